Source: an optimization exercise on an open RTL-to-GDS flow (aim: small area, a short achievable clock period and few clock cycles). Production flows keep margins and buffers that such runs may drop. Where RTL was checked, it was by simulation tests only, not by an equivalence proof against the original. Order is by start time. A run may have started before the one above it ended, and the first run may already hold edits. The series may have gaps, and a smaller design here may also do less where the tests do not look. The RTL of run 2 was laid out without a check of its function. The clock port is modelled as an ideal driver; clocking choices that lean on that would not hold on a real chip. Power is estimated from default activity; no workload was simulated.

File: run.sh
#!/bin/bash
# synth_recipe.tcl (not shown) runs the flow's synth.tcl, then flattens the netlist and writes it again
# the make line also repeats each setting of config.mk as NAME=value (left out here)
make -C /OpenROAD-flow-scripts/flow DESIGN_CONFIG=/design/flow/config.mk WORK_HOME=/design/flow/orfs CLKGATE_MAP_FILE= SYNTH_SCRIPT=/design/flow/synth_recipe.tcl finish
File: config.mk
export PLATFORM = sky130hd
export DESIGN_NAME = vde_top
export DESIGN_NICKNAME = vde_top
export VERILOG_FILES = /design/flow/design.v
export SDC_FILE = /design/flow/constraint.sdc
export NUM_CORES = 8
export LEC_CHECK = 0
export CAP_MARGIN = 20
export CORE_MARGIN = 2
export CORE_UTILIZATION = 25
export PLACE_DENSITY = 0.4
export SETUP_SLACK_MARGIN = 0.5
export SLEW_MARGIN = 20
File: constraint.sdc
create_clock -name core_clock -period 16.0 [get_ports {clk}]
set_input_delay 3.2000 -clock core_clock [delete_from_list [all_inputs] [get_ports {clk}]]
set_output_delay 3.2000 -clock core_clock [all_outputs]
set_load 0.01 [all_outputs]
File: design.v
`timescale 1ns/1ps
package vde_pkg;
    localparam int MAX_VARS = 64;
    localparam int VAR_W    = $clog2(MAX_VARS) + 1;
    localparam int SLOT_W   = $clog2(MAX_VARS);
    localparam int CNT_W    = 14;
    localparam int KEY_W    = CNT_W + 1;
    localparam int DEC_W    = VAR_W + 2;
    typedef enum logic [2:0] {
        OP_INIT     = 3'd0,
        OP_ASSIGN   = 3'd1,
        OP_UNASSIGN = 3'd2,
        OP_BUMP     = 3'd3,
        OP_DECIDE   = 3'd4
    } op_e;
endpackage
`timescale 1ns/1ps
module cmd_intake #(
    parameter int CAP = 4
) (
    input  logic                       clk,
    input  logic                       reset,
    input  logic                       cmd_valid,
    input  logic [2:0]                 cmd_op,
    input  logic [vde_pkg::VAR_W-1:0]  cmd_var,
    input  logic                       cmd_value,
    output logic                       cmd_ready,
    input  logic                       dec_pop,
    output logic                       c_valid,
    output logic [2:0]                 c_op,
    output logic [vde_pkg::VAR_W-1:0]  c_var,
    output logic                       c_value
);
    localparam int NW = $clog2(CAP + 1);
    logic          take, take_dec;
    logic [NW-1:0] pending, pending_nx;
    logic          stall;
    assign cmd_ready = !stall;
    assign take      = cmd_valid && !stall;
    assign take_dec  = take && (cmd_op == vde_pkg::OP_DECIDE);
    always_comb begin
        pending_nx = pending;
        if (take_dec && !dec_pop) pending_nx = pending + 1'b1;
        if (!take_dec && dec_pop) pending_nx = pending - 1'b1;
    end
    always_ff @(posedge clk or posedge reset) begin
        if (reset) begin
            c_valid <= 1'b0;
            pending <= '0;
            stall   <= 1'b0;
        end else begin
            c_valid <= take;
            pending <= pending_nx;
            stall   <= (pending_nx >= NW'(CAP));
        end
    end
    always_ff @(posedge clk) begin
        c_op    <= cmd_op;
        c_var   <= cmd_var;
        c_value <= cmd_value;
    end
endmodule
`timescale 1ns/1ps
module heap_store (
    input  logic                       clk,
    input  logic                       reset,
    input  logic                       c_valid,
    input  logic [2:0]                 c_op,
    input  logic [vde_pkg::VAR_W-1:0]  c_var,
    input  logic                       c_value,
    output logic                       c_decide,
    output logic                       c_none,
    output logic [vde_pkg::MAX_VARS*vde_pkg::CNT_W-1:0] cnt_flat,
    output logic [vde_pkg::MAX_VARS-1:0] free_flat,
    output logic [vde_pkg::MAX_VARS-1:0] phase_flat
);
    localparam int N  = vde_pkg::MAX_VARS;
    localparam int CW = vde_pkg::CNT_W;
    logic [CW-1:0]              cnt   [N];
    logic [N-1:0]               asg;
    logic [N-1:0]               phase;
    logic [vde_pkg::VAR_W-1:0]  count;
    logic [vde_pkg::VAR_W-1:0]  init_count;
    logic [vde_pkg::SLOT_W-1:0] slot;
    logic                       in_range;
    logic                       do_init, do_assign, do_unassign, do_bump;
    logic [CW-1:0]              bumped;
    assign slot        = c_var[vde_pkg::SLOT_W-1:0];
    assign in_range    = (c_var != '0) && (c_var <= count);
    assign init_count  = (c_var == '0 || c_var > vde_pkg::VAR_W'(N)) ? '0 : c_var;
    assign do_init     = c_valid && (c_op == vde_pkg::OP_INIT);
    assign do_assign   = c_valid && (c_op == vde_pkg::OP_ASSIGN)   && in_range;
    assign do_unassign = c_valid && (c_op == vde_pkg::OP_UNASSIGN) && in_range;
    assign do_bump     = c_valid && (c_op == vde_pkg::OP_BUMP)     && in_range;
    assign c_decide    = c_valid && (c_op == vde_pkg::OP_DECIDE);
    assign c_none      = (count == '0);
    assign bumped      = cnt[slot] + 1'b1;
    always_ff @(posedge clk or posedge reset) begin
        if (reset) begin
            count <= '0;
        end else if (do_init) begin
            count <= init_count;
        end
    end
    always_ff @(posedge clk) begin
        for (int s = 0; s < N; s++) begin
            if (do_init) begin
                cnt[s]   <= '0;
                asg[s]   <= ((s == 0) ? N : s) > init_count;
                phase[s] <= 1'b0;
            end else begin
                if (do_bump && slot == s) cnt[s] <= bumped;
                if (do_assign && slot == s) begin
                    asg[s]   <= 1'b1;
                    phase[s] <= c_value;
                end
                if (do_unassign && slot == s) asg[s] <= 1'b0;
            end
        end
    end
    always_comb begin
        for (int s = 0; s < N; s++) begin
            cnt_flat[s*CW +: CW] = cnt[s];
        end
    end
    assign free_flat  = ~asg;
    assign phase_flat = phase;
endmodule
`timescale 1ns/1ps
module heap_engine #(
    parameter logic [5:0] RANKS = 6'b000100
) (
    input  logic                       clk,
    input  logic                       reset,
    input  logic                       c_decide,
    input  logic                       c_none,
    input  logic [vde_pkg::MAX_VARS*vde_pkg::CNT_W-1:0] cnt_flat,
    input  logic [vde_pkg::MAX_VARS-1:0] free_flat,
    input  logic [vde_pkg::MAX_VARS-1:0] phase_flat,
    output logic                       push,
    output logic [vde_pkg::DEC_W-1:0]  result_w
);
    localparam int N  = vde_pkg::MAX_VARS;
    localparam int CW = vde_pkg::CNT_W;
    localparam int KW = vde_pkg::KEY_W;
    localparam int VW = vde_pkg::VAR_W;
    localparam int NW = KW + VW + 1;         
    localparam int LV = vde_pkg::SLOT_W;     
    function automatic int n_ranks();
        n_ranks = 0;
        for (int l = 0; l < LV; l++) if (RANKS[l]) n_ranks = n_ranks + 1;
    endfunction
    localparam int NR = n_ranks();
    logic [N*NW-1:0] lvl [LV+1];
    genvar j;
    generate
        for (j = 0; j < N; j++) begin : g_leaf
            assign lvl[0][j*NW +: NW] = {free_flat[(j+1)%N], cnt_flat[((j+1)%N)*CW +: CW],
                                         VW'(j+1), phase_flat[(j+1)%N]};
        end
    endgenerate
    genvar l, k;
    generate
        for (l = 1; l <= LV; l++) begin : g_lvl
            logic [(N>>l)*NW-1:0] comb_out;
            for (k = 0; k < (N >> l); k++) begin : g_node
                logic [NW-1:0] a, b;
                logic          take_b;
                assign a      = lvl[l-1][(2*k)*NW +: NW];
                assign b      = lvl[l-1][(2*k+1)*NW +: NW];
                assign take_b = b[NW-1 -: KW] > a[NW-1 -: KW];
                assign comb_out[k*NW +: NW] = take_b ? b : a;
            end
            if (RANKS[l-1]) begin : g_reg
                logic [(N>>l)*NW-1:0] q;
                always_ff @(posedge clk) q <= comb_out;
                assign lvl[l] = (N*NW)'(q);
            end else begin : g_wire
                assign lvl[l] = (N*NW)'(comb_out);
            end
        end
    endgenerate
    logic [NR:0] tok;
    logic [NR:0] none;
    assign tok[0]  = c_decide;
    assign none[0] = c_none;
    generate
        if (NR > 0) begin : g_tok
            always_ff @(posedge clk or posedge reset) begin
                if (reset) tok[NR:1] <= '0;
                else       tok[NR:1] <= tok[NR-1:0];
            end
            always_ff @(posedge clk) none[NR:1] <= none[NR-1:0];
        end
    endgenerate
    logic [NW-1:0] root;
    logic          res_empty;
    assign root      = lvl[LV][NW-1:0];
    assign res_empty = none[NR] || !root[NW-1];
    assign push      = tok[NR];
    assign result_w  = res_empty ? {VW'(0), 1'b0, 1'b1} : {root[VW:1], root[0], 1'b0};
endmodule
`timescale 1ns/1ps
module decision_fifo #(
    parameter int CAP = 4
) (
    input  logic                       clk,
    input  logic                       reset,
    input  logic                       push,
    input  logic [vde_pkg::DEC_W-1:0]  din,
    output logic                       pop,
    output logic                       dec_valid,
    output logic [vde_pkg::VAR_W-1:0]  dec_var,
    output logic                       dec_phase,
    output logic                       dec_empty,
    input  logic                       dec_ready
);
    logic [vde_pkg::DEC_W-1:0] slots [CAP];
    logic [CAP-1:0]            full;
    assign pop       = full[0] && dec_ready;
    assign dec_valid = full[0];
    assign dec_var   = slots[0][vde_pkg::DEC_W-1:2];
    assign dec_phase = slots[0][1];
    assign dec_empty = slots[0][0];
    always_ff @(posedge clk or posedge reset) begin
        if (reset) begin
            full <= '0;
        end else begin
            for (int i = 0; i < CAP; i++) begin
                logic cur, nxt, prv;
                cur = full[i];
                nxt = (i + 1 < CAP) ? full[(i + 1) % CAP] : 1'b0;
                prv = (i > 0) ? full[(i + CAP - 1) % CAP] : 1'b1;
                if (pop) full[i] <= nxt || (push && cur);
                else     full[i] <= cur || (push && prv);
            end
        end
    end
    always_ff @(posedge clk) begin
        for (int i = 0; i < CAP; i++) begin
            logic cur, nxt, prv;
            cur = full[i];
            nxt = (i + 1 < CAP) ? full[(i + 1) % CAP] : 1'b0;
            prv = (i > 0) ? full[(i + CAP - 1) % CAP] : 1'b1;
            if (pop) begin
                if (nxt) slots[i] <= slots[(i + 1) % CAP];
                else if (push && cur) slots[i] <= din;
            end else if (push && !cur && prv) begin
                slots[i] <= din;
            end
        end
    end
endmodule
`timescale 1ns/1ps
module vde_top (
    input  logic                       clk,
    input  logic                       reset,
    input  logic                       cmd_valid,
    input  logic [2:0]                 cmd_op,
    input  logic [vde_pkg::VAR_W-1:0]  cmd_var,
    input  logic                       cmd_value,
    output logic                       cmd_ready,
    output logic                       dec_valid,
    output logic [vde_pkg::VAR_W-1:0]  dec_var,
    output logic                       dec_phase,
    output logic                       dec_empty,
    input  logic                       dec_ready,
    output logic                       busy
);
    localparam int CAP = 4;
    logic                      c_valid, c_value, c_decide, c_none;
    logic [2:0]                c_op;
    logic [vde_pkg::VAR_W-1:0] c_var;
    logic [vde_pkg::MAX_VARS*vde_pkg::CNT_W-1:0] cnt_flat;
    logic [vde_pkg::MAX_VARS-1:0] free_flat, phase_flat;
    logic                      dec_push, dec_pop;
    logic [vde_pkg::DEC_W-1:0] dec_data;
    assign busy = 1'b0;
    cmd_intake #(.CAP(CAP)) u_intake (
        .clk       (clk),
        .reset     (reset),
        .cmd_valid (cmd_valid),
        .cmd_op    (cmd_op),
        .cmd_var   (cmd_var),
        .cmd_value (cmd_value),
        .cmd_ready (cmd_ready),
        .dec_pop   (dec_pop),
        .c_valid   (c_valid),
        .c_op      (c_op),
        .c_var     (c_var),
        .c_value   (c_value)
    );
    heap_store u_store (
        .clk        (clk),
        .reset      (reset),
        .c_valid    (c_valid),
        .c_op       (c_op),
        .c_var      (c_var),
        .c_value    (c_value),
        .c_decide   (c_decide),
        .c_none     (c_none),
        .cnt_flat   (cnt_flat),
        .free_flat  (free_flat),
        .phase_flat (phase_flat)
    );
    heap_engine u_engine (
        .clk        (clk),
        .reset      (reset),
        .c_decide   (c_decide),
        .c_none     (c_none),
        .cnt_flat   (cnt_flat),
        .free_flat  (free_flat),
        .phase_flat (phase_flat),
        .push       (dec_push),
        .result_w   (dec_data)
    );
    decision_fifo #(.CAP(CAP)) u_fifo (
        .clk       (clk),
        .reset     (reset),
        .push      (dec_push),
        .din       (dec_data),
        .pop       (dec_pop),
        .dec_valid (dec_valid),
        .dec_var   (dec_var),
        .dec_phase (dec_phase),
        .dec_empty (dec_empty),
        .dec_ready (dec_ready)
    );
endmodule
==> results of run 1 <==
[stage by stage]
stage	setup slack [ns]	area [µm²]	std cells	util [%]	power (mW)
3_5_place_dp	7.332	90960	13998	27.09	7.385
4_1_cts	7.365	96500	14302	28.74	11.33
5_1_grt	6.539	96660	14309	28.78	11.67
6_report	7.140	96820	14373	28.83	11.32
2_1_floorplan	8.448	84130	9874	-	5.485
3_3_place_gp	6.855	90650	13982	27.00	7.298
[cells by family (layout without fill, tap and decap cells)]
logic type	Yosys count	in the layout	synth area share (%)
AOI/OAI and AO/OA	2529	2529	20.29
xor gates and xnor gates	14	14	0.2171
adders and majority gates	957	957	14.23
buffers and inverters	1537	1562	7.121
DFF	1252	1252	31.08
muxes	1058	1058	12.89
other	1	68	0.004458
and+or+nand+nor	2526	2526	14.16
[power by group through the flow]
stage	Combinational, mW	Sequential [mW]	Clock [mW]
floorplan	2.03	3.46	0
global placement	3.73	3.56	0
detailed placement	3.82	3.56	0
CTS	3.84	3.50	3.99
global route	4.07	3.51	4.09
finish	3.89	3.51	3.93
[per-layer routing]
metal	vias to the layer above	global-route usage, %	share of wire (%)
met1	42016	46.53	43
li1	35748	-	-
met3	1024	7.708	8.7
met2	4579	50.17	41
met4	32	21.75	7.3
met5	-	0	0.035
[worst paths after layout]
check | start | end | slack (ns) | cells past startpoint
min in group asynchronous | reset | u_intake.c_valid$_DFF_PP0_ | 2.73 | 2
max | u_store.cnt[19][1]$_SDFFE_PP0P_ | u_engine.g_lvl[3].g_reg.q[49]$_DFF_P_ | 7.14 | 33
max in group asynchronous | reset | u_fifo.full[3]$_DFF_PP0_ | 12.77 | 2
min reg2reg | u_store.phase[16]$_SDFFE_PP0P_ | u_store.phase[16]$_SDFFE_PP0P_ | 0.48 | 2
min | u_store.phase[16]$_SDFFE_PP0P_ | u_store.phase[16]$_SDFFE_PP0P_ | 0.48 | 2
max reg2reg | u_store.cnt[19][1]$_SDFFE_PP0P_ | u_engine.g_lvl[3].g_reg.q[49]$_DFF_P_ | 7.14 | 33
[registers in the layout, summed over array words and instances (netlist names), named ones only]
register,flops
u_engine.tok,1
u_intake.c_op,3
u_store.asg,64
u_fifo.full,4
u_intake.c_var,7
u_intake.c_valid,1
u_store.cnt,896
u_intake.c_value,1
u_engine.g_lvl.g_reg.q,164
u_store.count,7
u_intake.pending,1
u_fifo.slots,36
u_store.phase,64
u_engine.none,1
[worst max-delay path, delay by kind of cell (launching register included)]
family,cells,cell delay (ns)
flops,1,0.35
buf+inv,3,0.46
mux,2,0.81
compound gates,17,3.15
simple gates,8,2.89
fa+ha+maj,3,0.93
[area by class of cell]
cell class	count	area, µm²	area share, %
Antenna cell	67	167.7	0.1732
Clock buffer	235	4767	4.924
Tap cell	4407	5514	5.695
Inverter	888	3333	3.443
Multi-Input combinational cell	7085	53100	54.85
Clock inverter	69	769.5	0.7948
Sequential cell	1252	26150	27.01
Timing Repair Buffer	370	3007	3.105
[placed cells by master, fill, tap and decap left out, types with 35 or more instances in the layout]
master	count
a2111oi_0	37
inv_1	887
mux2i_1	850
ha_1	956
nor2_2	64
edfxtp_1	100
nand4_1	239
nand2b_1	46
dfxtp_1	1129
a21oi_1	442
nor4_1	41
clkbuf_1	37
nor2_4	35
and3_1	87
o21a_1	83
buf_4	327
nand2_1	263
nor3_1	124
nor2_1	1162
mux2_2	204
diode_2	67
a221oi_1	44
clkbuf_16	169
a211oi_1	698
nand3_1	170
nor2b_1	123
a21o_1	195
a22oi_1	200
o22ai_1	71
o21ai_0	451
==> flow_summary.yaml, run 1 <==
power_and_ir_drop:
  peakVddDrop_mv: 0.2223
  p_switching_mw: 4.485
  seq_power_share_pct: 31.0
  power_per_cell_area_mw_per_mm2: 117.0
  netSwitchingFraction_pct: 39.60
  clkPwrFrac_pct: 34.7
  static-leakage-power_nw: 39.42
  p_int_mw: 6.840
  combPwrFrac_pct: 34.3
sta:
  final_max_slew_viol_count: 0
  hold_viol_final: 0
  rsz0062_at_grt: "no"
  finalClockSkew_ns: 0.07148
  timing.slew.headroom_pct: 4.239
  post_route_hold_slack_ns: 0.4804
  fin_crit_ns: 8.860
  finalSetupTns_ns: 0
  final-setup-viol-count: 0
  maxClockFrequency_mhz: 112.9
  worst_pin_slew_ns: 1.436
  finalCritPeriodShare_pct: 55.37
die:
  die_area_mm2: 0.3412
  die_width_um: 584.1
  floorplan.core_area_mm2: 0.3358
  start_util_pct: 25.05
  floorplan.die.height_um: 584.1
  rows: 213
  io_pins: 27
cts:
  clk_transition_reported_paths_ns: 0.06
  cts_tree: "built"
  cts.repair_timing.setup_buffer_count: 0
  cts_made_buffers: 167
  cts_root_buffer_type: "clkbuf_16"
  post_cts.resized_instances: 0
  cts_hold_repair.buffers: 0
  htreeDepth: 4
  cts.path.max_buffers: 4
  insertion_delay_ns: 0.93
  clkSinkCount: 1252
grt:
  grt_max_degree: 152
  global_route.overflow_total: 0
  grt_pass1_vias: 76843
  antenna_found_initial: 146
  grtUsageTotal_pct: 34.74
  grt_first_pass_wirelength_mm: 786.6
outcome:
  run_status: "complete, no violations"
drt:
  routedWlPerCell_um: 42.51
  vias: 83399
  initialDrtViolationCount: 11242
  ant_nets: 0
  drt-vias-per-instance: 5.802
  post-route-drc-count: 0
  drt_pass1_iterations: 6
  wirelength_mm: 611.0
critical_path:
  startpoint_type: "flop"
  critical_path_rt_ns: 16.62
  cp_max_fo: 20
  cpMaxStageDelayCell: "nor3b_2"
  timing.setup.critical_path_class: "flop to flop"
  critical_path.most_common_cell: "o21ai_0"
  timing.critical_path.slowest_cell_delay_ns: 1.14
  timing.critical_path.to_type: "flop"
  arrival_ns: 9.48
final_layout:
  total_nets_final: 10736
  layout.filler_cells: 35775
  final_layout_size_suffix_gt1_share_pct: 11.07
  area.growth.synth_to_final_pct: 15.08
placed_design:
  detail_placement_hpwl_mm: 490.8
  globalplace.congestion: 1.122
  io_buffer_count: 25
synthesis:
  synth_area_mm2: 0.08413
  gate_count_after_technology_mapping: 9874
  synth_ff_type: "dfxtp_1"
  number_of_flip_flops_and_latches_in_the_synthesized_netlist: 1252
  synth_area_leader_cell: "dfxtp_1"
  synthesis.area_per_instance_um2: 8.520
  synth_commonest_cells: "nor2_1, dfxtp_1, ha_1"
  post-synth-top-count-cell: "nor2_1"
  largest_cells_by_area_after_synthesis: "dfxtp_1, ha_1, mux2i_1"
  yosys_warnings: 7
  synth-async-reset-ratio_pct: 1.278
  postSynthNetCount: 10846
  synth_largest_type_area_fraction_pct: 27.03
  synth.yosys.seq_area_share_pct: 31.08
  synth_cell_type_count: 88
  synth_enable_flop_cells: 100
worst_hold_path:
  hold_class: "flop to flop"
flow_run:
  drv_cap: 0
Testbench counts, summed over its fixed seeds: cycles 56,355.
==> run 2, diff against run 1 <==
==> design.v (replaced) <==
`timescale 1ns/1ps
package vde_pkg;
    localparam int MAX_VARS = 64;
    localparam int VAR_W    = $clog2(MAX_VARS) + 1;
    localparam int SLOT_W   = $clog2(MAX_VARS);
    localparam int CNT_W    = 14;
    localparam int DEC_W    = VAR_W + 2;
    typedef enum logic [2:0] {
        OP_INIT     = 3'd0,
        OP_ASSIGN   = 3'd1,
        OP_UNASSIGN = 3'd2,
        OP_BUMP     = 3'd3,
        OP_DECIDE   = 3'd4
    } op_e;
endpackage
`timescale 1ns/1ps
module cmd_intake #(
    parameter int CAP = 4
) (
    input  logic                       clk,
    input  logic                       reset,
    input  logic                       cmd_valid,
    input  logic [2:0]                 cmd_op,
    input  logic [vde_pkg::VAR_W-1:0]  cmd_var,
    input  logic                       cmd_value,
    output logic                       cmd_ready,
    input  logic                       hold,
    input  logic                       dec_pop,
    output logic                       c_valid,
    output logic [2:0]                 c_op,
    output logic [vde_pkg::VAR_W-1:0]  c_var,
    output logic                       c_value,
    output logic [vde_pkg::VAR_W-1:0]  r_var,
    output logic                       adv
);
    localparam int NW = $clog2(CAP + 1);
    localparam int CW = 3 + vde_pkg::VAR_W + 1;
    logic          take, take_dec, done, c_free, r_free;
    logic [NW-1:0] pending, pending_nx;
    logic          ready_q;
    logic          vc, vr, vs, vc_nx, vr_nx, vs_nx;
    logic [CW-1:0] dc, dr, ds, din;
    assign din       = {cmd_op, cmd_var, cmd_value};
    assign cmd_ready = ready_q;
    assign take      = cmd_valid && ready_q;
    assign take_dec  = take && (cmd_op == vde_pkg::OP_DECIDE);
    assign c_valid   = vc;
    assign {c_op, c_var, c_value} = dc;
    assign r_var     = dr[vde_pkg::VAR_W:1];
    assign done   = vc && !hold;
    assign c_free = !vc || done;
    assign adv    = c_free && vr;
    assign r_free = !vr || adv;
    always_comb begin
        pending_nx = pending;
        if (take_dec && !dec_pop) pending_nx = pending + 1'b1;
        if (!take_dec && dec_pop) pending_nx = pending - 1'b1;
    end
    always_comb begin
        vc_nx = c_free ? vr : 1'b1;
        if (r_free) begin
            vr_nx = vs || take;
            vs_nx = vs && take;
        end else begin
            vr_nx = 1'b1;
            vs_nx = vs || take;
        end
    end
    always_ff @(posedge clk or posedge reset) begin
        if (reset) begin
            vc      <= 1'b0;
            vr      <= 1'b0;
            vs      <= 1'b0;
            pending <= '0;
            ready_q <= 1'b1;
        end else begin
            vc      <= vc_nx;
            vr      <= vr_nx;
            vs      <= vs_nx;
            pending <= pending_nx;
            ready_q <= !vs_nx && (pending_nx < NW'(CAP));
        end
    end
    always_ff @(posedge clk) begin
        if (adv) dc <= dr;
        if (r_free) begin
            dr <= vs ? ds : din;
            if (vs && take) ds <= din;
        end else if (take) begin
            ds <= din;
        end
    end
endmodule
`timescale 1ns/1ps
module heap_store #(
    parameter int PH_DLY = 2
) (
    input  logic                       clk,
    input  logic                       reset,
    input  logic                       c_valid,
    input  logic [2:0]                 c_op,
    input  logic [vde_pkg::VAR_W-1:0]  c_var,
    input  logic                       c_value,
    input  logic                       hold,
    input  logic [vde_pkg::VAR_W-1:0]  r_var,
    input  logic                       adv,
    output logic                       c_decide,
    output logic                       c_cnt_wr,
    output logic                       c_none,
    output logic [vde_pkg::MAX_VARS*vde_pkg::CNT_W-1:0] cnt_flat,
    output logic [vde_pkg::MAX_VARS-1:0] free_flat,
    output logic [vde_pkg::MAX_VARS-1:0] phase_flat
);
    localparam int N  = vde_pkg::MAX_VARS;
    localparam int CW = vde_pkg::CNT_W;
    localparam int SW = vde_pkg::SLOT_W;
    logic [CW-1:0]              cnt   [N];
    logic [N-1:0]               asg;
    logic [N-1:0]               phase;
    logic [vde_pkg::VAR_W-1:0]  count;
    logic [vde_pkg::VAR_W-1:0]  init_count;
    logic [SW-1:0]              slot;
    logic                       in_range, go;
    logic                       do_init, do_assign, do_unassign, do_bump;
    logic [CW-1:0]              bumped;
    assign go          = c_valid && !hold;
    assign slot        = c_var[SW-1:0];
    assign in_range    = (c_var != '0) && (c_var <= count);
    assign init_count  = (c_var == '0 || c_var > vde_pkg::VAR_W'(N)) ? '0 : c_var;
    assign do_init     = go && (c_op == vde_pkg::OP_INIT);
    assign do_assign   = go && (c_op == vde_pkg::OP_ASSIGN)   && in_range;
    assign do_unassign = go && (c_op == vde_pkg::OP_UNASSIGN) && in_range;
    assign do_bump     = go && (c_op == vde_pkg::OP_BUMP)     && in_range;
    assign c_decide    = go && (c_op == vde_pkg::OP_DECIDE);
    assign c_cnt_wr    = c_valid && (c_op == vde_pkg::OP_INIT || c_op == vde_pkg::OP_BUMP);
    assign c_none      = (count == '0);
    logic [SW-1:0] r_slot;
    logic [CW-1:0] rd_q;
    assign r_slot = r_var[SW-1:0];
    always_ff @(posedge clk) begin
        if (adv) begin
            if (do_init)                        rd_q <= '0;
            else if (do_bump && slot == r_slot) rd_q <= bumped;
            else                                rd_q <= cnt[r_slot];
        end
    end
    assign bumped      = rd_q + 1'b1;
    always_ff @(posedge clk or posedge reset) begin
        if (reset) begin
            count <= '0;
        end else if (do_init) begin
            count <= init_count;
        end
    end
    logic [CW-1:0] cnt_wd;
    logic [N-1:0]  cnt_we, asg_we, asg_wd, hit;
    assign cnt_wd = bumped & {CW{!do_init}};
    always_comb begin
        for (int s = 0; s < N; s++) begin
            hit[s]    = (slot == s);
            cnt_we[s] = do_init || (do_bump && hit[s]);
            asg_we[s] = do_init || ((do_assign || do_unassign) && hit[s]);
            asg_wd[s] = do_init ? (((s == 0) ? N : s) > init_count) : do_assign;
        end
    end
    always_ff @(posedge clk) begin
        for (int s = 0; s < N; s++) begin
            if (cnt_we[s]) cnt[s] <= cnt_wd;
            if (asg_we[s]) asg[s] <= asg_wd[s];
        end
    end
    logic [PH_DLY:0]   ph_clr, ph_we;
    logic [SW-1:0]     ph_slot [PH_DLY+1];
    logic [PH_DLY:0]   ph_val;
    assign ph_clr[0]  = do_init;
    assign ph_we[0]   = do_assign;
    assign ph_slot[0] = slot;
    assign ph_val[0]  = c_value;
    generate
        if (PH_DLY > 0) begin : g_dly
            always_ff @(posedge clk or posedge reset) begin
                if (reset) begin
                    ph_clr[PH_DLY:1] <= '0;
                    ph_we[PH_DLY:1]  <= '0;
                end else begin
                    ph_clr[PH_DLY:1] <= ph_clr[PH_DLY-1:0];
                    ph_we[PH_DLY:1]  <= ph_we[PH_DLY-1:0];
                end
            end
            always_ff @(posedge clk) begin
                for (int i = 1; i <= PH_DLY; i++) ph_slot[i] <= ph_slot[i-1];
                ph_val[PH_DLY:1] <= ph_val[PH_DLY-1:0];
            end
        end
    endgenerate
    logic ph_wd;
    assign ph_wd = ph_val[PH_DLY] && !ph_clr[PH_DLY];
    always_ff @(posedge clk) begin
        for (int s = 0; s < N; s++) begin
            if (ph_clr[PH_DLY] || (ph_we[PH_DLY] && ph_slot[PH_DLY] == s)) phase[s] <= ph_wd;
        end
    end
    always_comb begin
        for (int s = 0; s < N; s++) begin
            cnt_flat[s*CW +: CW] = cnt[s];
        end
    end
    assign free_flat  = ~asg;
    assign phase_flat = phase;
endmodule
`timescale 1ns/1ps
module heap_engine #(
    parameter int          NS      = 3,
    parameter logic [31:0] SPLIT   = {4'd0, 4'd0, 4'd0, 4'd0, 4'd0, 4'd4, 4'd5, 4'd5},
    parameter bit          ENC_SEP = 1'b0
) (
    input  logic                       clk,
    input  logic                       reset,
    input  logic                       c_decide,
    input  logic                       c_none,
    input  logic                       c_cnt_wr,
    output logic                       hold,
    input  logic [vde_pkg::MAX_VARS*vde_pkg::CNT_W-1:0] cnt_flat,
    input  logic [vde_pkg::MAX_VARS-1:0] free_flat,
    input  logic [vde_pkg::MAX_VARS-1:0] phase_flat,
    output logic                       push,
    output logic [vde_pkg::DEC_W-1:0]  result_w
);
    localparam int N  = vde_pkg::MAX_VARS;
    localparam int CW = vde_pkg::CNT_W;
    localparam int VW = vde_pkg::VAR_W;
    localparam int P  = ENC_SEP ? NS : NS - 1;    
    function automatic int hi_bit(input int s);
        hi_bit = CW - 1;
        for (int i = 0; i < s; i++) hi_bit = hi_bit - int'(SPLIT[4*i +: 4]);
    endfunction
    logic [N-1:0] col [CW];
    logic [N-1:0] free_l, phase_l;
    genvar j, b;
    generate
        for (j = 0; j < N; j++) begin : g_leaf
            assign free_l[j]  = free_flat[(j+1)%N];
            assign phase_l[j] = phase_flat[(j+1)%N];
            for (b = 0; b < CW; b++) begin : g_bit
                assign col[b][j] = cnt_flat[((j+1)%N)*CW + b];
            end
        end
    endgenerate
    logic [P:0] tok, none;
    assign tok[0]  = c_decide;
    assign none[0] = c_none;
    generate
        if (P > 0) begin : g_tok
            always_ff @(posedge clk or posedge reset) begin
                if (reset) tok[P:1] <= '0;
                else       tok[P:1] <= tok[P-1:0];
            end
            always_ff @(posedge clk) none[P:1] <= none[P-1:0];
        end
        if (NS > 2) begin : g_hold
            assign hold = c_cnt_wr && (|tok[NS-2:1]);
        end else begin : g_nohold
            assign hold = 1'b0;
        end
    endgenerate
    logic [N-1:0] alive [P+1];
    assign alive[0] = free_l;
    genvar s;
    generate
        for (s = 0; s < NS; s++) begin : g_stage
            localparam int HI = hi_bit(s);
            localparam int NB = int'(SPLIT[4*s +: 4]);
            logic [N-1:0] a_out;
            always_comb begin
                logic [N-1:0] a, g1, g0;
                logic         h1, h11, h01, h0;
                a = alive[s];
                for (int k = 0; k + 1 < NB; k += 2) begin
                    g1  = a & col[HI-k];
                    h1  = |g1;
                    h11 = |(g1 & col[HI-k-1]);
                    h01 = |(a & col[HI-k-1]);
                    h0  = h1 ? h11 : h01;
                    a   = a & (col[HI-k] | {N{!h1}}) & (col[HI-k-1] | {N{!h0}});
                end
                if (NB % 2 == 1) begin
                    g1 = a & col[HI-NB+1];
                    if (|g1) a = g1;
                end
                a_out = a;
            end
            if (s + 1 <= P) begin : g_reg
                logic [N-1:0] q;
                always_ff @(posedge clk) q <= a_out;
                assign alive[s+1] = q;
            end else begin : g_last
                logic [N-1:0] fin;
                assign fin = a_out;
            end
        end
    endgenerate
    logic [N-1:0] fin;
    generate
        if (ENC_SEP) begin : g_fin_reg
            assign fin = alive[P];
        end else begin : g_fin_comb
            assign fin = g_stage[NS-1].g_last.fin;
        end
    endgenerate
    localparam int LV = vde_pkg::SLOT_W;
    logic [N*(VW+2)-1:0] pk [LV+1];    
    generate
        for (j = 0; j < N; j++) begin : g_pk0
            assign pk[0][j*(VW+2) +: VW+2] = {fin[j], VW'(j+1), phase_l[j]};
        end
        genvar l, k;
        for (l = 1; l <= LV; l++) begin : g_pkl
            for (k = 0; k < (N >> l); k++) begin : g_pkn
                logic [VW+1:0] lo, hi;
                assign lo = pk[l-1][(2*k)*(VW+2) +: VW+2];
                assign hi = pk[l-1][(2*k+1)*(VW+2) +: VW+2];
                assign pk[l][k*(VW+2) +: VW+2] = lo[VW+1] ? lo : {hi[VW+1], hi[VW:0]};
            end
            assign pk[l][N*(VW+2)-1 : (N>>l)*(VW+2)] = '0;
        end
    endgenerate
    logic [VW+1:0] root;
    logic          res_empty;
    assign root      = pk[LV][VW+1:0];
    assign res_empty = none[P] || !root[VW+1];
    assign push      = tok[P];
    assign result_w  = res_empty ? {VW'(0), 1'b0, 1'b1} : {root[VW:1], root[0], 1'b0};
endmodule
`timescale 1ns/1ps
module decision_fifo #(
    parameter int CAP = 4
) (
    input  logic                       clk,
    input  logic                       reset,
    input  logic                       push,
    input  logic [vde_pkg::DEC_W-1:0]  din,
    output logic                       pop,
    output logic                       dec_valid,
    output logic [vde_pkg::VAR_W-1:0]  dec_var,
    output logic                       dec_phase,
    output logic                       dec_empty,
    input  logic                       dec_ready
);
    logic [vde_pkg::DEC_W-1:0] slots [CAP];
    logic [CAP-1:0]            full;
    assign pop       = full[0] && dec_ready;
    assign dec_valid = full[0];
    assign dec_var   = slots[0][vde_pkg::DEC_W-1:2];
    assign dec_phase = slots[0][1];
    assign dec_empty = slots[0][0];
    always_ff @(posedge clk or posedge reset) begin
        if (reset) begin
            full <= '0;
        end else begin
            for (int i = 0; i < CAP; i++) begin
                logic cur, nxt, prv;
                cur = full[i];
                nxt = (i + 1 < CAP) ? full[(i + 1) % CAP] : 1'b0;
                prv = (i > 0) ? full[(i + CAP - 1) % CAP] : 1'b1;
                if (pop) full[i] <= nxt || (push && cur);
                else     full[i] <= cur || (push && prv);
            end
        end
    end
    always_ff @(posedge clk) begin
        for (int i = 0; i < CAP; i++) begin
            logic cur, nxt, prv;
            cur = full[i];
            nxt = (i + 1 < CAP) ? full[(i + 1) % CAP] : 1'b0;
            prv = (i > 0) ? full[(i + CAP - 1) % CAP] : 1'b1;
            if (pop) begin
                if (nxt) slots[i] <= slots[(i + 1) % CAP];
                else if (push && cur) slots[i] <= din;
            end else if (push && !cur && prv) begin
                slots[i] <= din;
            end
        end
    end
endmodule
`timescale 1ns/1ps
module vde_top (
    input  logic                       clk,
    input  logic                       reset,
    input  logic                       cmd_valid,
    input  logic [2:0]                 cmd_op,
    input  logic [vde_pkg::VAR_W-1:0]  cmd_var,
    input  logic                       cmd_value,
    output logic                       cmd_ready,
    output logic                       dec_valid,
    output logic [vde_pkg::VAR_W-1:0]  dec_var,
    output logic                       dec_phase,
    output logic                       dec_empty,
    input  logic                       dec_ready,
    output logic                       busy
);
    localparam int          NS      = 4;
    localparam logic [31:0] SPLIT   = {4'd0, 4'd0, 4'd0, 4'd0, 4'd2, 4'd4, 4'd4, 4'd4};
    localparam bit          ENC_SEP = 1'b0;
    localparam int          P       = ENC_SEP ? NS : NS - 1;
    localparam int          CAP     = 4;
    logic                      c_valid, c_value, c_decide, c_none, c_cnt_wr, hold;
    logic [2:0]                c_op;
    logic [vde_pkg::VAR_W-1:0] c_var, r_var;
    logic                      adv;
    logic [vde_pkg::MAX_VARS*vde_pkg::CNT_W-1:0] cnt_flat;
    logic [vde_pkg::MAX_VARS-1:0] free_flat, phase_flat;
    logic                      dec_push, dec_pop;
    logic [vde_pkg::DEC_W-1:0] dec_data;
    assign busy = 1'b0;
    cmd_intake #(.CAP(CAP)) u_intake (
        .clk       (clk),
        .reset     (reset),
        .cmd_valid (cmd_valid),
        .cmd_op    (cmd_op),
        .cmd_var   (cmd_var),
        .cmd_value (cmd_value),
        .cmd_ready (cmd_ready),
        .hold      (hold),
        .dec_pop   (dec_pop),
        .c_valid   (c_valid),
        .c_op      (c_op),
        .c_var     (c_var),
        .c_value   (c_value),
        .r_var     (r_var),
        .adv       (adv)
    );
    heap_store #(.PH_DLY(P)) u_store (
        .clk        (clk),
        .reset      (reset),
        .c_valid    (c_valid),
        .c_op       (c_op),
        .c_var      (c_var),
        .c_value    (c_value),
        .hold       (hold),
        .r_var      (r_var),
        .adv        (adv),
        .c_decide   (c_decide),
        .c_cnt_wr   (c_cnt_wr),
        .c_none     (c_none),
        .cnt_flat   (cnt_flat),
        .free_flat  (free_flat),
        .phase_flat (phase_flat)
    );
    heap_engine #(.NS(NS), .SPLIT(SPLIT), .ENC_SEP(ENC_SEP)) u_engine (
        .clk        (clk),
        .reset      (reset),
        .c_decide   (c_decide),
        .c_none     (c_none),
        .c_cnt_wr   (c_cnt_wr),
        .hold       (hold),
        .cnt_flat   (cnt_flat),
        .free_flat  (free_flat),
        .phase_flat (phase_flat),
        .push       (dec_push),
        .result_w   (dec_data)
    );
    decision_fifo #(.CAP(CAP)) u_fifo (
        .clk       (clk),
        .reset     (reset),
        .push      (dec_push),
        .din       (dec_data),
        .pop       (dec_pop),
        .dec_valid (dec_valid),
        .dec_var   (dec_var),
        .dec_phase (dec_phase),
        .dec_empty (dec_empty),
        .dec_ready (dec_ready)
    );
endmodule
==> flow/run.sh (new file) <==
#!/bin/bash
# Standard layout, with timing repair asked to leave SETUP_MARGIN ns of
# setup slack beyond the design's clock period. The synthesis is the
# standard one, unchanged. Each step's full output goes to its own log here.
set -euo pipefail
SETUP_MARGIN=11
bash standard.sh synth > synth.log 2>&1
bash standard.sh SETUP_SLACK_MARGIN=$SETUP_MARGIN finish > layout.log 2>&1
==> standard.sh (new file) <==
#!/bin/bash
# synth_recipe.tcl (not shown) runs the flow's synth.tcl, then flattens the netlist and writes it again
# the make line also repeats each setting of config.mk as NAME=value (left out here)
make -C /OpenROAD-flow-scripts/flow DESIGN_CONFIG=/design/flow/config.mk WORK_HOME=/design/flow/orfs CLKGATE_MAP_FILE= SYNTH_SCRIPT=/design/flow/synth_recipe.tcl "${@:-finish}"
--- a/config.mk
+++ b/config.mk
@@ -7,7 +7,8 @@
 export LEC_CHECK = 0
 export CAP_MARGIN = 20
 export CORE_MARGIN = 2
-export CORE_UTILIZATION = 25
-export PLACE_DENSITY = 0.4
-export SETUP_SLACK_MARGIN = 0.5
+export CORE_UTILIZATION = 35
+export CTS_CLUSTER_DIAMETER = 150
+export CTS_CLUSTER_SIZE = 20
+export PLACE_DENSITY = 0.47
 export SLEW_MARGIN = 20
removed: run.sh
==> flow_summary.yaml, run 2 <==
drt:
  drt_pass1_iterations: 8
  ant_nets: 0
  drt-vias-per-instance: 7.794
  wirelength_mm: 509.7
  initialDrtViolationCount: 14075
  vias: 67621
  routedWlPerCell_um: 58.74
  post-route-drc-count: 0
synthesis:
  synth_area_leader_cell: "edfxtp_1"
  synth_area_mm2: 0.06638
  gate_count_after_technology_mapping: 5856
  postSynthNetCount: 5883
  synth_cell_type_count: 97
  synth-async-reset-ratio_pct: 2.000
  synth_largest_type_area_fraction_pct: 50.08
  synth.yosys.seq_area_share_pct: 57.62
  largest_cells_by_area_after_synthesis: "edfxtp_1, dfxtp_1, a22oi_1"
  synth_enable_flop_cells: 1107
  synth_commonest_cells: "edfxtp_1, a22oi_1, o21ai_0"
  post-synth-top-count-cell: "edfxtp_1"
  number_of_flip_flops_and_latches_in_the_synthesized_netlist: 1350
  synth_ff_type: "edfxtp_1"
  yosys_warnings: 10
  synthesis.area_per_instance_um2: 11.33
final_layout:
  layout.filler_cells: 18097
  area.growth.synth_to_final_pct: 16.57
  largest_register_ffs: 896
  final-seq-area_mm2: 0.03826
  footprint_of_the_multi_input_gates_mm2: 0.02764
  max_flop_register: "u_store.cnt"
  final_layout_size_suffix_gt1_share_pct: 16.06
  layout_commonest_cell: "edfxtp_1"
  final_design_area_no_fill_mm2: 0.07737
  layout.cells.most_common_list: "edfxtp_1, a22oi_1, inv_1"
  total_nets_final: 6107
  biggestRegsByFlops: "u_store.cnt: 896 flops, u_engine.g_stage.g_reg.q: 192 flops"
sta:
  final_max_slew_viol_count: 0
  finalClockSkew_ns: 0.05690
  final-setup-viol-count: 0
  worst_pin_slew_ns: 1.327
  fin_crit_ns: 5.267
  finalCritPeriodShare_pct: 32.92
  maxClockFrequency_mhz: 189.9
  hold_viol_final: 0
  rsz0062_at_grt: "yes"
  finalSetupTns_ns: 0
  timing.slew.headroom_pct: 11.55
flow_run:
  drv_cap: 0
cts:
  cts_hold_repair.buffers: 0
  cts_tree: "built"
  clkSinkCount: 1350
  cts_root_buffer_type: "clkbuf_16"
  cts.path.max_buffers: 3
  insertion_delay_ns: 0.82
  cts_made_buffers: 78
  clk_transition_reported_paths_ns: 0.10
  htreeDepth: 3
critical_path:
  critical_path_rt_ns: 16.67
  startpoint_type: "flop"
  timing.setup.critical_path_class: "flop to flop"
  arrival_ns: 5.94
  timing.critical_path.to_type: "flop"
  cp_max_fo: 24
grt:
  antenna_found_initial: 41
  global_route.overflow_total: 0
  grtUsageTotal_pct: 51.01
  grt_pass1_vias: 60486
  grtUsageMet3_pct: 23.06
  grt_first_pass_wirelength_mm: 641.3
  met2_usage_pct: 69.75
  grt.met1_usage_pct: 62.20
  grt_max_degree: 66
  top_usage_layer: "met2"
power_and_ir_drop:
  power_per_cell_area_mw_per_mm2: 116.5
  finalPower_mw: 9.017
  static-leakage-power_nw: 26.55
  peakVddDrop_mv: 0.1003
die:
  rows: 159
  floorplan.core_area_mm2: 0.1882
  die_area_mm2: 0.1931
  start_util_pct: 35.27
  io_pins: 27
  floorplan.die.height_um: 439.5
  die_width_um: 439.5
worst_hold_path:
  hold_class: "flop to flop"
placed_design:
  detail_placement_hpwl_mm: 369.4
  placed_cell_area_mm2: 0.07127
  globalplace.congestion: 1.110
  io_buffer_count: 25
outcome:
  run_status: "complete, no violations"
==> run 2: cell types whose count changed after synthesis, moves of 116 or more <==
cell | previous run | this run
nand3_1 | 170 | 286
mux2i_1 | 854 | 26
nor2_1 | 1259 | 174
dfxtp_1 | 1136 | 216
ha_1 | 957 | 12
edfxtp_1 | 100 | 1107
a22oi_1 | 203 | 500
inv_1 | 887 | 423
a21oi_1 | 454 | 266
clkbuf_1 | 477 | 191
mux2_2 | 204 | 17
a211oi_1 | 700 | 137
a21o_1 | 195 | 53
==> run 2: worst max-delay path, cell delays in order (launching register included) <==
cell and delay, ns:
edfxtp_1 0.43, nand2b_1 0.18, o2111ai_1 0.27, nor4_2 0.37, nand4_1 0.23, buf_12 0.21
mux2i_4 0.21, buf_12 0.18, buf_16 0.18, o211ai_1 0.60, o2111ai_2 0.29, or4_4 0.64
nor4_4 0.23, nand4_1 0.13, buf_4 0.19, bufbuf_16 0.31, a31oi_2 0.45
==> run 2: power by group <==
group	internal (mW)	total, mW	switching [mW]
Clock	0.973	2.33	1.36
Combinational	0.552	2.16	1.61
Sequential	4.23	4.53	0.304
==> run 2: path summary, 6_finish.rpt <==
| path | startpoint | to | slack [ns] | cells past startpoint |
|---|---|---|---|---|
| max | u_store.asg[4]$_DFFE_PP_ | u_engine.g_stage[0].g_reg.q[16]$_DFF_P_ | 10.73 | 16 |
| min | u_store.ph_slot[1][4]$_DFF_P_ | u_store.ph_slot[2][4]$_DFF_P_ | 0.33 | 0 |
| max reg2reg | u_store.asg[4]$_DFFE_PP_ | u_engine.g_stage[0].g_reg.q[16]$_DFF_P_ | 10.73 | 16 |
| min reg2reg | u_store.ph_slot[1][4]$_DFF_P_ | u_store.ph_slot[2][4]$_DFF_P_ | 0.33 | 0 |
| max in group asynchronous | reset | u_store.ph_clr[3]$_DFF_PP0_ | 12.81 | 2 |
| min in group asynchronous | reset | u_fifo.full[2]$_DFF_PP0_ | 2.78 | 2 |
==> run 2: routing by layer <==
layer	vias to the layer above	part of all wire, %
li1	24193	-
met1	33950	36
met2	7318	40
met3	2127	15
met4	33	9.6
met5	-	0.11
==> run 2: final cells by class <==
type | count | area share, %
multi-input cells | 3796 | 35.72
clock buffers | 130 | 2.815
clock inverters | 10 | 0.2604
well taps | 2495 | 4.035
inverters | 425 | 2.065
diodes | 41 | 0.1326
repair buffers | 429 | 5.521
flip-flops and latches | 1350 | 49.45
==> run 2: timing repair <==
| item | CTS | global route |
|---|---|---|
| gates resized for setup | 257 | 78 |
| setup buffers | 78 | 59 |
| endpoints found under the setup margin | 230 | 269 |
| gates cloned | 24 | 4 |
| pin swaps | 36 | 45 |
==> run 2: cells by family after synthesis <==
kind of cell	Yosys count	synth area share, %
buf+inv	715	4.418
fa+ha+maj	12	0.2262
flops	1350	57.62
simple gates	1322	10.70
xor+xnor	20	0.2639
mux	48	0.7936
other cells	1	0.005650
compound gates	2388	25.98
==> run 2: metrics by stage <==
| stage | utilization, % | hold WS [ns] | setup slack, ns | std cells |
|---|---|---|---|---|
| detailed placement | 37.87 | 0.3121 | 8.069 | 8328 |
| floorplan | - | 0.3096 | 11.75 | 5856 |
| CTS | 40.50 | 0.3318 | 11.00 | 8570 |
| finish | 41.11 | 0.3325 | 10.73 | 8676 |
| global placement | 37.82 | 0.3102 | 7.334 | 8324 |
| global route | 41.06 | 0.3453 | 10.91 | 8636 |
==> run 3, diff against run 2 <==
--- a/design.v
+++ b/design.v
@@ -398,8 +398,8 @@
     input  logic                       dec_ready,
     output logic                       busy
 );
-    localparam int          NS      = 4;
-    localparam logic [31:0] SPLIT   = {4'd0, 4'd0, 4'd0, 4'd0, 4'd2, 4'd4, 4'd4, 4'd4};
+    localparam int          NS      = 5;
+    localparam logic [31:0] SPLIT   = {4'd0, 4'd0, 4'd0, 4'd2, 4'd3, 4'd3, 4'd3, 4'd3};
     localparam bit          ENC_SEP = 1'b0;
     localparam int          P       = ENC_SEP ? NS : NS - 1;
     localparam int          CAP     = 4;
==> flow/run.sh (replaced) <==
#!/bin/bash
# Standard layout, with timing repair asked to leave SETUP_MARGIN ns of
# setup slack beyond the design's clock period, and buf_4 cells as the port
# buffers. The synthesis is the standard one, unchanged. Each step's full
# output goes to a log of its own here.
set -euo pipefail
SETUP_MARGIN=11
bash standard.sh synth > synth.log 2>&1
bash standard.sh SETUP_SLACK_MARGIN=$SETUP_MARGIN \
    "BUFFER_PORTS_ARGS=-buffer_cell sky130_fd_sc_hd__buf_4" finish > layout.log 2>&1
==> flow_summary.yaml, run 3 <==
cts:
  clk_transition_reported_paths_ns: 0.09
  cts_hold_repair.buffers: 0
  clkSinkCount: 1425
  htreeDepth: 3
  cts_root_buffer_type: "clkbuf_16"
  cts_made_buffers: 81
  insertion_delay_ns: 0.80
  cts_tree: "built"
  cts.path.max_buffers: 3
critical_path:
  origin_of_the_worst_setup_path: "u_store.cnt[57][1]$_DFFE_PP_"
  timing.setup.critical_path_class: "flop to flop"
  timing.critical_path.slowest_cell_delay_ns: 0.58
  critical_path_cell_count: 12
  cpMaxStageDelayCell: "edfxtp_1"
  setup.worst_path.end: "u_fifo.slots[1][1]$_DFFE_PP_"
  arrival_ns: 5.63
  startpoint_of_the_most_critical_register_to_register_path: "u_store.cnt[57][1]$_DFFE_PP_"
  r2r_slack_ns: 10.86
  crit-reg2reg-capture: "u_fifo.slots[1][1]$_DFFE_PP_"
  cp_max_fo: 29
  critical_path.most_common_cell: "or4_1"
  startpoint_type: "flop"
  worstPathCellList: "and3_1, a31oi_1, nand4b_1, or4_1, or4_1, buf_8, a31oi_2, mux2i_2, mux2_2, o22ai_1, nor4_4, o31ai_1"
  critical_path_rt_ns: 16.49
  critical_path.top_delay_family: "simple AND/OR/NAND/NOR gates"
  timing.critical_path.buf_inv: 1
  r2r_cells: 12
  timing.critical_path.to_type: "flop"
grt:
  grt_pass1_vias: 54287
  grtUsageMet3_pct: 15.10
  grtUsageTotal_pct: 45.14
  global_route.overflow_total: 0
  grt_first_pass_wirelength_mm: 562.0
  grt_max_degree: 83
  grt.met1_usage_pct: 57.77
  top_usage_layer: "met2"
  antenna_found_initial: 30
  met2_usage_pct: 64.28
sta:
  post_route_hold_slack_ns: 0.3286
  final_max_slew_viol_count: 0
  final-setup-viol-count: 0
  maxClockFrequency_mhz: 194.7
  rsz0062_at_grt: "yes"
  hold_viol_final: 0
  worst_pin_slew_ns: 1.294
  fin_crit_ns: 5.137
  timing.slew.headroom_pct: 13.71
  finalClockSkew_ns: 0.04427
  finalSetupTns_ns: 0
  finalCritPeriodShare_pct: 32.11
final_layout:
  final_core_utilization_pct: 39.54
  final_layout_size_suffix_gt1_share_pct: 15.83
  biggestRegsByFlops: "u_store.cnt: 896 flops, u_engine.g_stage.g_reg.q: 256 flops"
  final-seq-area_mm2: 0.03976
  footprint_of_the_multi_input_gates_mm2: 0.02511
  largest_register_ffs: 896
  layout.cells.most_common_list: "edfxtp_1, a22oi_1, nand3_1"
  total_nets_final: 5404
  layout.filler_cells: 17828
  max_flop_register: "u_store.cnt"
  layout_commonest_cell: "edfxtp_1"
  area.growth.synth_to_final_pct: 12.57
synthesis:
  post-synth-top-count-cell: "edfxtp_1"
  postSynthNetCount: 5304
  gate_count_after_technology_mapping: 5277
  synth_area_leader_cell: "edfxtp_1"
  synth.yosys.seq_area_share_pct: 61.17
  synth-async-reset-ratio_pct: 2.105
  largest_cells_by_area_after_synthesis: "edfxtp_1, dfxtp_1, a22oi_1"
  synth_commonest_cells: "edfxtp_1, a22oi_1, nand3_1"
  synth_area_mm2: 0.06500
  synth_ff_type: "edfxtp_1"
  synth_largest_type_area_fraction_pct: 51.14
  synthesis.area_per_instance_um2: 12.32
  number_of_flip_flops_and_latches_in_the_synthesized_netlist: 1425
  synth_cell_type_count: 93
  yosys_warnings: 10
  synth_enable_flop_cells: 1107
power_and_ir_drop:
  p_int_mw: 5.806
  seq_power_share_pct: 53.6
  finalPower_mw: 8.816
  peakVddDrop_mv: 0.09076
  p_switching_mw: 3.010
  netSwitchingFraction_pct: 34.14
  combPwrFrac_pct: 19.7
  static-leakage-power_nw: 24.31
  clkPwrFrac_pct: 26.7
  power_per_cell_area_mw_per_mm2: 120.5
drt:
  drt-vias-per-instance: 7.392
  ant_nets: 0
  post-route-drc-count: 0
  initialDrtViolationCount: 11964
  wirelength_mm: 442.0
  routedWlPerCell_um: 55.58
  drt_pass1_iterations: 9
  vias: 58792
placed_design:
  detail_placement_hpwl_mm: 313.9
  globalplace.congestion: 1.095
  io_buffer_count: 25
die:
  floorplan.core_area_mm2: 0.1850
  floorplan.die.height_um: 434.9
  io_pins: 27
  die_area_mm2: 0.1892
  start_util_pct: 35.13
  rows: 158
  die_width_um: 434.9
outcome:
  run_status: "complete, no violations"
flow_run:
  drv_cap: 0
worst_hold_path:
  hold_class: "flop to flop"
run 3: cell count changes in the layout (fill, tap and decap cells not counted), moves of 101 or more:
cell      previous run  this run
buf_4              345       244
o221a_2             78       193
a21oi_1            249        62
o21a_1              95       235
o21ai_0            353       181
inv_1              421       141
a211oi_1           125         7
run 3: worst min-delay path by stage:
| stage | endpoint | startpoint | depth (start not counted) | slack (ns) |
|---|---|---|---|---|
| finish | u_store.ph_slot[4][4]$_DFF_P_ | u_store.ph_slot[3][4]$_DFF_P_ | 0 | 0.33 |
| global route | u_store.ph_slot[4][1]$_DFF_P_ | u_store.ph_slot[3][1]$_DFF_P_ | 0 | 0.33 |
| CTS | u_store.ph_slot[4][1]$_DFF_P_ | u_store.ph_slot[3][1]$_DFF_P_ | 0 | 0.33 |
| detailed placement | u_store.ph_slot[2][1]$_DFF_P_ | u_store.ph_slot[1][1]$_DFF_P_ | 0 | 0.31 |
| global placement | u_engine.none[4]$_DFF_P_ | u_engine.none[3]$_DFF_P_ | 0 | 0.31 |
| floorplan | u_engine.none[2]$_DFF_P_ | u_engine.none[1]$_DFF_P_ | 0 | 0.31 |
run 3: logic make-up after synthesis:
group | share of synthesized area, %
multiplexers | 1.005
buffers and inverters | 2.445
flip-flops | 61.17
AND/OR/NAND/NOR | 11.78
XOR/XNOR | 0.2695
other | 0.005770
adder cells (fa/ha/maj) | 0.2310
AO/OA/AOI/OAI | 23.10
run 3: power groups by stage:
stage                     logic (mW)  clock network (mW)  registers (mW)
after global placement          1.56                   0            4.79
after CTS                       1.61                2.36            4.70
after floorplan                0.851                   0            4.63
after global routing            1.77                2.47            4.72
after detailed placement        1.56                   0            4.79
final                           1.74                2.35            4.73
run 3: cell type report:
type | instances | share of cell area (%)
flip-flops and latches | 1425 | 54.34
multi-input cells | 3462 | 34.31
well taps | 2480 | 4.241
clock buffers | 145 | 3.157
repair buffers | 264 | 2.994
inverters | 143 | 0.7336
clock inverters | 7 | 0.1248
diodes | 27 | 0.09234
run 3: repair_timing:
item | in CTS | in global routing
gates resized for setup | 59 | 69
setup buffers | 9 | 13
pin swaps | 4 | 8
cloned | 2 | 2
setup endpoints to repair | 261 | 355
run 3: routing by layer:
layer | part of all wire, % | vias to the layer above | wire length, µm
li1 | - | 21855 | -
met1 | 38 | 30131 | 167400
met2 | 41 | 5366 | 181000
met3 | 12 | 1424 | 55080
met4 | 8.7 | 16 | 38470
met5 | 0.033 | - | 148
run 3: stage by stage:
| stage | setup slack (ns) | cell area (µm²) | cells |
|---|---|---|---|
| 6_report | 10.86 | 73170 | 7953 |
| 5_1_grt | 10.96 | 73100 | 7927 |
| 3_3_place_gp | 9.891 | 69800 | 7747 |
| 2_1_floorplan | 11.45 | 65000 | 5277 |
| 4_1_cts | 11.01 | 72660 | 7911 |
| 3_5_place_dp | 9.995 | 69840 | 7748 |
Testbench counts for the RTL of run 3, summed over its fixed seeds: cycles 57,168.
==> run 4, diff against run 3 <==
--- a/flow/run.sh
+++ b/flow/run.sh
@@ -4,7 +4,7 @@
 # buffers. The synthesis is the standard one, unchanged. Each step's full
 # output goes to a log of its own here.
 set -euo pipefail
-SETUP_MARGIN=11
+SETUP_MARGIN=11.4
 bash standard.sh synth > synth.log 2>&1
 bash standard.sh SETUP_SLACK_MARGIN=$SETUP_MARGIN \
     "BUFFER_PORTS_ARGS=-buffer_cell sky130_fd_sc_hd__buf_4" finish > layout.log 2>&1
==> flow_summary.yaml, run 4 <==
sta:
  final-setup-viol-count: 0
  post_route_hold_slack_ns: 0.3305
  rsz0062_at_grt: "yes"
  finalSetupTns_ns: 0
  finalClockSkew_ns: 0.04128
  finalCritPeriodShare_pct: 29.87
  worst_slack_ns: 11.22
  fin_crit_ns: 4.780
  hold_viol_final: 0
  maxClockFrequency_mhz: 209.2
  timing.slew.headroom_pct: 13.40
  final_max_slew_viol_count: 0
  worst_pin_slew_ns: 1.298
worst_hold_path:
  worst_hold_path.endpoint: "u_store.ph_slot[2][1]$_DFF_P_"
  hold_start: "u_store.ph_slot[1][1]$_DFF_P_"
  hold_depth: 0
  hold_class: "flop to flop"
synthesis:
  number_of_flip_flops_and_latches_in_the_synthesized_netlist: 1425
  synth_enable_flop_cells: 1107
  postSynthNetCount: 5304
  synth_largest_type_area_fraction_pct: 51.14
  gate_count_after_technology_mapping: 5277
  yosys_warnings: 10
  synth-async-reset-ratio_pct: 2.105
  synth_commonest_cells: "edfxtp_1, a22oi_1, nand3_1"
  synth_area_mm2: 0.06500
  synthesis.area_per_instance_um2: 12.32
  synth.yosys.seq_area_share_pct: 61.17
  synth_ff_type: "edfxtp_1"
  synth_area_leader_cell: "edfxtp_1"
  post-synth-top-count-cell: "edfxtp_1"
  synth_cell_type_count: 93
  largest_cells_by_area_after_synthesis: "edfxtp_1, dfxtp_1, a22oi_1"
grt:
  grtUsageTotal_pct: 45.41
  grt_max_degree: 83
  global_route.overflow_total: 0
  antenna_found_initial: 36
  grt_first_pass_wirelength_mm: 565.3
  grt_pass1_vias: 54750
drt:
  ant_nets: 0
  post-route-drc-count: 0
  drt-vias-per-instance: 7.466
  routedWlPerCell_um: 55.46
  wirelength_mm: 447.4
  drt_pass1_iterations: 7
  vias: 60220
  initialDrtViolationCount: 12647
final_layout:
  final-seq-area_mm2: 0.03977
  biggestRegsByFlops: "u_store.cnt: 896 flops, u_engine.g_stage.g_reg.q: 256 flops"
  final_layout_size_suffix_gt1_share_pct: 18.58
  area.growth.synth_to_final_pct: 15.14
  footprint_of_the_multi_input_gates_mm2: 0.02555
  layout.cells.most_common_list: "edfxtp_1, a22oi_1, nand3_1"
  largest_register_ffs: 896
  layout.filler_cells: 17728
  layout_commonest_cell: "edfxtp_1"
  final_design_area_no_fill_mm2: 0.07484
  max_flop_register: "u_store.cnt"
  total_nets_final: 5513
  fin_cells: 8066
critical_path:
  r2r_slack_ns: 11.22
  timing.critical_path.slowest_cell_delay_ns: 0.95
  startpoint_type: "flop"
  critical_path_rt_ns: 16.51
  cpMaxStageDelayCell: "nor4_1"
  r2r_cells: 9
  arrival_ns: 5.29
  cp_max_fo: 16
  timing.setup.critical_path_class: "flop to flop"
  timing.critical_path.buf_inv: 1
  timing.critical_path.to_type: "flop"
  startpoint_of_the_most_critical_register_to_register_path: "u_intake.dr[5]$_DFFE_PN_"
  crit-reg2reg-capture: "u_store.rd_q[1]$_SDFFCE_PP0P_"
  worstPathCellList: "nand2_1, nor2_4, buf_4, a22o_1, a221oi_1, nand3_1, nor4_1, a211o_1, a21oi_1"
  critical_path.top_delay_family: "simple AND/OR/NAND/NOR gates"
placed_design:
  io_buffer_count: 25
  detail_placement_hpwl_mm: 313.9
  dpl_worst_slack_ns: 9.995
  globalplace.congestion: 1.095
  place.detailed.instances: 7748
  placed_cell_area_mm2: 0.06984
die:
  floorplan.core_area_mm2: 0.1850
  start_util_pct: 35.13
  die_area_mm2: 0.1892
  floorplan.die.height_um: 434.9
  die_width_um: 434.9
  rows: 158
  io_pins: 27
cts:
  clk_transition_reported_paths_ns: 0.09
  htreeDepth: 3
  clkSinkCount: 1425
  cts_tree: "built"
  insertion_delay_ns: 0.80
  cts_root_buffer_type: "clkbuf_16"
  cts.path.max_buffers: 3
  cts_made_buffers: 81
flow_run:
  drv_cap: 0
power_and_ir_drop:
  peakVddDrop_mv: 0.1012
  static-leakage-power_nw: 25.10
  power_per_cell_area_mw_per_mm2: 120.8
outcome:
  run_status: "complete, no violations"
==> run 4: cell counts after synthesis <==
No cell type changed its count.
==> run 4: worst register-to-register path, stage by stage (launching register included) <==
cell	delay, ns
edfxtp_1	0.57
nand2_1	0.83
nor2_4	0.27
buf_4	0.40
a22o_1	0.32
a221oi_1	0.61
nand3_1	0.27
nor4_1	0.95
a211o_1	0.26
a21oi_1	0.06
==> run 4: worst max path at each step <==
stage / from / end / slack, ns / cells past startpoint
2_1_floorplan: dec_ready / u_fifo.slots[3][0]$_DFFE_PP_ / 11.45 / 4
3_3_place_gp: u_store.cnt[22][1]$_DFFE_PP_ / u_fifo.slots[0][8]$_DFFE_PP_ / 9.89 / 15
3_5_place_dp: u_store.cnt[22][1]$_DFFE_PP_ / u_fifo.slots[0][8]$_DFFE_PP_ / 9.99 / 15
4_1_cts: u_fifo.slots[0][5]$_DFFE_PP_ / dec_var[3] / 11.32 / 1
5_1_grt: u_store.cnt[26][1]$_DFFE_PP_ / u_fifo.slots[0][8]$_DFFE_PP_ / 11.28 / 16
6_report: u_intake.dr[5]$_DFFE_PN_ / u_store.rd_q[1]$_SDFFCE_PP0P_ / 11.22 / 9
==> run 4: cell families after synthesis <==
| group | Yosys count | synth area share (%) |
|---|---|---|
| compound gates | 1915 | 23.10 |
| simple gates | 1450 | 11.78 |
| other cells | 1 | 0.005770 |
| flops | 1425 | 61.17 |
| buf+inv | 392 | 2.445 |
| xor+xnor | 20 | 0.2695 |
| mux | 62 | 1.005 |
| fa+ha+maj | 12 | 0.2310 |
==> run 4: per-layer routing <==
layer	part of all wire [%]	global-route usage [%]
met1	38	57.92
met2	41	64.17
met3	13	15.44
met4	8.6	32.23
met5	0.071	0
==> run 4: area by class of cell <==
type | instances | area share (%)
multi-input combinational | 3464 | 34.14
antenna | 31 | 0.1037
inverter | 143 | 0.7206
clock buffer | 145 | 3.086
timing repair buffer | 371 | 4.534
tap | 2480 | 4.146
sequential | 1425 | 53.14
clock inverter | 7 | 0.1220
==> run 4: metrics by stage <==
step,power [mW],utilization [%]
after global placement,6.354,37.72
final,9.042,40.44
after global routing,9.183,40.40
after CTS,8.805,39.81
after floorplan,5.483,-
after detailed placement,6.346,37.75
==> run 4: power by group <==
group          internal [mW]  switching, mW
clock network          0.995           1.36
logic                  0.514           1.46
registers               4.43          0.289
total                   5.94           3.10
==> run 4: timing repair <==
item,CTS,global route
gates resized for setup,164,99
setup buffers,48,68
setup endpoints to repair,522,435
endpoints found under the hold margin,0,0
hold buffers,0,0
gates cloned,10,9
pin swaps,20,42
==> run 5, diff against run 4 <==
--- a/flow/run.sh
+++ b/flow/run.sh
@@ -4,7 +4,7 @@
 # buffers. The synthesis is the standard one, unchanged. Each step's full
 # output goes to a log of its own here.
 set -euo pipefail
-SETUP_MARGIN=11.4
+SETUP_MARGIN=10.6
 bash standard.sh synth > synth.log 2>&1
 bash standard.sh SETUP_SLACK_MARGIN=$SETUP_MARGIN \
     "BUFFER_PORTS_ARGS=-buffer_cell sky130_fd_sc_hd__buf_4" finish > layout.log 2>&1
==> flow_summary.yaml, run 5 <==
synthesis:
  post-synth-top-count-cell: "edfxtp_1"
  synth_area_leader_cell: "edfxtp_1"
  postSynthNetCount: 5304
  synth_ff_type: "edfxtp_1"
  synth_cell_type_count: 93
  synth-async-reset-ratio_pct: 2.105
  synth_largest_type_area_fraction_pct: 51.14
  synth_commonest_cells: "edfxtp_1, a22oi_1, nand3_1"
  synth.yosys.seq_area_share_pct: 61.17
  yosys_warnings: 10
  number_of_flip_flops_and_latches_in_the_synthesized_netlist: 1425
  largest_cells_by_area_after_synthesis: "edfxtp_1, dfxtp_1, a22oi_1"
  synth_area_mm2: 0.06500
  synth_enable_flop_cells: 1107
  synthesis.area_per_instance_um2: 12.32
  gate_count_after_technology_mapping: 5277
placed_design:
  detail_placement_hpwl_mm: 313.9
  io_buffer_count: 25
  dpl_worst_slack_ns: 9.995
  globalplace.congestion: 1.095
critical_path:
  arrival_ns: 6.03
  r2r_cells: 14
  startpoint_type: "flop"
  critical_path_rt_ns: 16.52
  worstPathCellList: "a22o_1, a221oi_1, and4_1, and4_2, buf_4, o21ai_0, nand4_1, o22ai_2, nand4_1, or3_1, o31a_2, inv_2, a21oi_2, mux2_2"
  cp_max_fo: 53
  r2r_slack_ns: 10.49
  startpoint_of_the_most_critical_register_to_register_path: "u_store.cnt[26][1]$_DFFE_PP_"
  cpMaxStageDelayCell: "edfxtp_1"
  timing.critical_path.slowest_cell_delay_ns: 0.77
  timing.critical_path.to_type: "flop"
  timing.setup.critical_path_class: "flop to flop"
  origin_of_the_worst_setup_path: "u_store.cnt[26][1]$_DFFE_PP_"
  setup.worst_path.end: "u_fifo.slots[2][4]$_DFFE_PP_"
  critical_path.most_common_cell: "nand4_1"
  crit-reg2reg-capture: "u_fifo.slots[2][4]$_DFFE_PP_"
grt:
  grtUsageTotal_pct: 45.01
  grt_pass1_vias: 54213
  grt_first_pass_wirelength_mm: 560.5
  antenna_found_initial: 40
  global_route.overflow_total: 0
  grt_max_degree: 83
cts:
  clkSinkCount: 1425
  cts.path.max_buffers: 3
  cts_made_buffers: 81
  clk_transition_reported_paths_ns: 0.11
  insertion_delay_ns: 0.80
  cts_hold_repair.buffers: 0
  cts_tree: "built"
  cts_root_buffer_type: "clkbuf_16"
  htreeDepth: 3
flow_run:
  drv_cap: 0
final_layout:
  biggestRegsByFlops: "u_store.cnt: 896 flops, u_engine.g_stage.g_reg.q: 256 flops"
  total_nets_final: 5383
  layout.filler_cells: 17886
  max_flop_register: "u_store.cnt"
  layout_commonest_cell: "edfxtp_1"
  final_layout_size_suffix_gt1_share_pct: 14.76
  layout.cells.most_common_list: "edfxtp_1, a22oi_1, nand3_1"
  largest_register_ffs: 896
  area.growth.synth_to_final_pct: 11.59
sta:
  hold_viol_final: 0
  fin_crit_ns: 5.511
  worst_pin_slew_ns: 1.346
  post_route_hold_slack_ns: 0.3300
  finalClockSkew_ns: 0.04409
  rsz0062_at_grt: "no"
  finalSetupTns_ns: 0
  timing.slew.headroom_pct: 10.26
  worst_slack_ns: 10.49
  final_max_slew_viol_count: 0
  final-setup-viol-count: 0
  maxClockFrequency_mhz: 181.5
  finalCritPeriodShare_pct: 34.44
drt:
  drt_pass1_iterations: 9
  vias: 58703
  post-route-drc-count: 0
  ant_nets: 0
  drt-vias-per-instance: 7.405
  routedWlPerCell_um: 55.65
  initialDrtViolationCount: 11712
  wirelength_mm: 441.2
die:
  floorplan.die.height_um: 434.9
  rows: 158
  io_pins: 27
  floorplan.core_area_mm2: 0.1850
  die_width_um: 434.9
  die_area_mm2: 0.1892
  start_util_pct: 35.13
power_and_ir_drop:
  static-leakage-power_nw: 24.09
  power_per_cell_area_mw_per_mm2: 120.5
  peakVddDrop_mv: 0.08872
outcome:
  run_status: "complete, no violations"
worst_hold_path:
  hold_class: "flop to flop"
-- run 5: kinds of logic (layout without fill, tap and decap cells) --
group | count (synthesis) | after routing | share of synthesized area (%)
compound gates | 1915 | 1915 | 23.10
simple gates | 1450 | 1450 | 11.78
flops | 1425 | 1425 | 61.17
buf+inv | 392 | 540 | 2.445
mux | 62 | 62 | 1.005
xor+xnor | 20 | 20 | 0.2695
fa+ha+maj | 12 | 12 | 0.2310
other cells | 1 | 23 | 0.005770
-- run 5: power breakdown --
group | total [mW] | switching (mW) | internal (mW)
clock network | 2.35 | 1.35 | 0.995
registers | 4.72 | 0.293 | 4.43
logic | 1.67 | 1.33 | 0.340
-- run 5: layout make-up --
| type | instances | area (µm²) | share of cell area (%) |
|---|---|---|---|
| clock inverter | 7 | 91.34 | 0.1259 |
| clock buffer | 145 | 2310 | 3.184 |
| timing repair buffer | 245 | 1911 | 2.634 |
| multi-input combinational | 3460 | 24760 | 34.14 |
| sequential | 1425 | 39760 | 54.82 |
| inverter | 143 | 536.8 | 0.7401 |
| tap | 2480 | 3103 | 4.278 |
| antenna | 22 | 55.05 | 0.07590 |
-- run 5: timing repair --
item	in CTS	in global routing
resized for setup	18	25
endpoints found under the setup margin	200	206
cloned	0	0
pin swaps	1	1
setup buffers	1	4
-- run 5: through the flow --
stage	total power [mW]	instances	cell area, µm²	util (%)
after floorplan	5.483	5277	65000	-
after global placement	6.354	7747	69800	37.72
after detailed placement	6.346	7748	69840	37.75
after CTS	8.637	7901	72330	39.09
after global routing	8.890	7908	72480	39.17
final	8.741	7927	72530	39.20
-- run 5: how the worst min path moves through the flow --
| stage | startpoint | to | depth (start not counted) |
|---|---|---|---|
| finish | u_store.ph_slot[1][1]$_DFF_P_ | u_store.ph_slot[2][1]$_DFF_P_ | 0 |
| detailed placement | u_store.ph_slot[1][1]$_DFF_P_ | u_store.ph_slot[2][1]$_DFF_P_ | 0 |
| CTS | u_store.ph_slot[3][1]$_DFF_P_ | u_store.ph_slot[4][1]$_DFF_P_ | 0 |
| global route | u_store.ph_slot[3][1]$_DFF_P_ | u_store.ph_slot[4][1]$_DFF_P_ | 0 |
| global placement | u_engine.none[3]$_DFF_P_ | u_engine.none[4]$_DFF_P_ | 0 |
| floorplan | u_engine.none[1]$_DFF_P_ | u_engine.none[2]$_DFF_P_ | 0 |
-- run 5: per-layer routing --
| layer | global-route usage [%] | vias to the layer above | part of all wire [%] |
|---|---|---|---|
| li1 | - | 21784 | - |
| met1 | 57.52 | 30283 | 38 |
| met2 | 64.02 | 5220 | 41 |
| met3 | 15.05 | 1384 | 12 |
| met4 | 31.18 | 32 | 8.4 |
| met5 | 0 | - | 0.056 |
-- run 5: critical path, delay by kind of cell, from the launching register on --
family	cells	cell delay (ns)
AOI/OAI and AO/OA	6	1.99
DFF	1	0.77
muxes	1	0.30
buffers and inverters	2	0.51
and+or+nand+nor	5	1.64
==> run 6, diff against run 5 <==
--- a/flow/run.sh
+++ b/flow/run.sh
@@ -4,7 +4,7 @@
 # buffers. The synthesis is the standard one, unchanged. Each step's full
 # output goes to a log of its own here.
 set -euo pipefail
-SETUP_MARGIN=10.6
+SETUP_MARGIN=12.2
 bash standard.sh synth > synth.log 2>&1
 bash standard.sh SETUP_SLACK_MARGIN=$SETUP_MARGIN \
     "BUFFER_PORTS_ARGS=-buffer_cell sky130_fd_sc_hd__buf_4" finish > layout.log 2>&1
==> flow_summary.yaml, run 6 <==
outcome:
  run_status: "complete, no violations"
die:
  rows: 158
  floorplan.die.height_um: 434.9
  io_pins: 27
  start_util_pct: 35.13
  die_width_um: 434.9
  die_area_mm2: 0.1892
  floorplan.core_area_mm2: 0.1850
synthesis:
  synth_enable_flop_cells: 1107
  gate_count_after_technology_mapping: 5277
  synth_commonest_cells: "edfxtp_1, a22oi_1, nand3_1"
  synth.yosys.seq_area_share_pct: 61.17
  synth_largest_type_area_fraction_pct: 51.14
  synth_area_leader_cell: "edfxtp_1"
  yosys_warnings: 10
  postSynthNetCount: 5304
  synth-async-reset-ratio_pct: 2.105
  synth_area_mm2: 0.06500
  post-synth-top-count-cell: "edfxtp_1"
  largest_cells_by_area_after_synthesis: "edfxtp_1, dfxtp_1, a22oi_1"
  synth_ff_type: "edfxtp_1"
  synth_cell_type_count: 93
  synthesis.area_per_instance_um2: 12.32
  number_of_flip_flops_and_latches_in_the_synthesized_netlist: 1425
placed_design:
  globalplace.congestion: 1.078
  detail_placement_hpwl_mm: 321.3
  io_buffer_count: 25
  place.detailed.instances: 7728
final_layout:
  area.growth.synth_to_final_pct: 26.74
  final_layout_size_suffix_gt1_share_pct: 27.41
  layout.cells.most_common_list: "edfxtp_1, a22oi_1, buf_4"
  total_nets_final: 5768
  biggestRegsByFlops: "u_store.cnt: 896 flops, u_engine.g_stage.g_reg.q: 256 flops"
  max_flop_register: "u_store.cnt"
  layout_commonest_cell: "edfxtp_1"
  layout.filler_cells: 17059
  largest_register_ffs: 896
  fin_cells: 8339
  final_core_utilization_pct: 44.52
critical_path:
  arrival_ns: 5.40
  cp_max_fo: 17
  timing.critical_path.buf_inv: 8
  timing.setup.critical_path_class: "flop to flop"
  critical_path_rt_ns: 16.65
  critical_path.top_delay_family: "compound AO/OA/AOI/OAI gates"
  timing.critical_path.slowest_cell_delay_ns: 0.55
  worstPathCellList: "a22o_4, a221oi_4, nand4_1, nor4_4, buf_4, buf_16, nand3_2, o21ai_4, buf_12, buf_16, o221a_2, a22o_1, a221oi_2, nand4_1, nor4_4, buf_6, buf_6, buf_12, clkbuf_16, o21a_1"
  timing.critical_path.to_type: "flop"
  cpMaxStageDelayCell: "edfxtp_1"
  startpoint_type: "flop"
flow_run:
  drv_cap: 0
sta:
  timing.slew.headroom_pct: 19.98
  hold_viol_final: 0
  finalCritPeriodShare_pct: 29.71
  rsz0062_at_grt: "yes"
  final_max_slew_viol_count: 0
  maxClockFrequency_mhz: 210.4
  final-setup-viol-count: 0
  worst_pin_slew_ns: 1.199
  finalSetupTns_ns: 0
  finalClockSkew_ns: 0.05877
  fin_crit_ns: 4.753
drt:
  drt_pass1_iterations: 6
  vias: 63018
  wirelength_mm: 463.2
  post-route-drc-count: 0
  ant_nets: 0
  initialDrtViolationCount: 13567
  drt-vias-per-instance: 7.557
  routedWlPerCell_um: 55.55
cts:
  cts_hold_repair.buffers: 0
  cts_tree: "built"
  htreeDepth: 3
  insertion_delay_ns: 0.80
  clk_transition_reported_paths_ns: 0.10
  clkSinkCount: 1425
  cts.path.max_buffers: 3
  cts_made_buffers: 81
  cts_root_buffer_type: "clkbuf_16"
worst_hold_path:
  hold_class: "flop to flop"
grt:
  grt_max_degree: 85
  antenna_found_initial: 47
  grt_first_pass_wirelength_mm: 588.5
  grt_pass1_vias: 57296
  grtUsageTotal_pct: 47.17
  global_route.overflow_total: 0
power_and_ir_drop:
  static-leakage-power_nw: 27.85
  peakVddDrop_mv: 0.08753
  power_per_cell_area_mw_per_mm2: 120.5
  finalPower_mw: 9.924
## run 6: cell count changes in the layout (fill, tap and decap cells not counted), moves of 55 or more
cell      before  now
buf_4        235  366
buf_12         2   79
buf_6          7   81
o221a_4        0   59
o221a_2      193  135
a221oi_1     154   98
buf_16         1   56
## run 6: layout make-up
| class | instances | area, µm² | share of cell area [%] |
|---|---|---|---|
| Antenna cell | 50 | 125.1 | 0.1519 |
| Clock buffer | 145 | 2313 | 2.809 |
| Clock inverter | 6 | 86.33 | 0.1048 |
| Inverter | 143 | 561.8 | 0.6820 |
| Multi-Input combinational cell | 3470 | 28850 | 35.02 |
| Sequential cell | 1425 | 39780 | 48.30 |
| Tap cell | 2480 | 3103 | 3.767 |
| Timing Repair Buffer | 620 | 7553 | 9.170 |
## run 6: worst paths after layout
| check | startpoint | to | slack [ns] | cells past startpoint |
|---|---|---|---|---|
| min | u_store.ph_slot[2][0]$_DFF_P_ | u_store.ph_slot[3][0]$_DFF_P_ | 0.33 | 0 |
| min reg2reg | u_store.ph_slot[2][0]$_DFF_P_ | u_store.ph_slot[3][0]$_DFF_P_ | 0.33 | 0 |
| min in group asynchronous | reset | u_store.count[0]$_DFFE_PP0P_ | 2.56 | 2 |
| max in group asynchronous | reset | u_fifo.full[0]$_DFF_PP0_ | 12.97 | 2 |
| max | u_store.cnt[40][7]$_DFFE_PP_ | u_engine.g_stage[2].g_reg.q[56]$_DFF_P_ | 11.25 | 20 |
| max reg2reg | u_store.cnt[40][7]$_DFFE_PP_ | u_engine.g_stage[2].g_reg.q[56]$_DFF_P_ | 11.25 | 20 |
## run 6: routing by layer
layer  global-route usage [%]  part of all wire (%)  wire length (µm)  vias up
met4                    38.09                    10             46240       10
met2                    65.39                    40            186600     6470
met5                        0                 0.024               110        -
li1                         -                     -                 -    22705
met1                    59.10                    36            168700    31939
met3                    16.59                    13             61520     1894
## run 6: repair_timing
| item | in CTS | in global routing |
|---|---|---|
| setup buffers | 266 | 68 |
| hold endpoints to repair | 0 | 0 |
| gates resized for setup | 818 | 167 |
| pin swaps | 194 | 104 |
| gates cloned | 68 | 8 |
| setup endpoints to repair | 1282 | 1102 |
## run 6: kinds of logic after synthesis
| logic type | count (synthesis) | synth area share, % |
|---|---|---|
| mux | 62 | 1.005 |
| compound gates | 1915 | 23.10 |
| fa+ha+maj | 12 | 0.2310 |
| simple gates | 1450 | 11.78 |
| other cells | 1 | 0.005770 |
| xor+xnor | 20 | 0.2695 |
| buf+inv | 392 | 2.445 |
| flops | 1425 | 61.17 |
## run 6: power breakdown
part           switching, mW  internal [mW]  total, mW
logic                   1.80           1.03       2.83
clock network           1.36          0.998       2.36
registers              0.301           4.43       4.73
## run 6: per-stage QoR
step	worst slack, ns	hold slack [ns]	area (µm²)
after floorplan	11.86	0.3096	65440
after global placement	8.921	0.3128	69890
after detailed placement	9.680	0.3121	70090
after CTS	11.33	0.3315	80600
after global routing	11.31	0.3353	82260
final	11.25	0.3289	82370
==> run 7, diff against run 6 <==
--- a/flow/run.sh
+++ b/flow/run.sh
@@ -4,7 +4,7 @@
 # buffers. The synthesis is the standard one, unchanged. Each step's full
 # output goes to a log of its own here.
 set -euo pipefail
-SETUP_MARGIN=12.2
+SETUP_MARGIN=11.8
 bash standard.sh synth > synth.log 2>&1
 bash standard.sh SETUP_SLACK_MARGIN=$SETUP_MARGIN \
     "BUFFER_PORTS_ARGS=-buffer_cell sky130_fd_sc_hd__buf_4" finish > layout.log 2>&1
==> flow_summary.yaml, run 7 <==
flow_run:
  drv_cap: 0
die:
  io_pins: 27
  start_util_pct: 35.13
  floorplan.die.height_um: 434.9
  die_area_mm2: 0.1892
  floorplan.core_area_mm2: 0.1850
  die_width_um: 434.9
  rows: 158
synthesis:
  number_of_flip_flops_and_latches_in_the_synthesized_netlist: 1425
  synth-async-reset-ratio_pct: 2.105
  synth_largest_type_area_fraction_pct: 51.14
  synth_ff_type: "edfxtp_1"
  synth_enable_flop_cells: 1107
  post-synth-top-count-cell: "edfxtp_1"
  yosys_warnings: 10
  synth_area_mm2: 0.06500
  largest_cells_by_area_after_synthesis: "edfxtp_1, dfxtp_1, a22oi_1"
  synth.yosys.seq_area_share_pct: 61.17
  synth_area_leader_cell: "edfxtp_1"
  synth_cell_type_count: 93
  synthesis.area_per_instance_um2: 12.32
  gate_count_after_technology_mapping: 5277
  postSynthNetCount: 5304
  synth_commonest_cells: "edfxtp_1, a22oi_1, nand3_1"
placed_design:
  placed_cell_area_mm2: 0.06990
  dpl_worst_slack_ns: 8.955
  io_buffer_count: 25
  detail_placement_hpwl_mm: 319.6
  globalplace.congestion: 1.071
final_layout:
  layout.cells.most_common_list: "edfxtp_1, a22oi_1, buf_4"
  largest_register_ffs: 896
  layout.filler_cells: 17307
  final_layout_size_suffix_gt1_share_pct: 25.10
  total_nets_final: 5719
  max_flop_register: "u_store.cnt"
  area.growth.synth_to_final_pct: 22.92
  layout_commonest_cell: "edfxtp_1"
  final_design_area_no_fill_mm2: 0.07990
  biggestRegsByFlops: "u_store.cnt: 896 flops, u_engine.g_stage.g_reg.q: 256 flops"
critical_path:
  timing.critical_path.slowest_cell_delay_ns: 0.68
  crit-reg2reg-capture: "u_engine.g_stage[0].g_reg.q[38]$_DFF_P_"
  r2r_cells: 17
  timing.critical_path.to_type: "flop"
  timing.setup.critical_path_class: "flop to flop"
  r2r_slack_ns: 11.08
  cp_max_fo: 8
  timing.critical_path.buf_inv: 6
  startpoint_type: "flop"
  startpoint_of_the_most_critical_register_to_register_path: "u_store.asg[21]$_DFFE_PP_"
  critical_path_cell_count: 17
  origin_of_the_worst_setup_path: "u_store.asg[21]$_DFFE_PP_"
  critical_path_rt_ns: 16.64
  arrival_ns: 5.56
  worstPathCellList: "nand2b_1, o2111a_1, nand4_1, nor4_4, buf_12, mux2i_4, buf_12, buf_16, o21ai_4, o22ai_1, nor4_4, nand4_1, buf_4, buf_4, or3_4, buf_6, a2111oi_4"
  cpMaxStageDelayCell: "edfxtp_1"
  critical_path.top_delay_family: "simple AND/OR/NAND/NOR gates"
  setup.worst_path.end: "u_engine.g_stage[0].g_reg.q[38]$_DFF_P_"
power_and_ir_drop:
  seq_power_share_pct: 48.9
  clkPwrFrac_pct: 24.6
  netSwitchingFraction_pct: 35.22
  combPwrFrac_pct: 26.5
  peakVddDrop_mv: 0.09296
  p_switching_mw: 3.398
  static-leakage-power_nw: 27.04
  p_int_mw: 6.250
  power_per_cell_area_mw_per_mm2: 120.8
grt:
  global_route.overflow_total: 0
  antenna_found_initial: 44
  grtUsageTotal_pct: 47.15
  grt_first_pass_wirelength_mm: 586.4
  grt_pass1_vias: 56206
  grt_max_degree: 71
cts:
  cts_root_buffer_type: "clkbuf_16"
  clk_transition_reported_paths_ns: 0.10
  cts.path.max_buffers: 3
  clkSinkCount: 1425
  cts_made_buffers: 81
  cts_tree: "built"
  insertion_delay_ns: 0.81
  cts_hold_repair.buffers: 0
  htreeDepth: 3
sta:
  worst_pin_slew_ns: 1.187
  worst_slack_ns: 11.08
  maxClockFrequency_mhz: 203.0
  finalSetupTns_ns: 0
  finalClockSkew_ns: 0.05131
  final-setup-viol-count: 0
  fin_crit_ns: 4.925
  hold_viol_final: 0
  finalCritPeriodShare_pct: 30.78
  timing.slew.headroom_pct: 20.80
  rsz0062_at_grt: "yes"
  final_max_slew_viol_count: 0
drt:
  drt_pass1_iterations: 9
  wirelength_mm: 466.3
  initialDrtViolationCount: 12213
  routedWlPerCell_um: 56.34
  ant_nets: 0
  post-route-drc-count: 0
  drt-vias-per-instance: 7.537
  vias: 62379
outcome:
  run_status: "complete, no violations"
worst_hold_path:
  hold_class: "flop to flop"
[run 7: how the worst min path moves through the flow]
stage | startpoint | end | cells after the start
6_report | u_store.ph_slot[2][0]$_DFF_P_ | u_store.ph_slot[3][0]$_DFF_P_ | 0
5_1_grt | u_store.ph_slot[1][3]$_DFF_P_ | u_store.ph_slot[2][3]$_DFF_P_ | 0
4_1_cts | u_store.ph_slot[2][0]$_DFF_P_ | u_store.ph_slot[3][0]$_DFF_P_ | 0
3_5_place_dp | u_engine.none[2]$_DFF_P_ | u_engine.none[3]$_DFF_P_ | 0
3_3_place_gp | u_store.ph_slot[3][5]$_DFF_P_ | u_store.ph_slot[4][5]$_DFF_P_ | 0
2_1_floorplan | u_engine.none[1]$_DFF_P_ | u_engine.none[2]$_DFF_P_ | 0
[run 7: through the flow]
step | hold slack [ns] | cells | util (%) | total power, mW
2_1_floorplan | 0.3096 | 5277 | - | 5.486
3_3_place_gp | 0.3128 | 7746 | 37.75 | 6.380
3_5_place_dp | 0.3121 | 7748 | 37.78 | 6.374
4_1_cts | 0.3305 | 8137 | 41.92 | 9.229
5_1_grt | 0.3375 | 8242 | 43.13 | 9.775
6_report | 0.3250 | 8276 | 43.18 | 9.648
[run 7: kinds of logic (layout without fill, tap and decap cells)]
family	count (synthesis)	in the layout	synth area share, %
simple gates	1450	1456	11.78
mux	62	62	1.005
xor+xnor	20	20	0.2695
compound gates	1915	1916	23.10
flops	1425	1425	61.17
fa+ha+maj	12	12	0.2310
other cells	1	37	0.005770
buf+inv	392	868	2.445
[run 7: power groups by stage]
stage / Clock (mW) / Combinational, mW / Sequential [mW]
final: 2.37 / 2.56 / 4.72
after detailed placement: 0 / 1.59 / 4.79
after global placement: 0 / 1.59 / 4.79
after global routing: 2.49 / 2.57 / 4.71
after CTS: 2.39 / 2.15 / 4.69
after floorplan: 0 / 0.853 / 4.63
[run 7: timing repair]
item	CTS	global route
pin swaps	132	96
resized for setup	567	221
endpoints found under the setup margin	1213	1208
setup buffers	203	81
cloned	35	22
[run 7: routing by layer]
metal	wire, µm	vias to the layer above	GRT usage [%]
li1	-	22527	-
met1	172300	31971	59.94
met2	190600	6217	66.69
met3	60550	1650	16.00
met4	42810	14	33.90
met5	92	-	0.05040
[run 7: layout make-up]
cell class,count,area [µm²],share of cell area (%)
sequential,1425,39780,49.79
multi-input combinational,3467,27800,34.80
timing repair buffer,574,6166,7.717
tap,2480,3103,3.884
clock buffer,142,2266,2.836
inverter,143,541.8,0.6781
clock inverter,9,145.1,0.1817
antenna,36,90.09,0.1128
==> run 8, diff against run 7 <==
--- a/design.v
+++ b/design.v
@@ -24,7 +24,8 @@
     input  logic [vde_pkg::VAR_W-1:0]  cmd_var,
     input  logic                       cmd_value,
     output logic                       cmd_ready,
-    input  logic                       hold,
+    input  logic                       tok_win,
+    output logic                       hold,
     input  logic                       dec_pop,
     output logic                       c_valid,
     output logic [2:0]                 c_op,
@@ -35,60 +36,52 @@
 );
     localparam int NW = $clog2(CAP + 1);
     localparam int CW = 3 + vde_pkg::VAR_W + 1;
-    logic          take, take_dec, done, c_free, r_free;
+    logic          take, take_dec, done, c_free;
     logic [NW-1:0] pending, pending_nx;
-    logic          ready_q;
-    logic          vc, vr, vs, vc_nx, vr_nx, vs_nx;
-    logic [CW-1:0] dc, dr, ds, din;
+    logic          ready_q, hold_q;
+    logic          vc, vr, vc_nx, vr_nx;
+    logic [CW-1:0] dc, dr, din;
+    logic [2:0]    op_nx;
+    logic          hold_nx;
     assign din       = {cmd_op, cmd_var, cmd_value};
     assign cmd_ready = ready_q;
+    assign hold      = hold_q;
     assign take      = cmd_valid && ready_q;
     assign take_dec  = take && (cmd_op == vde_pkg::OP_DECIDE);
     assign c_valid   = vc;
     assign {c_op, c_var, c_value} = dc;
     assign r_var     = dr[vde_pkg::VAR_W:1];
-    assign done   = vc && !hold;
+    assign done   = vc && !hold_q;
     assign c_free = !vc || done;
     assign adv    = c_free && vr;
-    assign r_free = !vr || adv;
     always_comb begin
         pending_nx = pending;
         if (take_dec && !dec_pop) pending_nx = pending + 1'b1;
         if (!take_dec && dec_pop) pending_nx = pending - 1'b1;
     end
-    always_comb begin
-        vc_nx = c_free ? vr : 1'b1;
-        if (r_free) begin
-            vr_nx = vs || take;
-            vs_nx = vs && take;
-        end else begin
-            vr_nx = 1'b1;
-            vs_nx = vs || take;
-        end
-    end
+    assign vc_nx = c_free ? vr : 1'b1;
+    assign vr_nx = adv || !vr ? take : 1'b1;
+    assign op_nx = adv ? dr[CW-1 -: 3] : dc[CW-1 -: 3];
+    assign hold_nx = vc_nx && tok_win &&
+                     (op_nx == vde_pkg::OP_INIT || op_nx == vde_pkg::OP_BUMP);
     always_ff @(posedge clk or posedge reset) begin
         if (reset) begin
             vc      <= 1'b0;
             vr      <= 1'b0;
-            vs      <= 1'b0;
             pending <= '0;
+            hold_q  <= 1'b0;
             ready_q <= 1'b1;
         end else begin
             vc      <= vc_nx;
             vr      <= vr_nx;
-            vs      <= vs_nx;
             pending <= pending_nx;
-            ready_q <= !vs_nx && (pending_nx < NW'(CAP));
+            hold_q  <= hold_nx;
+            ready_q <= !(hold_nx && vr_nx) && (pending_nx < NW'(CAP));
         end
     end
     always_ff @(posedge clk) begin
         if (adv) dc <= dr;
-        if (r_free) begin
-            dr <= vs ? ds : din;
-            if (vs && take) ds <= din;
-        end else if (take) begin
-            ds <= din;
-        end
+        if (adv || !vr) dr <= din;
     end
 endmodule
 `timescale 1ns/1ps
@@ -105,7 +98,6 @@
     input  logic [vde_pkg::VAR_W-1:0]  r_var,
     input  logic                       adv,
     output logic                       c_decide,
-    output logic                       c_cnt_wr,
     output logic                       c_none,
     output logic [vde_pkg::MAX_VARS*vde_pkg::CNT_W-1:0] cnt_flat,
     output logic [vde_pkg::MAX_VARS-1:0] free_flat,
@@ -132,7 +124,6 @@
     assign do_unassign = go && (c_op == vde_pkg::OP_UNASSIGN) && in_range;
     assign do_bump     = go && (c_op == vde_pkg::OP_BUMP)     && in_range;
     assign c_decide    = go && (c_op == vde_pkg::OP_DECIDE);
-    assign c_cnt_wr    = c_valid && (c_op == vde_pkg::OP_INIT || c_op == vde_pkg::OP_BUMP);
     assign c_none      = (count == '0);
     logic [SW-1:0] r_slot;
     logic [CW-1:0] rd_q;
@@ -218,8 +209,7 @@
     input  logic                       reset,
     input  logic                       c_decide,
     input  logic                       c_none,
-    input  logic                       c_cnt_wr,
-    output logic                       hold,
+    output logic                       tok_win,
     input  logic [vde_pkg::MAX_VARS*vde_pkg::CNT_W-1:0] cnt_flat,
     input  logic [vde_pkg::MAX_VARS-1:0] free_flat,
     input  logic [vde_pkg::MAX_VARS-1:0] phase_flat,
@@ -257,10 +247,10 @@
             end
             always_ff @(posedge clk) none[P:1] <= none[P-1:0];
         end
-        if (NS > 2) begin : g_hold
-            assign hold = c_cnt_wr && (|tok[NS-2:1]);
-        end else begin : g_nohold
-            assign hold = 1'b0;
+        if (NS > 2) begin : g_win
+            assign tok_win = |tok[NS-3:0];
+        end else begin : g_nowin
+            assign tok_win = 1'b0;
         end
     endgenerate
     logic [N-1:0] alive [P+1];
@@ -403,7 +393,7 @@
     localparam bit          ENC_SEP = 1'b0;
     localparam int          P       = ENC_SEP ? NS : NS - 1;
     localparam int          CAP     = 4;
-    logic                      c_valid, c_value, c_decide, c_none, c_cnt_wr, hold;
+    logic                      c_valid, c_value, c_decide, c_none, tok_win, hold;
     logic [2:0]                c_op;
     logic [vde_pkg::VAR_W-1:0] c_var, r_var;
     logic                      adv;
@@ -420,6 +410,7 @@
         .cmd_var   (cmd_var),
         .cmd_value (cmd_value),
         .cmd_ready (cmd_ready),
+        .tok_win   (tok_win),
         .hold      (hold),
         .dec_pop   (dec_pop),
         .c_valid   (c_valid),
@@ -440,7 +431,6 @@
         .r_var      (r_var),
         .adv        (adv),
         .c_decide   (c_decide),
-        .c_cnt_wr   (c_cnt_wr),
         .c_none     (c_none),
         .cnt_flat   (cnt_flat),
         .free_flat  (free_flat),
@@ -451,8 +441,7 @@
         .reset      (reset),
         .c_decide   (c_decide),
         .c_none     (c_none),
-        .c_cnt_wr   (c_cnt_wr),
-        .hold       (hold),
+        .tok_win    (tok_win),
         .cnt_flat   (cnt_flat),
         .free_flat  (free_flat),
         .phase_flat (phase_flat),
--- a/flow/run.sh
+++ b/flow/run.sh
@@ -4,7 +4,7 @@
 # buffers. The synthesis is the standard one, unchanged. Each step's full
 # output goes to a log of its own here.
 set -euo pipefail
-SETUP_MARGIN=11.8
+SETUP_MARGIN=11.4
 bash standard.sh synth > synth.log 2>&1
 bash standard.sh SETUP_SLACK_MARGIN=$SETUP_MARGIN \
     "BUFFER_PORTS_ARGS=-buffer_cell sky130_fd_sc_hd__buf_4" finish > layout.log 2>&1
==> flow_summary.yaml, run 8 <==
sta:
  timing.slew.headroom_pct: 19.93
  hold_viol_final: 0
  finalSetupTns_ns: 0
  finalClockSkew_ns: 0.05893
  rsz0062_at_grt: "yes"
  fin_crit_ns: 4.778
  final-setup-viol-count: 0
  finalCritPeriodShare_pct: 29.86
  final_max_slew_viol_count: 0
  maxClockFrequency_mhz: 209.3
  worst_pin_slew_ns: 1.200
synthesis:
  synth-async-reset-ratio_pct: 2.122
  postSynthNetCount: 5310
  number_of_flip_flops_and_latches_in_the_synthesized_netlist: 1414
  synth_area_leader_cell: "edfxtp_1"
  synth_largest_type_area_fraction_pct: 51.06
  synth_area_mm2: 0.06446
  gate_count_after_technology_mapping: 5283
  synth_enable_flop_cells: 1096
  synth_cell_type_count: 89
  largest_cells_by_area_after_synthesis: "edfxtp_1, dfxtp_1, a22oi_1"
  synth_ff_type: "edfxtp_1"
  yosys_warnings: 10
  synthesis.area_per_instance_um2: 12.20
  synth.yosys.seq_area_share_pct: 61.17
  post-synth-top-count-cell: "edfxtp_1"
  synth_commonest_cells: "edfxtp_1, a22oi_1, nand3_1"
cts:
  cts_tree: "built"
  clk_transition_reported_paths_ns: 0.09
  cts_root_buffer_type: "clkbuf_16"
  cts.path.max_buffers: 3
  insertion_delay_ns: 0.81
  cts_made_buffers: 80
  htreeDepth: 3
  clkSinkCount: 1414
flow_run:
  drv_cap: 0
drt:
  ant_nets: 0
  vias: 60474
  post-route-drc-count: 0
  drt-vias-per-instance: 7.513
  drt_pass1_iterations: 7
  wirelength_mm: 449.7
  routedWlPerCell_um: 55.87
  initialDrtViolationCount: 12902
die:
  io_pins: 27
  start_util_pct: 35.21
  floorplan.core_area_mm2: 0.1831
  die_width_um: 433.1
  rows: 157
  floorplan.die.height_um: 433.1
  die_area_mm2: 0.1876
power_and_ir_drop:
  peakVddDrop_mv: 0.09799
  static-leakage-power_nw: 25.08
  power_per_cell_area_mw_per_mm2: 119.8
  finalPower_mw: 8.919
final_layout:
  area.growth.synth_to_final_pct: 15.47
  total_nets_final: 5521
  fin_cells: 8049
  layout_commonest_cell: "edfxtp_1"
  biggestRegsByFlops: "u_store.cnt: 896 flops, u_engine.g_stage.g_reg.q: 256 flops"
  largest_register_ffs: 896
  final_layout_size_suffix_gt1_share_pct: 18.14
  max_flop_register: "u_store.cnt"
  layout.filler_cells: 17586
  layout.cells.most_common_list: "edfxtp_1, a22oi_1, nand3_1"
  final_core_utilization_pct: 40.65
critical_path:
  timing.setup.critical_path_class: "flop to flop"
  arrival_ns: 5.42
  cp_max_fo: 64
  startpoint_type: "flop"
  timing.critical_path.to_type: "flop"
  critical_path_rt_ns: 16.64
grt:
  grt.met1_usage_pct: 58.50
  grtUsageTotal_pct: 46.37
  grt_pass1_vias: 54620
  grtUsageMet3_pct: 15.54
  global_route.overflow_total: 0
  top_usage_layer: "met2"
  antenna_found_initial: 38
  grt_first_pass_wirelength_mm: 566.0
  grt_max_degree: 66
  met2_usage_pct: 65.70
outcome:
  run_status: "complete, no violations"
worst_hold_path:
  hold_class: "flop to flop"
placed_design:
  detail_placement_hpwl_mm: 315.3
  globalplace.congestion: 1.075
  io_buffer_count: 25
  place.detailed.instances: 7730
-- run 8: changes by cell type after synthesis, moves of 12 or more --
| cell | change |
|---|---|
| o21a_1 | +14 |
| a22oi_1 | +46 |
| a221oi_1 | -22 |
| a2111oi_0 | +15 |
| a22o_1 | -20 |
| clkbuf_1 | +20 |
| a31o_2 | -14 |
| a2111oi_2 | -16 |
| mux2_2 | -18 |
| buf_2 | -23 |
| o31ai_1 | +12 |
| nand2_1 | +16 |
| o21ai_0 | +20 |
| o21ai_1 | -16 |
-- run 8: repair_timing --
item	CTS	global route
gates resized for setup	197	106
pin swaps	24	52
hold buffers	0	0
cloned	11	12
endpoints found under the setup margin	525	803
setup buffers	42	81
-- run 8: path summary, 6_finish.rpt --
kind	cells after the start	from	to	slack [ns]
max	13	u_store.asg[44]$_DFFE_PP_	u_engine.g_stage[0].g_reg.q[31]$_DFF_P_	11.22
min	0	u_store.ph_slot[1][0]$_DFF_P_	u_store.ph_slot[2][0]$_DFF_P_	0.33
max reg2reg	13	u_store.asg[44]$_DFFE_PP_	u_engine.g_stage[0].g_reg.q[31]$_DFF_P_	11.22
min reg2reg	0	u_store.ph_slot[1][0]$_DFF_P_	u_store.ph_slot[2][0]$_DFF_P_	0.33
max in group asynchronous	3	reset	u_intake.ready_q$_DFF_PP1_	13.18
min in group asynchronous	3	reset	u_store.count[1]$_DFFE_PP0P_	2.47
-- run 8: where the power goes --
part           switching, mW  internal [mW]
Combinational           1.42          0.501
Sequential             0.276           4.38
Clock                   1.38          0.968
-- run 8: critical path: stages, from the launching register on --
cell and delay [ns]:
edfxtp_1 0.62, nand2b_1 0.27, o2111ai_1 0.34, nor4_1 0.56
nand4_1 0.25, mux2i_4 0.23, buf_12 0.32, nor2_1 0.07
nor3_1 0.57, a22oi_1 0.34, nand4_1 0.20, buf_4 0.17
or3_2 0.36, a21oi_1 0.22
-- run 8: through the flow --
| stage | hold WS, ns | area, µm² | setup slack, ns |
|---|---|---|---|
| 2_1_floorplan | 0.3096 | 64460 | 11.51 |
| 3_3_place_gp | 0.3102 | 69220 | 9.572 |
| 3_5_place_dp | 0.3121 | 69290 | 9.800 |
| 4_1_cts | 0.3307 | 73050 | 11.31 |
| 5_1_grt | 0.3349 | 74370 | 11.34 |
| 6_report | 0.3297 | 74430 | 11.22 |
-- run 8: area by class of cell --
cell class,count,area (µm²),share of cell area [%]
Clock buffer,141,2231,2.997
Multi-Input combinational cell,3494,25580,34.37
Sequential cell,1414,39450,53.01
Antenna cell,24,60.06,0.08070
Tap cell,2464,3083,4.142
Inverter,133,501.7,0.6741
Clock inverter,8,136.4,0.1832
Timing Repair Buffer,371,3382,4.544
-- run 8: routing by layer --
metal	vias to the layer above	wire length [µm]
met3	1717	57650
met4	24	43130
li1	22091	-
met5	-	151
met1	30765	165800
met2	5877	183000
-- run 8: cells by family (layout without fill, tap and decap cells) --
group | after synthesis | count (layout) | synth area share (%)
multiplexers | 53 | 53 | 0.8444
AO/OA/AOI/OAI | 1954 | 1954 | 23.40
buffers and inverters | 380 | 653 | 2.368
XOR/XNOR | 20 | 20 | 0.2718
AND/OR/NAND/NOR | 1449 | 1454 | 11.71
flip-flops | 1414 | 1414 | 61.17
other | 1 | 25 | 0.005818
adder cells (fa/ha/maj) | 12 | 12 | 0.2329
Testbench counts for the RTL of run 8, summed over its fixed seeds: cycles 57,168.
==> run 9, diff against run 8 <==
--- a/design.v
+++ b/design.v
@@ -70,7 +70,7 @@
             vr      <= 1'b0;
             pending <= '0;
             hold_q  <= 1'b0;
-            ready_q <= 1'b1;
+            ready_q <= 1'b0;
         end else begin
             vc      <= vc_nx;
             vr      <= vr_nx;
@@ -357,8 +357,17 @@
             end
         end
     end
+    logic s0_next, s0_hold, s0_din;
+    assign s0_next = pop && full[1];
+    assign s0_hold = full[0] && !pop;
+    assign s0_din  = !s0_next && !s0_hold;
     always_ff @(posedge clk) begin
-        for (int i = 0; i < CAP; i++) begin
+        slots[0] <= ({vde_pkg::DEC_W{s0_next}} & slots[1]) |
+                    ({vde_pkg::DEC_W{s0_hold}} & slots[0]) |
+                    ({vde_pkg::DEC_W{s0_din}}  & din);
+    end
+    always_ff @(posedge clk) begin
+        for (int i = 1; i < CAP; i++) begin
             logic cur, nxt, prv;
             cur = full[i];
             nxt = (i + 1 < CAP) ? full[(i + 1) % CAP] : 1'b0;
==> flow_summary.yaml, run 9 <==
sta:
  rsz0062_at_grt: "no"
  fin_crit_ns: 4.767
  worst_slack_ns: 11.23
  worst_pin_slew_ns: 1.237
  hold_viol_final: 0
  final-setup-viol-count: 0
  maxClockFrequency_mhz: 209.8
  final_max_slew_viol_count: 0
  timing.slew.headroom_pct: 17.48
  finalCritPeriodShare_pct: 29.79
  finalSetupTns_ns: 0
  finalClockSkew_ns: 0.04310
critical_path:
  timing.setup.critical_path_class: "flop to flop"
  startpoint_type: "flop"
  arrival_ns: 5.31
  critical_path_rt_ns: 16.55
  timing.critical_path.to_type: "flop"
  r2r_cells: 8
  crit-reg2reg-capture: "u_store.rd_q[1]$_SDFFCE_PP0P_"
  startpoint_of_the_most_critical_register_to_register_path: "u_intake.dr[6]$_DFFE_PN_"
  r2r_slack_ns: 11.23
  cp_max_fo: 16
synthesis:
  synth_area_mm2: 0.06436
  synthesis.area_per_instance_um2: 12.24
  synth_ff_type: "edfxtp_1"
  synth-adder-area-share_pct: 0.2333
  synth_largest_type_area_fraction_pct: 50.72
  post-synth-top-count-cell: "edfxtp_1"
  synth-xor-area-share_pct: 0.2722
  synth_cell_type_count: 86
  number_of_flip_flops_and_latches_in_the_synthesized_netlist: 1414
  synth.yosys.seq_area_share_pct: 61.12
  synth_compound_gate_area_share_pct: 23.60
  synth-async-reset-ratio_pct: 2.122
  largest_cells_by_area_after_synthesis: "edfxtp_1, dfxtp_1, a22oi_1"
  synth_enable_flop_cells: 1087
  synth_comb_area_leader: "compound AO/OA/AOI/OAI gates"
  yosys_warnings: 10
  postSynthNetCount: 5287
  multiplexer_share_of_the_synthesized_area_pct: 0.6590
  synth_area_leader_cell: "edfxtp_1"
  synth_commonest_cells: "edfxtp_1, a22oi_1, nand3_1"
  gate_count_after_technology_mapping: 5260
  simple_gate_share_of_the_synthesized_area_pct: 11.37
grt:
  grt_first_pass_wirelength_mm: 568.6
  grt_pass1_vias: 54705
  antenna_found_initial: 47
  grt_max_degree: 83
  global_route.overflow_total: 0
  grtUsageTotal_pct: 46.63
die:
  floorplan.die.height_um: 432.8
  floorplan.core_area_mm2: 0.1829
  io_pins: 27
  die_width_um: 432.8
  start_util_pct: 35.19
  rows: 157
  die_area_mm2: 0.1873
power_and_ir_drop:
  finalPower_mw: 8.988
  p_switching_mw: 3.116
  seq_power_share_pct: 52.6
  combPwrFrac_pct: 21.3
  p_int_mw: 5.873
  netSwitchingFraction_pct: 34.66
  clkPwrFrac_pct: 26.1
  peakVddDrop_mv: 0.08329
  static-leakage-power_nw: 25.35
  power_per_cell_area_mw_per_mm2: 120.3
final_layout:
  total_nets_final: 5561
  final_core_utilization_pct: 40.84
  final_design_area_no_fill_mm2: 0.07469
  layout_commonest_cell: "edfxtp_1"
  largest_register_ffs: 896
  final_layout_size_suffix_gt1_share_pct: 18.93
  biggestRegsByFlops: "u_store.cnt: 896 flops, u_engine.g_stage.g_reg.q: 256 flops"
  layout.cells.most_common_list: "edfxtp_1, a22oi_1, nand3_1"
  layout.filler_cells: 17408
  max_flop_register: "u_store.cnt"
  area.growth.synth_to_final_pct: 16.04
worst_hold_path:
  hold_start: "u_store.ph_slot[1][0]$_DFF_P_"
  hold_depth: 0
  hold_class: "flop to flop"
  worst_hold_path.endpoint: "u_store.ph_slot[2][0]$_DFF_P_"
placed_design:
  io_buffer_count: 25
  detail_placement_hpwl_mm: 325.4
  globalplace.congestion: 1.103
  placed_cell_area_mm2: 0.06923
  dpl_worst_slack_ns: 9.556
drt:
  drt-vias-per-instance: 7.498
  m1WireLength_mm: 167.7
  initialDrtViolationCount: 11978
  drt_pass1_iterations: 7
  post-route-drc-count: 0
  ant_nets: 0
  highest_layer: "met5"
  vias: 60623
  routedWlPerCell_um: 55.70
  wirelength_mm: 450.3
  wl_met3_mm: 56.77
  sum_of_met2_wire_segment_lengths_after_detailed_routing_mm: 180.3
cts:
  cts_hold_repair.buffers: 0
  clkSinkCount: 1414
  cts.path.max_buffers: 3
  cts_root_buffer_type: "clkbuf_16"
  cts_made_buffers: 80
  insertion_delay_ns: 0.82
  htreeDepth: 3
  clk_transition_reported_paths_ns: 0.10
  cts_tree: "built"
flow_run:
  drv_cap: 0
outcome:
  run_status: "complete, no violations"
-- run 9: cell count changes after synthesis, sizes merged, moves of 21 or more --
cell,before,now
a22oi,538,466
nand2,208,187
or4,28,76
nand3b,51,6
o2111ai,23,2
a22o,141,193
nand3,349,412
nand2b,93,18
a2111oi,29,69
nor2,273,297
a221oi,138,197
clkbuf,204,181
inv,132,175
-- run 9: how the worst max path moves through the flow --
stage | slack (ns) | start | endpoint
after global routing | 11.33 | u_store.cnt[23][13]$_DFFE_PP_ | u_engine.g_stage[0].g_reg.q[33]$_DFF_P_
final | 11.23 | u_intake.dr[6]$_DFFE_PN_ | u_store.rd_q[1]$_SDFFCE_PP0P_
after CTS | 11.39 | u_store.cnt[49][1]$_DFFE_PP_ | u_fifo.slots[2][1]$_DFFE_PP_
after floorplan | 11.57 | dec_ready | u_fifo.slots[3][0]$_DFFE_PP_
after detailed placement | 9.56 | u_store.cnt[34][1]$_DFFE_PP_ | u_fifo.slots[2][1]$_DFFE_PP_
after global placement | 9.55 | u_store.cnt[34][1]$_DFFE_PP_ | u_fifo.slots[2][1]$_DFFE_PP_
-- run 9: cell type report --
cell class              count  area [µm²]  area share [%]
diodes                     20       50.05         0.06701
clock buffers             141        2231           2.987
clock inverters             8       140.1          0.1876
inverters                 176       660.6          0.8846
multi-input cells        3435       25320           33.90
flip-flops and latches   1414       39350           52.69
well taps                2464        3083           4.128
repair buffers            427        3851           5.157
-- run 9: logic make-up after synthesis --
logic type | after synthesis
compound gates | 1945
flops | 1414
fa+ha+maj | 12
buf+inv | 418
simple gates | 1409
xor+xnor | 20
mux | 41
other cells | 1
-- run 9: per-stage QoR --
stage,std cells,hold WS (ns)
6_report,8085,0.3246
4_1_cts,7988,0.3286
2_1_floorplan,5260,0.3096
3_3_place_gp,7715,0.3096
5_1_grt,8069,0.3353
3_5_place_dp,7718,0.3121
-- run 9: worst max-delay path, stage by stage (launching register included) --
cell and delay, ns:
edfxtp_1 0.65, nand2b_1 0.97, nor2_2 0.16, a22o_1 0.24, a221oi_1 0.95, nand4_1 0.54, or4_1 0.77, mux2i_1 0.19
nor2_1 0.06
-- run 9: timing repair --
action,CTS,global route
setup buffers,110,71
pin swaps,48,27
resized for setup,168,118
hold endpoints to repair,0,0
setup endpoints to repair,1150,880
cloned,11,3
-- run 9: power by group through the flow --
stage | Combinational [mW] | Sequential (mW) | Clock, mW
2_1_floorplan | 0.856 | 4.62 | 0
3_3_place_gp | 1.55 | 4.80 | 0
3_5_place_dp | 1.55 | 4.79 | 0
4_1_cts | 1.75 | 4.71 | 2.35
5_1_grt | 1.95 | 4.73 | 2.46
6_report | 1.92 | 4.73 | 2.34
-- run 9: per-layer routing --
metal | vias to the layer above | track usage (%)
met1 | 30949 | 59.26
met4 | 30 | 37.11
met3 | 1636 | 15.15
met5 | - | 0
met2 | 5741 | 64.74
li1 | 22267 | -
Testbench counts for the RTL of run 9, summed over its fixed seeds: cycles 57,168.
==> run 10, diff against run 9 <==
==> flow/run.sh (replaced) <==
#!/bin/bash
# Standard layout, with two changes to how timing repair works: it is asked
# to leave SETUP_MARGIN ns of setup slack beyond the design's clock period,
# and (rc_scale.tcl, run before CTS and before global routing) it estimates
# wires with the platform's per-layer RC scaled up, to leave room for what
# detailed routing adds. Port buffers are buf_4 cells. The synthesis is the
# standard one, unchanged. Each step's full output goes to a log here.
set -euo pipefail
SETUP_MARGIN=11.4
HERE=$(pwd)
bash standard.sh synth > synth.log 2>&1
bash standard.sh SETUP_SLACK_MARGIN=$SETUP_MARGIN \
    "BUFFER_PORTS_ARGS=-buffer_cell sky130_fd_sc_hd__buf_4" \
    PRE_CTS_TCL=$HERE/flow/rc_scale.tcl PRE_GLOBAL_ROUTE_TCL=$HERE/flow/rc_scale.tcl \
    finish > layout.log 2>&1
==> flow/rc_scale.tcl (new file) <==
# Pessimistic wire parasitics for timing repair: the platform's per-layer
# values scaled by 1.15, so that repair leaves room for what detailed routing adds.
set rc_scale 1.15
foreach {layer c r} {li1 1.499e-04 7.176e-02 met1 1.72375E-04 8.929e-04 met2 1.36233E-04 8.929e-04 met3 2.14962E-04 1.567e-04 met4 1.48128E-04 1.567e-04 met5 1.54087E-04 1.781e-05} {
  set_layer_rc -layer $layer -capacitance [expr {$c * $rc_scale}] -resistance [expr {$r * $rc_scale}]
}
set_wire_rc -signal -layer met1
set_wire_rc -clock -layer met3
==> flow_summary.yaml, run 10 <==
grt:
  global_route.overflow_total: 0
  grt_first_pass_wirelength_mm: 570.6
  grt_pass1_vias: 55096
  grt_max_degree: 83
  antenna_found_initial: 45
  grtUsageTotal_pct: 46.77
placed_design:
  globalplace.congestion: 1.103
  io_buffer_count: 25
  place.detailed.instances: 7718
  placed_cell_area_mm2: 0.06923
  detail_placement_hpwl_mm: 325.4
sta:
  maxClockFrequency_mhz: 218.9
  fin_crit_ns: 4.568
  timing.slew.headroom_pct: 22.97
  finalCritPeriodShare_pct: 28.55
  finalClockSkew_ns: 0.04883
  hold_viol_final: 0
  final_max_slew_viol_count: 0
  final-setup-viol-count: 0
  rsz0062_at_grt: "yes"
  worst_pin_slew_ns: 1.145
  finalSetupTns_ns: 0
critical_path:
  timing.setup.critical_path_class: "flop to flop"
  critical_path_rt_ns: 16.71
  startpoint_type: "flop"
  timing.critical_path.to_type: "flop"
  cp_max_fo: 23
  arrival_ns: 5.28
synthesis:
  synth.yosys.seq_area_share_pct: 61.12
  synth-async-reset-ratio_pct: 2.122
  synth_area_leader_cell: "edfxtp_1"
  synth_area_mm2: 0.06436
  synth_cell_type_count: 86
  synth_largest_type_area_fraction_pct: 50.72
  synthesis.area_per_instance_um2: 12.24
  post-synth-top-count-cell: "edfxtp_1"
  largest_cells_by_area_after_synthesis: "edfxtp_1, dfxtp_1, a22oi_1"
  synth_commonest_cells: "edfxtp_1, a22oi_1, nand3_1"
  synth_ff_type: "edfxtp_1"
  number_of_flip_flops_and_latches_in_the_synthesized_netlist: 1414
  synth_enable_flop_cells: 1087
  postSynthNetCount: 5287
  gate_count_after_technology_mapping: 5260
  yosys_warnings: 10
outcome:
  run_status: "complete, no violations"
drt:
  drt-vias-per-instance: 7.485
  post-route-drc-count: 0
  drt_pass1_iterations: 7
  ant_nets: 0
  wirelength_mm: 452.9
  initialDrtViolationCount: 11652
  routedWlPerCell_um: 55.43
  vias: 61171
final_layout:
  area.growth.synth_to_final_pct: 18.43
  fin_cells: 8172
  total_nets_final: 5647
  layout.filler_cells: 17271
  largest_register_ffs: 896
  final_layout_size_suffix_gt1_share_pct: 21.72
  layout.cells.most_common_list: "edfxtp_1, a22oi_1, buf_4"
  biggestRegsByFlops: "u_store.cnt: 896 flops, u_engine.g_stage.g_reg.q: 256 flops"
  max_flop_register: "u_store.cnt"
  layout_commonest_cell: "edfxtp_1"
  final_design_area_no_fill_mm2: 0.07622
cts:
  insertion_delay_ns: 0.82
  cts_made_buffers: 80
  cts_hold_repair.buffers: 0
  clkSinkCount: 1414
  cts_tree: "built"
  clk_transition_reported_paths_ns: 0.10
die:
  die_area_mm2: 0.1873
  floorplan.die.height_um: 432.8
  floorplan.core_area_mm2: 0.1829
  die_width_um: 432.8
  start_util_pct: 35.19
  io_pins: 27
  rows: 157
power_and_ir_drop:
  static-leakage-power_nw: 26.03
  power_per_cell_area_mw_per_mm2: 119.5
  peakVddDrop_mv: 0.08403
  finalPower_mw: 9.107
worst_hold_path:
  hold_class: "flop to flop"
flow_run:
  drv_cap: 0
==> run 10: cell types whose count changed in the layout (fill, tap and decap cells not counted), sizes merged <==
cell,before,now
buf,417,496
clkbuf,149,154
bufbuf,2,3
diode,20,21
nand4,216,217
==> run 10: stage by stage <==
stage          utilization (%)  hold WS [ns]  setup slack (ns)
6_report                 41.68        0.3221             11.43
3_5_place_dp             37.85        0.3121             9.556
4_1_cts                  40.53        0.3297             11.39
5_1_grt                  41.65        0.3365             11.34
2_1_floorplan                -        0.3096             11.57
3_3_place_gp             37.81        0.3096             9.548
==> run 10: timing repair <==
action,CTS,global route
setup buffers,143,117
endpoints found under the setup margin,1194,878
pin swaps,64,49
gates resized for setup,264,191
cloned,11,11
==> run 10: critical path, cell delays in order, from the launching register on <==
cell and delay [ns]:
edfxtp_1 0.48, inv_1 0.20, a22o_1 0.25, a221oi_2 0.25, and4_1 0.35, nand4_1 0.22, or3_4 0.41, mux2i_4 0.25
buf_4 0.21, clkbuf_16 0.23, nor2_1 0.09, or4_1 0.51, nand4_1 0.19, nor4_2 0.09, nand4_4 0.11, buf_12 0.15
clkbuf_16 0.20, a2111oi_1 0.09, buf_4 0.18
==> run 10: kinds of logic (layout without fill, tap and decap cells) <==
logic type / after synthesis / after routing / synth area share [%]
other cells: 1 / 22 / 0.005827
buf+inv: 418 / 837 / 2.739
mux: 41 / 41 / 0.6591
flops: 1414 / 1414 / 61.12
xor+xnor: 20 / 20 / 0.2722
simple gates: 1409 / 1415 / 11.37
compound gates: 1945 / 1947 / 23.60
fa+ha+maj: 12 / 12 / 0.2333
==> run 10: layer usage <==
metal / GRT usage [%] / wire length (µm)
met5: 0 / 161
met4: 37.87 / 47250
met3: 16.37 / 59180
met2: 64.57 / 179900
met1: 58.75 / 166500
==> run 10: worst paths after layout <==
kind                                               start                                 endpoint  slack, ns  cells past startpoint
hold / removal             u_store.ph_slot[1][0]$_DFF_P_            u_store.ph_slot[2][0]$_DFF_P_       0.32                      0
setup reg to reg               u_store.asg[45]$_DFFE_PP_  u_engine.g_stage[0].g_reg.q[14]$_DFF_P_      11.43                     18
max in group asynchronous                          reset              u_store.ph_clr[4]$_DFF_PP0_      13.17                      3
min in group asynchronous                          reset               u_store.ph_we[2]$_DFF_PP0_       2.48                      3
hold reg to reg            u_store.ph_slot[1][0]$_DFF_P_            u_store.ph_slot[2][0]$_DFF_P_       0.32                      0
setup / recovery               u_store.asg[45]$_DFFE_PP_  u_engine.g_stage[0].g_reg.q[14]$_DFF_P_      11.43                     18
==> run 10: cell type report <==
cell class                 count  area [µm²]  area share [%]
sequential                  1414       39370           51.65
multi-input combinational   3436       25890           33.97
timing repair buffer         512        4796           6.292
tap                         2464        3083           4.045
clock buffer                 141        2231           2.927
inverter                     176       660.6          0.8667
clock inverter                 8       140.1          0.1838
antenna                       21       52.55         0.06894
==> run 10: power breakdown <==
part	internal (mW)	switching [mW]
registers	4.41	0.313
clock network	0.970	1.37
logic	0.572	1.47
total	5.95	3.16

static timing again, ports no longer ideal:
The results above use ideal ports. As a check the final layouts listed here were re-extracted and re-timed, cells and wires unchanged. Step 1, drivers: a clkbuf_16 drives clk and a buf_2 each remaining input, both assumed. Step 2 adds t to the input delays and takes it off the output delays; t is the mean of the earliest and latest rising clock arrival at the registers after step 1. Input paths then give back, and output paths get back, about the clock's delay inside the block. a / b / c = ideal / step 1 / step 2; a / b = the first two.
run	shift t [ns]	setup WS [ns]	slew at the worst register clock pin (ns)
run 1	1.016	7.140 / 7.140 / 7.140	0.08 / 0.08
run 2	0.889	10.733 / 10.733 / 10.691	0.11 / 0.11
run 3	0.867	10.863 / 10.863 / 10.863	0.11 / 0.11
run 4	0.873	11.220 / 11.220 / 10.948	0.11 / 0.11
run 5	0.871	10.489 / 10.489 / 10.489	0.11 / 0.11
run 6	0.875	11.247 / 11.247 / 11.247	0.12 / 0.12
run 7	0.871	11.075 / 11.075 / 11.075	0.12 / 0.12
run 8	0.877	11.222 / 11.222 / 11.018	0.11 / 0.11
run 9	0.878	11.233 / 11.233 / 10.989	0.12 / 0.12
run 10	0.882	11.432 / 11.389 / 10.981	0.12 / 0.12
After both steps every run listed still meets setup and hold. The setup slack of run 10, which loses most, moves by -0.043 ns with the drivers and by -0.451 ns with both steps.
